Background: an optimization exercise with open tools, aiming at small area, a short achievable clock period and few clock cycles per item. Do not read the settings as production practice. Where RTL was checked, it was by simulation tests only, not by an equivalence proof against the original. The runs stand in the order in which they began. Some may have run side by side, so a run need not build on the results above it, and the first need not be the original design. The series may have gaps, and a smaller design here may also do less where the tests do not look. Only the layout flow was run in runs 2 and 3; the RTL was not checked for function there. No activity file was given, so power comes from the tool's default toggle rates.

==> design/flow/design.v <==
package bsr_pkg;
  localparam int ROW_BITS = 64;
  localparam logic [2:0] FUNC_CLEAR = 3'd0;
  localparam logic [2:0] FUNC_RECT  = 3'd1;
  localparam logic [2:0] FUNC_LINE  = 3'd2;
  localparam logic [2:0] FUNC_TRI   = 3'd3;
  localparam logic [2:0] FUNC_CIRC  = 3'd4;
  localparam logic [2:0] FUNC_READ  = 3'd5;
  typedef logic signed [10:0] coord_t;
  typedef struct packed {
    logic [2:0]        func;
    logic signed [7:0] pos_x;
    logic signed [7:0] pos_y;
    logic signed [7:0] end_x;
    logic signed [7:0] end_y;
    logic [6:0]        size_w;
    logic [6:0]        size_h;
    logic [6:0]        radius;
  } cmd_t;
  typedef struct packed {
    coord_t lo0;
    coord_t hi0;
    coord_t lo1;
    coord_t hi1;
  } span_t;
  localparam coord_t SPAN_LO_EMPTY = 11'sd1;
  localparam coord_t SPAN_HI_EMPTY = 11'sd0;
  function automatic logic [ROW_BITS-1:0] range_mask(coord_t lo, coord_t hi);
    logic [ROW_BITS-1:0] m;
    for (int c = 0; c < ROW_BITS; c++) begin
      m[c] = (c >= lo) && (c <= hi);
    end
    range_mask = m;
  endfunction
endpackage
module bsr_span (
  input  bsr_pkg::cmd_t   cmd,
  input  bsr_pkg::coord_t r,
  input  logic [6:0]      circ_k,
  input  logic            circ_on,
  output bsr_pkg::span_t  span
);
  bsr_pkg::coord_t px, py, ex, ey, w, h, k, xr, yb, a;
  always_comb begin
    px = bsr_pkg::coord_t'($signed(cmd.pos_x));
    py = bsr_pkg::coord_t'($signed(cmd.pos_y));
    ex = bsr_pkg::coord_t'($signed(cmd.end_x));
    ey = bsr_pkg::coord_t'($signed(cmd.end_y));
    w  = bsr_pkg::coord_t'(cmd.size_w);
    h  = bsr_pkg::coord_t'(cmd.size_h);
    k  = bsr_pkg::coord_t'(circ_k);
    xr = px + w - 11'sd1;
    yb = py + h - 11'sd1;
    a  = r - py;
    span.lo0 = bsr_pkg::SPAN_LO_EMPTY;
    span.hi0 = bsr_pkg::SPAN_HI_EMPTY;
    span.lo1 = bsr_pkg::SPAN_LO_EMPTY;
    span.hi1 = bsr_pkg::SPAN_HI_EMPTY;
    unique case (cmd.func)
      bsr_pkg::FUNC_RECT: begin
        if (cmd.size_w != '0 && cmd.size_h != '0 && r >= py && r <= yb) begin
          if (r == py || r == yb) begin
            span.lo0 = px;
            span.hi0 = xr;
          end else begin
            span.lo0 = px;
            span.hi0 = px;
            span.lo1 = xr;
            span.hi1 = xr;
          end
        end
      end
      bsr_pkg::FUNC_LINE: begin
        if (ey == py) begin
          if (r == py) begin
            span.lo0 = px;
            span.hi0 = ex;
          end
        end else if (ex == px) begin
          if (r >= py && r <= ey) begin
            span.lo0 = px;
            span.hi0 = px;
          end
        end
      end
      bsr_pkg::FUNC_TRI: begin
        if (a >= 11'sd0 && a < h) begin
          span.lo0 = px;
          span.hi0 = px + a;
        end
      end
      bsr_pkg::FUNC_CIRC: begin
        if (circ_on) begin
          span.lo0 = px - k;
          span.hi0 = px + k;
        end
      end
      default: begin
      end
    endcase
  end
endmodule
module bsr_ram #(
  parameter int WIDTH = 64,
  parameter int DEPTH = 32
) (
  input  logic                                       clk,
  input  logic                                       we,
  input  logic [((DEPTH > 1) ? $clog2(DEPTH) : 1)-1:0] waddr,
  input  logic [WIDTH-1:0]                           wdata,
  input  logic [((DEPTH > 1) ? $clog2(DEPTH) : 1)-1:0] raddr,
  output logic [WIDTH-1:0]                           rdata
);
  logic [WIDTH-1:0] mem [DEPTH];
  always_ff @(posedge clk) begin
    if (we) begin
      mem[waddr] <= wdata;
    end
    rdata <= mem[raddr];
  end
endmodule
module bitmap_shape_rasterizer #(
  parameter int CANVAS_ROWS = 32,
  parameter int CANVAS_COLS = 64
) (
  input  logic              clk,
  input  logic              rst,
  input  logic              cmd_valid,
  output logic              cmd_ready,
  input  logic [2:0]        cmd_func,
  input  logic signed [7:0] cmd_pos_x,
  input  logic signed [7:0] cmd_pos_y,
  input  logic signed [7:0] cmd_end_x,
  input  logic signed [7:0] cmd_end_y,
  input  logic [6:0]        cmd_size_w,
  input  logic [6:0]        cmd_size_h,
  input  logic [6:0]        cmd_radius,
  output logic              rsp_valid,
  input  logic              rsp_ready,
  output logic [4:0]        rsp_row_index,
  output logic [63:0]       rsp_row_bits
);
  localparam int ROW_AW = (CANVAS_ROWS > 1) ? $clog2(CANVAS_ROWS) : 1;
  localparam logic [2:0] S_IDLE  = 3'd0;
  localparam logic [2:0] S_CPREP = 3'd1;
  localparam logic [2:0] S_CDY   = 3'd2;
  localparam logic [2:0] S_CBIS  = 3'd3;
  localparam logic [2:0] S_CWR   = 3'd4;
  localparam logic [2:0] S_FWR   = 3'd5;
  localparam logic [2:0] S_RSP   = 3'd6;
  localparam logic [2:0] S_ROUT  = 3'd7;
  logic [2:0]              state;
  logic [ROW_AW-1:0]       row;
  bsr_pkg::cmd_t           cmd_q;
  logic [13:0]             radsq;
  logic signed [16:0]      tval;
  logic [6:0]              k;
  logic [2:0]              bitn;
  logic [CANVAS_ROWS-1:0]  valid;
  logic                    out_valid;
  logic [4:0]              out_index;
  logic [63:0]             out_bits;
  bsr_pkg::cmd_t           cmd_in;
  bsr_pkg::coord_t         r_c;
  bsr_pkg::coord_t         dy;
  logic [7:0]              dy_abs;
  logic [6:0]              cand;
  logic [7:0]              sq_op;
  logic [15:0]             sq;
  logic                    last_row;
  logic                    read_ok;
  logic                    out_free;
  logic [ROW_AW-1:0]       raddr;
  logic                    we;
  logic [CANVAS_COLS-1:0]  rdata;
  logic [CANVAS_COLS-1:0]  row_data;
  logic [CANVAS_COLS-1:0]  wdata;
  logic [bsr_pkg::ROW_BITS-1:0] mask;
  logic [6:0]              row_ext;
  bsr_pkg::span_t          span;
  assign cmd_in.func   = cmd_func;
  assign cmd_in.pos_x  = cmd_pos_x;
  assign cmd_in.pos_y  = cmd_pos_y;
  assign cmd_in.end_x  = cmd_end_x;
  assign cmd_in.end_y  = cmd_end_y;
  assign cmd_in.size_w = cmd_size_w;
  assign cmd_in.size_h = cmd_size_h;
  assign cmd_in.radius = cmd_radius;
  assign cmd_ready = (state == S_IDLE);
  assign rsp_valid     = out_valid;
  assign rsp_row_index = out_index;
  assign rsp_row_bits  = out_bits;
  assign r_c      = bsr_pkg::coord_t'(row);
  assign dy       = r_c - bsr_pkg::coord_t'($signed(cmd_q.pos_y));
  assign dy_abs   = dy[10] ? 8'(-dy) : 8'(dy);
  assign cand     = k | (7'd1 << bitn);
  assign last_row = (row == ROW_AW'(CANVAS_ROWS - 1));
  assign read_ok  = !cmd_pos_y[7] && (cmd_pos_y[6:0] < 7'(CANVAS_ROWS));
  assign out_free = !out_valid || rsp_ready;
  assign row_ext  = 7'(row);
  always_comb begin
    case (state)
      S_CPREP: sq_op = {1'b0, cmd_q.radius};
      S_CDY:   sq_op = dy_abs;
      S_CBIS:  sq_op = {1'b0, cand};
      default: sq_op = '0;
    endcase
  end
  assign sq = sq_op * sq_op;
  always_comb begin
    case (state)
      S_FWR:                          raddr = last_row ? '0 : row + ROW_AW'(1);
      S_CDY, S_CBIS, S_CWR, S_RSP, S_ROUT: raddr = row;
      default:                        raddr = '0;
    endcase
  end
  assign we       = (state == S_FWR) || (state == S_CWR);
  assign row_data = valid[row] ? rdata : '0;
  assign mask     = bsr_pkg::range_mask(span.lo0, span.hi0)
                  | bsr_pkg::range_mask(span.lo1, span.hi1);
  assign wdata    = row_data | mask[CANVAS_COLS-1:0];
  bsr_span u_span (
    .cmd     (cmd_q),
    .r       (r_c),
    .circ_k  (k),
    .circ_on (!tval[16]),
    .span    (span)
  );
  bsr_ram #(
    .WIDTH (CANVAS_COLS),
    .DEPTH (CANVAS_ROWS)
  ) u_ram (
    .clk   (clk),
    .we    (we),
    .waddr (row),
    .wdata (wdata),
    .raddr (raddr),
    .rdata (rdata)
  );
  always_ff @(posedge clk) begin
    if (rst) begin
      state     <= S_IDLE;
      valid     <= '0;
      out_valid <= 1'b0;
    end else begin
      if (state == S_ROUT && out_free) begin
        out_valid <= 1'b1;
      end else if (rsp_ready) begin
        out_valid <= 1'b0;
      end
      if (we) begin
        valid[row] <= 1'b1;
      end
      unique case (state)
        S_IDLE: begin
          if (cmd_valid) begin
            cmd_q <= cmd_in;
            row   <= '0;
            unique case (cmd_func)
              bsr_pkg::FUNC_CLEAR: valid <= '0;
              bsr_pkg::FUNC_RECT, bsr_pkg::FUNC_LINE, bsr_pkg::FUNC_TRI: state <= S_FWR;
              bsr_pkg::FUNC_CIRC: state <= S_CPREP;
              bsr_pkg::FUNC_READ: begin
                if (read_ok) begin
                  row   <= ROW_AW'(cmd_pos_y[6:0]);
                  state <= S_RSP;
                end
              end
              default: begin
              end
            endcase
          end
        end
        S_CPREP: begin
          radsq <= sq[13:0];
          state <= S_CDY;
        end
        S_CDY: begin
          tval  <= $signed({3'b000, radsq}) - $signed({1'b0, sq});
          k     <= '0;
          bitn  <= 3'd6;
          state <= S_CBIS;
        end
        S_CBIS: begin
          if (!tval[16] && $signed({1'b0, sq}) <= tval) begin
            k <= cand;
          end
          if (bitn == 3'd0) begin
            state <= S_CWR;
          end else begin
            bitn <= bitn - 3'd1;
          end
        end
        S_CWR: begin
          if (last_row) begin
            state <= S_IDLE;
          end else begin
            row   <= row + ROW_AW'(1);
            state <= S_CDY;
          end
        end
        S_FWR: begin
          if (last_row) begin
            state <= S_IDLE;
          end else begin
            row <= row + ROW_AW'(1);
          end
        end
        S_RSP: state <= S_ROUT;
        S_ROUT: begin
          if (out_free) begin
            out_index <= row_ext[4:0];
            out_bits  <= 64'(row_data);
            state     <= S_IDLE;
          end
        end
        default: state <= S_IDLE;
      endcase
    end
  end
endmodule
==> design/flow/run.sh <==
#!/bin/bash
# synth_recipe.tcl (not shown) runs the flow's synth.tcl, then flattens the netlist and writes it again
# the make line also repeats each setting of config.mk as NAME=value (left out here)
make -C /OpenROAD-flow-scripts/flow DESIGN_CONFIG=/design/flow/config.mk WORK_HOME=/design/flow/orfs CLKGATE_MAP_FILE= SYNTH_SCRIPT=/design/flow/synth_recipe.tcl finish
==> design/flow/config.mk <==
export PLATFORM = sky130hd
export DESIGN_NAME = bitmap_shape_rasterizer
export DESIGN_NICKNAME = bitmap_shape_rasterizer
export VERILOG_FILES = /design/flow/design.v
export SDC_FILE = /design/flow/constraint.sdc
export NUM_CORES = 4
export LEC_CHECK = 0
export CAP_MARGIN = 20
export CORE_MARGIN = 2
export CORE_UTILIZATION = 40
export SLEW_MARGIN = 20
==> design/flow/constraint.sdc <==
create_clock -name core_clock -period 10.0 [get_ports {clk}]
set_input_delay 2.0000 -clock core_clock [delete_from_list [all_inputs] [get_ports {clk}]]
set_output_delay 2.0000 -clock core_clock [all_outputs]
set_load 0.01 [all_outputs]
==> results.json, run 1 <==
{
  "crit_start": "row[0]$_DFFE_PP_",
  "fmax_mhz": 110,
  "track_usage_pct": 23.5,
  "cts_tree": "done",
  "layout_common_cells": "edfxtp_1, nand2_1, mux4_2, nand3_1, clkbuf_16",
  "yosysTopAreaCell": "edfxtp_1",
  "root_buffer": "clkbuf_16",
  "rr_endpoint": "k[4]$_SDFFCE_PN0P_",
  "synth_top_area_share_pct": 69.0,
  "maxSlewViolCount": 0,
  "clock_sinks": 2318,
  "syn_area_per_cell_um2": 16.6,
  "power.density_mw_per_mm2": 276,
  "vias": 56100,
  "synth-async-reset-ratio_pct": 0,
  "finalPower_mw": 30.4,
  "clk_pin_slew_ps": 60,
  "hold_buffers": 0,
  "arrival_ps": 9610,
  "antenna_found_initial": 2,
  "post-route-min-period_ps": 9070,
  "timing.rr.start": "row[0]$_DFFE_PP_",
  "period_share_pct": 90.7,
  "p_leak_nw": 36.9,
  "setup_violations": 0,
  "grt_pass1_vias": 55400,
  "cp_common_cell": "inv_1",
  "dp_cells": 9020,
  "grt_pass1_wl_um": 412000,
  "die_h_um": 495,
  "worstRegToRegCells": 39,
  "setup-tns-final_ps": 0,
  "io_buffers": 130,
  "antenna_left": 0,
  "htree_levels": 4,
  "initial_core_util_pct": 40.2,
  "hold_violations": 0,
  "area_growth_pct": 14.5,
  "pin_count": 131,
  "nets": 6296,
  "min_from": "valid[30]$_SDFF_PP0_",
  "die-width_um": 495,
  "synth_edf_count": 2218,
  "outcome": "timing/DRC/antenna clean",
  "cts_resized": 0,
  "synth_top_flop_cell": "edfxtp_1",
  "slowest_delay_ps": 530,
  "tightest_slew_ps": 1210,
  "die_area_mm2": 0.245,
  "synthTopCellsByArea": "edfxtp_1, mux4_2, nand2_1",
  "insertion_delay_ps": 920,
  "whs_ps": 462,
  "drive_above_1_share_pct": 18.4,
  "cp.required_ps": 10540,
  "drt_iter0_drc": 7109,
  "hpwl_um": 164000,
  "relSlewSlack_pct": 19.4,
  "max_cap_violations": 0,
  "cp-end-kind": "register",
  "finalClockSkew_ps": 105,
  "path_max_fanout": 8,
  "numCtsBuffers": 233,
  "drc": 0,
  "rsz0062_at_grt": "no",
  "syn_area_mm2": 0.0965,
  "first_pass_iters": 5,
  "via_per_inst": 5.92,
  "gr-total-overflow": 0,
  "startpoint_type": "register",
  "crit_end": "k[4]$_SDFFCE_PN0P_",
  "peakVddDrop_v": 0.000328,
  "ys_ff_latch": 2318,
  "routabilityCongestion": 0.980,
  "rows": 180,
  "grt_max_degree": 143,
  "synth-seq-area-share_pct": 71.1,
  "critical_path_class": "register to register",
  "clk_path_buf_depth": 3,
  "drt-total-wl_um": 291000,
  "wl_per_cell_um": 30.7,
  "min_path_type": "register to register",
  "yosysUniqueCellTypes": 105,
  "r2r_setup_slack_ps": 930,
  "mostFrequentLayoutCell": "edfxtp_1",
  "synth_warnings": 3,
  "post_cts_buffers": 0,
  "finish.utilization_pct": 46.0,
  "core-area_mm2": 0.240,
  "syn-instance-count": 5824,
  "instances_no_fill": 9473,
  "cpMaxStageDelayCell": "fa_1"
}
-- per-stage QoR --
step	cell area (µm²)	worst slack, ps
3_3_place_gp	102000	754
2_1_floorplan	96500	995
5_1_grt	110000	167
4_1_cts	110000	670
3_5_place_dp	103000	757
6_report	111000	932
-- worst min-delay path by stage --
stage                           endpoint  slack [ps]  cells past startpoint
floorplan           valid[10]$_SDFF_PP0_         430                      2
global placement     valid[2]$_SDFF_PP0_         440                      2
detailed placement  valid[20]$_SDFF_PP0_         450                      2
CTS                 valid[30]$_SDFF_PP0_         470                      2
global route         valid[3]$_SDFF_PP0_         490                      2
finish              valid[30]$_SDFF_PP0_         460                      2
-- report_power, final --
| part | internal [mW] | switching, mW |
|---|---|---|
| sequential | 12.1 | 0.204 |
| combinational | 3.32 | 5.94 |
| clock | 5.01 | 3.83 |
| total | 20.5 | 9.97 |
-- state kept, by name, indices dropped and copies added, names as in the netlist --
name / count
u_ram.mem: 2048
out_bits: 64
u_ram.rdata: 64
cmd_q: 56
valid: 32
tval: 17
radsq: 13
k: 7
out_index: 5
row: 5
bitn: 3
state: 3
out_valid: 1
-- critical path: cells and delay by family, from the launching register on --
family                     cells  cell delay, ps
adders and majority gates      8            3040
xor gates and xnor gates       2             330
and+or+nand+nor                7            1110
buffers and inverters          8            1180
AOI/OAI and AO/OA             14            2690
DFF                            1             390
-- cell families (layout without fill, tap and decap cells) --
kind of cell    count (synthesis)  after routing  synth area share, %
compound gates                636            636                 4.48
flops                        2318           2318                 71.1
other cells                     0              3                    0
fa+ha+maj                     160            160                 2.32
simple gates                 1687           1687                 7.85
buf+inv                       433            894                 1.73
mux                           509            509                 11.8
xor+xnor                       81             81                0.743
-- cells in the mapped netlist (20+ instances only) --
master	number
fa_1	32
xnor2_1	60
nand2_1	784
a21oi_1	142
and3_1	34
a31oi_1	26
nand2b_1	23
nor2b_1	24
ha_1	128
nand4_1	26
nand3_1	354
inv_1	152
clkbuf_1	140
edfxtp_1	2218
mux4_2	502
o31ai_1	21
a311oi_1	23
nor2_1	242
o21a_1	24
nor3_1	50
xor2_1	20
dfxtp_1	100
o21ai_0	155
a21o_1	31
a211o_1	20
buf_1	123
and2_1	75
-- final cells by class --
type | instances | area (µm²)
diodes | 3 | 7.51
clock buffers | 301 | 6260
clock inverters | 143 | 1550
fillers | 20500 | 130000
inverters | 154 | 578
multi-input cells | 3073 | 26800
flip-flops and latches | 2318 | 68600
well taps | 3185 | 3990
repair buffers | 296 | 2770
-- per-layer routing --
metal | global-route usage [%] | vias to the layer above | share of wire [%]
met5 | 0 | - | 0
met4 | 7.24 | 0 | 3.1
met3 | 3.36 | 424 | 7.4
met2 | 36.8 | 2477 | 47
met1 | 34.1 | 29800 | 43
li1 | - | 23300 | -
Testbench counts, summed over its fixed seeds: cycles 170,999, items 3,136.
==> run 2: changes to the inputs <==
==> design/flow/design.v (replaced) <==
package bsr_pkg;
  localparam logic [2:0] FUNC_CLEAR = 3'd0;
  localparam logic [2:0] FUNC_RECT  = 3'd1;
  localparam logic [2:0] FUNC_LINE  = 3'd2;
  localparam logic [2:0] FUNC_TRI   = 3'd3;
  localparam logic [2:0] FUNC_CIRC  = 3'd4;
  localparam logic [2:0] FUNC_READ  = 3'd5;
endpackage
module bsr_span (
  input  logic [2:0]        func,
  input  logic              valid,
  input  logic signed [7:0] pos_x,
  input  logic signed [7:0] pos_y,
  input  logic signed [7:0] end_x,
  input  logic signed [7:0] end_y,
  input  logic [6:0]        size_w,
  input  logic [6:0]        size_h,
  input  logic [6:0]        circ_d,
  input  logic [6:0]        circ_k,
  output logic [5:0]        a0_lo, a0_hp, a1_lo, a1_hp, e_lo, e_hp,
  output logic [6:0]        b_lo, b_hp, f0_lo, f0_hp, f1_lo, f1_hp,
  output logic [6:0]        d_hp
);
  function automatic logic [5:0] rlo(input logic signed [10:0] v);
    if (v < 0) rlo = 6'd0;
    else if (v > 11'sd32) rlo = 6'd32;
    else rlo = v[5:0];
  endfunction
  function automatic logic [5:0] rhp(input logic signed [10:0] v);
    if (v < 0) rhp = 6'd0;
    else if (v > 11'sd31) rhp = 6'd32;
    else rhp = 6'(v[4:0]) + 6'd1;
  endfunction
  function automatic logic [6:0] clo(input logic signed [10:0] v);
    if (v < 0) clo = 7'd0;
    else if (v > 11'sd64) clo = 7'd64;
    else clo = v[6:0];
  endfunction
  function automatic logic [6:0] chp(input logic signed [10:0] v);
    if (v < 0) chp = 7'd0;
    else if (v > 11'sd63) chp = 7'd64;
    else chp = 7'(v[5:0]) + 7'd1;
  endfunction
  logic signed [10:0] px, py, ex, ey, w, h, d, k, xr, yb;
  logic signed [10:0] ra0l, ra0h, ra1l, ra1h, rel, reh, cbl, cbh, cf0l, cf0h, cf1l, cf1h, dt;
  logic hit_a, hit_e;
  always_comb begin
    px = {{3{pos_x[7]}}, pos_x};
    py = {{3{pos_y[7]}}, pos_y};
    ex = {{3{end_x[7]}}, end_x};
    ey = {{3{end_y[7]}}, end_y};
    w  = {4'b0000, size_w};
    h  = {4'b0000, size_h};
    d  = {4'b0000, circ_d};
    k  = {4'b0000, circ_k};
    xr = px + w - 11'sd1;
    yb = py + h - 11'sd1;
    hit_a = 1'b0;
    hit_e = 1'b0;
    ra0l = py;      ra0h = py;
    ra1l = yb;      ra1h = yb;
    rel  = py;      reh  = yb;
    cbl  = px;      cbh  = xr;
    cf0l = px;      cf0h = px;
    cf1l = xr;      cf1h = xr;
    dt   = 11'sd94;
    case (func)
      bsr_pkg::FUNC_RECT: begin
        hit_a = (size_w != 7'd0) && (size_h != 7'd0);
        hit_e = hit_a;
      end
      bsr_pkg::FUNC_LINE: begin
        ra1l = 11'sd1;  ra1h = 11'sd0;
        cbh  = ex;
        reh  = ey;
        cf1l = 11'sd1;  cf1h = 11'sd0;
        hit_a = (ey == py);
        hit_e = (ey != py) && (ex == px);
      end
      bsr_pkg::FUNC_TRI: begin
        hit_a = 1'b1;
        ra0h = yb;
        ra1l = 11'sd1;  ra1h = 11'sd0;
        cbh  = 11'sd64;
        dt   = px - py + 11'sd31;
      end
      bsr_pkg::FUNC_CIRC: begin
        hit_a = 1'b1;
        hit_e = 1'b1;
        ra0l = py - d;  ra0h = py + d;
        ra1l = 11'sd1;  ra1h = 11'sd0;
        cbl  = px - k;  cbh  = px + k;
        rel  = py - k;  reh  = py + k;
        cf0l = px - d;  cf0h = px + d;
        cf1l = 11'sd1;  cf1h = 11'sd0;
      end
      default: ;
    endcase
    hit_a = hit_a && valid;
    hit_e = hit_e && valid;
    a0_lo = rlo(ra0l);  a0_hp = hit_a ? rhp(ra0h) : 6'd0;
    a1_lo = rlo(ra1l);  a1_hp = hit_a ? rhp(ra1h) : 6'd0;
    e_lo  = rlo(rel);   e_hp  = hit_e ? rhp(reh)  : 6'd0;
    b_lo  = clo(cbl);   b_hp  = chp(cbh);
    f0_lo = clo(cf0l);  f0_hp = chp(cf0h);
    f1_lo = clo(cf1l);  f1_hp = chp(cf1h);
    if (dt < 0) d_hp = 7'd0;
    else if (dt > 11'sd94) d_hp = 7'd95;
    else d_hp = 7'(dt[6:0]) + 7'd1;
  end
endmodule
module bsr_ram (
  input  logic        clk,
  input  logic        keep,
  input  logic        en,
  input  logic [5:0]  a0_lo, a0_hp, a1_lo, a1_hp, e_lo, e_hp,
  input  logic [6:0]  b_lo, b_hp, f0_lo, f0_hp, f1_lo, f1_hp,
  input  logic [6:0]  d_hp,
  input  logic [31:0] rsel,
  output logic [63:0] rdata
);
  logic [2047:0] pix;
  logic [31:0] av, ev;
  logic [63:0] bv, fv;
  logic [94:0] dv;
  always_comb begin
    for (int r = 0; r < 32; r++) begin
      av[r] = en && (((6'(r) >= a0_lo) && (6'(r) < a0_hp)) || ((6'(r) >= a1_lo) && (6'(r) < a1_hp)));
      ev[r] = en && (6'(r) >= e_lo) && (6'(r) < e_hp);
    end
    for (int c = 0; c < 64; c++) begin
      bv[c] = (7'(c) >= b_lo) && (7'(c) < b_hp);
      fv[c] = ((7'(c) >= f0_lo) && (7'(c) < f0_hp)) || ((7'(c) >= f1_lo) && (7'(c) < f1_hp));
    end
    for (int j = 0; j < 95; j++) begin
      dv[j] = 7'(j) < d_hp;
    end
  end
  always_ff @(posedge clk) begin
    for (int r = 0; r < 32; r++) begin
      for (int c = 0; c < 64; c++) begin
        pix[r*64 + c] <= (pix[r*64 + c] && keep) || (av[r] && bv[c] && dv[c - r + 31]) || (ev[r] && fv[c]);
      end
    end
  end
  always_comb begin
    rdata = '0;
    for (int r = 0; r < 32; r++) begin
      rdata = rdata | (pix[r*64 +: 64] & {64{rsel[r]}});
    end
  end
endmodule
module bitmap_shape_rasterizer #(
  parameter int CANVAS_ROWS = 32,
  parameter int CANVAS_COLS = 64
) (
  input  logic              clk,
  input  logic              rst,
  input  logic              cmd_valid,
  output logic              cmd_ready,
  input  logic [2:0]        cmd_func,
  input  logic signed [7:0] cmd_pos_x,
  input  logic signed [7:0] cmd_pos_y,
  input  logic signed [7:0] cmd_end_x,
  input  logic signed [7:0] cmd_end_y,
  input  logic [6:0]        cmd_size_w,
  input  logic [6:0]        cmd_size_h,
  input  logic [6:0]        cmd_radius,
  output logic              rsp_valid,
  input  logic              rsp_ready,
  output logic [4:0]        rsp_row_index,
  output logic [63:0]       rsp_row_bits
);
  logic              a_v, a_last, a_rd, a_clr, a_drw;
  logic [2:0]        a_func;
  logic signed [7:0] a_px, a_py, a_ex, a_ey;
  logic [6:0]        a_w, a_h, a_d, a_k;
  logic [6:0]        g_cur, g_k;
  logic [7:0]        g_err;
  logic              b_v, b_rd, b_clr, b_drw, b_one;
  logic [2:0]        b_func;
  logic signed [7:0] b_px, b_py, b_ex, b_ey;
  logic [6:0]        b_w, b_h, b_r;
  logic              stall;
  logic              acc;
  logic              in_nop, in_rd, in_clr, in_drw, in_circ, in_one;
  logic [5:0]  s1_a0_lo, s1_a0_hp, s1_a1_lo, s1_a1_hp, s1_e_lo, s1_e_hp;
  logic [6:0]  s1_b_lo, s1_b_hp, s1_f0_lo, s1_f0_hp, s1_f1_lo, s1_f1_hp, s1_d_hp;
  logic        s1_clr, s1_rd;
  logic [4:0]  s1_row;
  logic [31:0] s1_rsel;
  logic [5:0]  n_a0_lo, n_a0_hp, n_a1_lo, n_a1_hp, n_e_lo, n_e_hp;
  logic [6:0]  n_b_lo, n_b_hp, n_f0_lo, n_f0_hp, n_f1_lo, n_f1_hp, n_d_hp;
  logic        n_clr, n_rd;
  logic [4:0]  n_row;
  logic        rst_q;
  logic        o_v, k_v;
  logic [4:0]  o_idx, k_idx;
  logic [63:0] o_bits, k_bits;
  logic [63:0] rdata;
  logic        rd_now, o_free;
  assign stall     = k_v;
  assign cmd_ready = !b_v || (!stall && a_last);
  assign acc       = cmd_valid && cmd_ready;
  assign in_rd   = (cmd_func == bsr_pkg::FUNC_READ);
  assign in_nop  = (cmd_func[2:1] == 2'b11) || (in_rd && (cmd_pos_y[7] || (cmd_pos_y[6:5] != 2'b00)));
  assign in_clr  = (cmd_func == bsr_pkg::FUNC_CLEAR);
  assign in_circ = (cmd_func == bsr_pkg::FUNC_CIRC);
  assign in_drw  = !in_clr && !cmd_func[2] || in_circ;
  assign in_one  = !in_circ || (cmd_radius <= 7'd1);
  logic signed [9:0] ea1, eb1, ea2, eb2;
  logic signed [7:0] dk;
  logic [6:0]  nx_d, nx_cur, nx_k;
  logic [7:0]  nx_err;
  logic        nx_last, skip;
  always_comb begin
    ea1 = $signed({2'b00, g_err}) - $signed({2'b00, g_cur, 1'b1});
    eb1 = ea1 + $signed({2'b00, g_k, 1'b0}) - 10'sd1;
    ea2 = $signed({2'b00, g_err}) - $signed({1'b0, g_cur, 2'b00}) - 10'sd4;
    eb2 = ea2 + $signed({2'b00, g_k, 1'b0}) - 10'sd1;
    dk  = $signed({1'b0, g_k}) - $signed({1'b0, g_cur});
    skip = !ea1[9] && (dk >= 8'sd1);
    if (skip) begin
      nx_d   = g_cur + 7'd1;
      nx_cur = g_cur + 7'd2;
      if (!ea2[9]) begin
        nx_k    = g_k;
        nx_err  = ea2[7:0];
        nx_last = (dk < 8'sd2);
      end else begin
        nx_k    = g_k - 7'd1;
        nx_err  = eb2[7:0];
        nx_last = eb2[9] || (dk < 8'sd3);
      end
    end else begin
      nx_d   = g_cur;
      nx_cur = g_cur + 7'd1;
      if (!ea1[9]) begin
        nx_k    = g_k;
        nx_err  = ea1[7:0];
        nx_last = (dk < 8'sd1);
      end else begin
        nx_k    = g_k - 7'd1;
        nx_err  = eb1[7:0];
        nx_last = eb1[9] || (dk < 8'sd2);
      end
    end
  end
  logic co, a_done, a_keep, b_keep, sel_b, drw_v;
  assign co     = a_v && a_last && b_v &&
                  (((a_rd || a_clr) && (b_one && b_drw || b_clr)) || (a_drw && b_clr));
  assign a_done = a_v && a_last;
  assign a_keep = a_v && !a_last;
  assign b_keep = b_v && !co;
  assign sel_b  = co && b_drw;
  assign drw_v  = sel_b || (a_v && a_drw && !co);
  logic              la_from_b, la_from_in, lb_from_in;
  logic [2:0]        l_func;
  logic signed [7:0] l_px, l_py, l_ex, l_ey;
  logic [6:0]        l_w, l_h, l_r;
  logic              l_rd, l_clr, l_drw, l_one;
  always_comb begin
    if (stall) begin
      la_from_b  = 1'b0;
      la_from_in = acc && !in_nop && !a_v;
      lb_from_in = acc && !in_nop && a_v;
    end else begin
      la_from_b  = !a_keep && b_keep;
      la_from_in = acc && !in_nop && !a_keep && !b_keep;
      lb_from_in = acc && !in_nop && (a_keep || b_keep);
    end
    if (la_from_b) begin
      l_func = b_func; l_px = b_px; l_py = b_py; l_ex = b_ex; l_ey = b_ey;
      l_w = b_w; l_h = b_h; l_r = b_r;
      l_rd = b_rd; l_clr = b_clr; l_drw = b_drw; l_one = b_one;
    end else begin
      l_func = cmd_func; l_px = cmd_pos_x; l_py = cmd_pos_y; l_ex = cmd_end_x; l_ey = cmd_end_y;
      l_w = cmd_size_w; l_h = cmd_size_h; l_r = cmd_radius;
      l_rd = in_rd; l_clr = in_clr; l_drw = in_drw; l_one = in_one;
    end
  end
  always_ff @(posedge clk) begin
    if (la_from_b || la_from_in) begin
      a_func <= l_func;
      a_px   <= l_px;
      a_py   <= l_py;
      a_ex   <= l_ex;
      a_ey   <= l_ey;
      a_w    <= l_w;
      a_h    <= l_h;
      a_rd   <= l_rd;
      a_clr  <= l_clr;
      a_drw  <= l_drw;
      a_d    <= 7'd0;
      a_k    <= l_r;
      a_last <= l_one;
      g_cur  <= 7'd1;
      g_k    <= l_r - 7'd1;
      g_err  <= {l_r, 1'b0} - 8'd2;
    end else if (a_keep && !stall) begin
      a_d    <= nx_d;
      a_k    <= g_k;
      a_last <= nx_last;
      g_cur  <= nx_cur;
      g_k    <= nx_k;
      g_err  <= nx_err;
    end
    if (lb_from_in) begin
      b_func <= cmd_func;
      b_px   <= cmd_pos_x;
      b_py   <= cmd_pos_y;
      b_ex   <= cmd_end_x;
      b_ey   <= cmd_end_y;
      b_w    <= cmd_size_w;
      b_h    <= cmd_size_h;
      b_r    <= cmd_radius;
      b_rd   <= in_rd;
      b_clr  <= in_clr;
      b_drw  <= in_drw;
      b_one  <= in_one;
    end
    if (rst) begin
      a_v <= 1'b0;
      b_v <= 1'b0;
    end else begin
      a_v <= la_from_b || la_from_in || (a_v && (stall || !a_last));
      b_v <= lb_from_in || (b_v && (stall || (a_keep && !co)));
    end
  end
  bsr_span u_span (
    .func   (sel_b ? b_func : a_func),
    .valid  (drw_v),
    .pos_x  (sel_b ? b_px : a_px),
    .pos_y  (sel_b ? b_py : a_py),
    .end_x  (sel_b ? b_ex : a_ex),
    .end_y  (sel_b ? b_ey : a_ey),
    .size_w (sel_b ? b_w : a_w),
    .size_h (sel_b ? b_h : a_h),
    .circ_d (sel_b ? 7'd0 : a_d),
    .circ_k (sel_b ? b_r : a_k),
    .a0_lo  (n_a0_lo), .a0_hp (n_a0_hp),
    .a1_lo  (n_a1_lo), .a1_hp (n_a1_hp),
    .e_lo   (n_e_lo),  .e_hp  (n_e_hp),
    .b_lo   (n_b_lo),  .b_hp  (n_b_hp),
    .f0_lo  (n_f0_lo), .f0_hp (n_f0_hp),
    .f1_lo  (n_f1_lo), .f1_hp (n_f1_hp),
    .d_hp   (n_d_hp)
  );
  assign n_clr = (a_v && a_clr) || (co && b_clr);
  assign n_rd  = a_v && a_rd;
  assign n_row = a_py[4:0];
  always_ff @(posedge clk) begin
    if (rst) begin
      s1_a0_hp <= 6'd0;
      s1_a1_hp <= 6'd0;
      s1_e_hp  <= 6'd0;
      s1_clr   <= 1'b0;
      s1_rd    <= 1'b0;
    end else if (!stall) begin
      s1_a0_hp <= n_a0_hp;
      s1_a1_hp <= n_a1_hp;
      s1_e_hp  <= n_e_hp;
      s1_clr   <= n_clr;
      s1_rd    <= n_rd;
    end
    if (!stall) begin
      s1_a0_lo <= n_a0_lo;
      s1_a1_lo <= n_a1_lo;
      s1_e_lo  <= n_e_lo;
      s1_b_lo  <= n_b_lo;
      s1_b_hp  <= n_b_hp;
      s1_f0_lo <= n_f0_lo;
      s1_f0_hp <= n_f0_hp;
      s1_f1_lo <= n_f1_lo;
      s1_f1_hp <= n_f1_hp;
      s1_d_hp  <= n_d_hp;
      s1_row   <= n_row;
      for (int r = 0; r < 32; r++) s1_rsel[r] <= (n_row == 5'(r));
    end
  end
  bsr_ram u_ram (
    .clk   (clk),
    .keep  (!(rst_q || (s1_clr && !stall))),
    .en    (!stall),
    .a0_lo (s1_a0_lo), .a0_hp (s1_a0_hp),
    .a1_lo (s1_a1_lo), .a1_hp (s1_a1_hp),
    .e_lo  (s1_e_lo),  .e_hp  (s1_e_hp),
    .b_lo  (s1_b_lo),  .b_hp  (s1_b_hp),
    .f0_lo (s1_f0_lo), .f0_hp (s1_f0_hp),
    .f1_lo (s1_f1_lo), .f1_hp (s1_f1_hp),
    .d_hp  (s1_d_hp),
    .rsel  (s1_rsel),
    .rdata (rdata)
  );
  assign rd_now = s1_rd && !stall;
  assign o_free = !o_v || rsp_ready;
  always_ff @(posedge clk) begin
    rst_q <= rst;
    if (rst) begin
      o_v <= 1'b0;
      k_v <= 1'b0;
    end else if (o_free) begin
      o_v <= k_v || rd_now;
      k_v <= 1'b0;
    end else if (rd_now) begin
      k_v <= 1'b1;
    end
    if (o_free) begin
      if (k_v) begin
        o_idx  <= k_idx;
        o_bits <= k_bits;
      end else begin
        o_idx  <= s1_row;
        o_bits <= rdata;
      end
    end
    if (!o_free && !k_v) begin
      k_idx  <= s1_row;
      k_bits <= rdata;
    end
  end
  assign rsp_valid     = o_v;
  assign rsp_row_index = o_idx;
  assign rsp_row_bits  = o_bits;
endmodule
==> design/flow/flow/run.sh (new file) <==
#!/bin/bash
# Own layout flow: the standard flow, with the canvas flip-flops placed
# on a regular grid after the floorplan (grid.tcl) and released again after
# global placement (unfix.tcl). Each step's output goes to its own log file.
set -euo pipefail
W=$(pwd)
RES=$W/orfs/results/$FLOW_PLATFORM/bitmap_shape_rasterizer/base
bash standard.sh floorplan > "$W/log_1_floorplan.txt" 2>&1
GRID_DB=$RES/2_floorplan.odb openroad -no_init -exit "$W/flow/grid.tcl" > "$W/log_2_grid.txt" 2>&1
bash standard.sh "$RES/3_3_place_gp.odb" > "$W/log_3_place_gp.txt" 2>&1
GRID_DB=$RES/3_3_place_gp.odb openroad -no_init -exit "$W/flow/unfix.tcl" > "$W/log_4_unfix.txt" 2>&1
bash standard.sh > "$W/log_5_finish.txt" 2>&1
==> design/flow/flow/grid.tcl (new file) <==
# Place the 2048 canvas flip-flops on a regular 32 x 64 grid (canvas row r,
# column c) in the top right of the core, fixed, so that global placement
# builds the per-pixel logic around them and row, column and diagonal nets
# run straight. Reads and rewrites the floorplan database given in GRID_DB.
read_db $::env(GRID_DB)
set block [ord::get_db_block]
set pitch_x 19
set pitch_y 4
set flop_w 16

set rows [lsort -command {apply {{a b} {expr {[lindex [$a getOrigin] 1] - [lindex [$b getOrigin] 1]}}}} [$block getRows]]
set nrows [llength $rows]
set row0 [lindex $rows 0]
set site_w [[$row0 getSite] getWidth]
set x_org [lindex [$row0 getOrigin] 0]
set nsites [$row0 getSiteCount]
puts "grid: $nrows rows of $nsites sites, site width $site_w"

# occupancy per row: list of used site flags
array set occ {}
for {set i 0} {$i < $nrows} {incr i} {
  set occ($i) [lrepeat $nsites 0]
}
set ry {}
foreach row $rows { lappend ry [lindex [$row getOrigin] 1] }
foreach inst [$block getInsts] {
  if {![$inst isPlaced]} { continue }
  set bb [$inst getBBox]
  set y [$bb yMin]
  set i [lsearch -exact $ry $y]
  if {$i < 0} { continue }
  set s0 [expr {([$bb xMin] - $x_org) / $site_w}]
  set s1 [expr {([$bb xMax] - $x_org + $site_w - 1) / $site_w}]
  for {set s $s0} {$s < $s1} {incr s} { lset occ($i) $s 1 }
}

set arr_w [expr {64 * $pitch_x}]
set s_start [expr {$nsites - $arr_w - 2}]
set top [expr {$nrows - 2}]

proc free_span {i s w} {
  upvar occ occ
  for {set k 0} {$k < $w} {incr k} {
    if {[lindex $occ($i) [expr {$s + $k}]]} { return 0 }
  }
  return 1
}

set placed 0
foreach inst [$block getInsts] {
  set n [$inst getName]
  if {![regexp {^u_ram\.pix\\?\[([0-9]+)\\?\]} $n -> idx]} { continue }
  set r [expr {$idx / 64}]
  set c [expr {$idx % 64}]
  set base [expr {$top - $pitch_y * ($r + 1) + 1}]
  set sx [expr {$s_start + $c * $pitch_x + 1}]
  set done 0
  foreach dr {1 2 0 3} {
    set i [expr {$base + $dr}]
    foreach dx {0 1 2 -1 3 -2 4 -3 5 -4 6 -5 7 -6 8 -7} {
      set s [expr {$sx + $dx}]
      if {$s < 0 || $s + $flop_w > $nsites} { continue }
      if {[free_span $i $s $flop_w]} {
        set row [lindex $rows $i]
        $inst setOrient [$row getOrient]
        $inst setLocation [expr {$x_org + $s * $site_w}] [lindex $ry $i]
        $inst setPlacementStatus FIRM
        for {set k 0} {$k < $flop_w} {incr k} { lset occ($i) [expr {$s + $k}] 1 }
        set done 1
        incr placed
        break
      }
    }
    if {$done} { break }
  }
  if {!$done} { puts "grid: no place for $n" }
}
puts "grid: placed $placed flops"
write_db $::env(GRID_DB)
==> design/flow/flow/unfix.tcl (new file) <==
# Release the canvas flip-flops placed by grid.tcl so that later steps may
# resize them and legalize around them.
read_db $::env(GRID_DB)
set n 0
foreach inst [[ord::get_db_block] getInsts] {
  if {[regexp {^u_ram\.pix} [$inst getName]]} {
    $inst setPlacementStatus PLACED
    incr n
  }
}
puts "unfix: released $n flops"
write_db $::env(GRID_DB)
==> design/flow/standard.sh (new file) <==
#!/bin/bash
# synth_recipe.tcl (not shown) runs the flow's synth.tcl, then flattens the netlist and writes it again
# the make line also repeats each setting of config.mk as NAME=value (left out here)
make -C /OpenROAD-flow-scripts/flow DESIGN_CONFIG=/design/flow/config.mk WORK_HOME=/design/flow/orfs CLKGATE_MAP_FILE= SYNTH_SCRIPT=/design/flow/synth_recipe.tcl "${@:-finish}"
--- a/design/flow/config.mk
+++ b/design/flow/config.mk
@@ -7,5 +7,8 @@
 export LEC_CHECK = 0
+export ABC_CLOCK_PERIOD_IN_PS = 4000
 export CAP_MARGIN = 20
-export CORE_MARGIN = 2
-export CORE_UTILIZATION = 40
+export CORE_AREA = 6 6 634 454
+export DIE_AREA = 0 0 640 460
+export PLACE_DENSITY = 0.55
+export SETUP_SLACK_MARGIN = 5
 export SLEW_MARGIN = 20
removed: design/flow/run.sh
==> results.json, run 2 <==
{
  "synth-seq-area-share_pct": 44.7,
  "synthSimpleGateAreaFrac_pct": 15.1,
  "clk_path_buf_depth": 4,
  "syn_area_per_cell_um2": 9.47,
  "synthTopCellsByArea": "dfxtp_1, a221o_1, edfxtp_1",
  "synth_top_flop_cell": "dfxtp_1",
  "synth_fa_ha_area_share_pct": 1.87,
  "synth-async-reset-ratio_pct": 0,
  "routabilityCongestion": 1.10,
  "die_h_um": 460,
  "failed_stage": "global routing (5_1_grt)",
  "yosysTopAreaCell": "dfxtp_1",
  "track_usage_pct": 56.1,
  "place_area_mm2": 0.123,
  "numCtsBuffers": 248,
  "root_buffer": "clkbuf_16",
  "io_buffers": 130,
  "syn-instance-count": 12600,
  "rows": 163,
  "die-width_um": 640,
  "hpwl_um": 529000,
  "clock_sinks": 2464,
  "grt_pass1_vias": 121000,
  "outcome": "aborted with a tool error",
  "initial_core_util_pct": 42.7,
  "syn_area_mm2": 0.119,
  "grt_max_degree": 219,
  "htree_levels": 4,
  "gr-total-overflow": 148,
  "synth_comb_area_leader": "compound AO/OA/AOI/OAI gates",
  "synth_xor_area_share_pct": 1.18,
  "synth_compound_area_share_pct": 29.7,
  "ys_ff_latch": 2464,
  "pin_count": 131,
  "grt_pass1_wl_um": 1160000,
  "toolErrorMsg": "[ERROR GRT-0116] Global routing finished with congestion. Check the congestion regions in the DRC Viewer.",
  "yosysMostFrequentCell": "dfxtp_1",
  "synthMuxAreaShare_pct": 1.60,
  "ys_top_cells_by_count": "dfxtp_1, nor3_1, a221o_1",
  "yosysUniqueCellTypes": 109,
  "synth_warnings": 3,
  "synth_top_area_share_pct": 35.2,
  "synth_edf_count": 377
}
run 2: changes by cell type after synthesis, sizes merged, moves of 502 or more:
cell / delta
a22oi: +872
dfxtp: +1987
edfxtp: -1841
clkbuf: +1318
a221o: +1945
mux4: -502
nor3: +1918
run 2: per-layer routing:
| layer | GRT overflow | track usage, % |
|---|---|---|
| met5 | 0 | 13.0 |
| met4 | 79 | 45.6 |
| met1 | 0 | 62.3 |
| met3 | 0 | 43.2 |
| met2 | 69 | 68.0 |
run 2: cell families after synthesis:
family,count (synthesis)
compound gates,4170
simple gates,3591
flops,2464
buf+inv,1825
mux,172
fa+ha+maj,170
xor+xnor,158
run 2: power by group through the flow:
stage / Combinational (mW) / Clock, mW / Sequential [mW]
3_3_place_gp: 10.0 / 0 / 11.6
2_1_floorplan: 6.09 / 0 / 11.1
3_5_place_dp: 9.96 / 0 / 11.6
4_1_cts: 10.0 / 9.69 / 11.4
run 2: repair_timing:
action	4_1_cts
resized for setup	36
pin swaps	4
setup endpoints to repair	81
setup buffers	13
gates cloned	1
hold buffers	0
run 2: metrics by stage:
| stage | utilization (%) | setup slack, ps | instances |
|---|---|---|---|
| 2_1_floorplan | - | 5000 | 12600 |
| 3_3_place_gp | 44.3 | 3640 | 15200 |
| 4_1_cts | 47.4 | 5000 | 15700 |
| 3_5_place_dp | 44.3 | 3520 | 15200 |
run 2: worst max-delay path by stage:
stage                               start                        end  slack, ps  depth (start not counted)
after detailed placement   a_v$_SDFF_PP0_  s1_f1_hp[2]$_SDFFCE_PP0N_       3520                         17
after floorplan           b_clr$_DFFE_PP_   s1_a0_hp[2]$_SDFFE_PP0N_       5000                         21
after global placement     a_v$_SDFF_PP0_  s1_f1_hp[2]$_SDFFCE_PP0N_       3640                         17
after CTS                 b_clr$_DFFE_PP_   s1_a0_hp[1]$_SDFFE_PP0N_       5000                         18
==> run 3: changes to the inputs <==
--- a/design/flow/design.v
+++ b/design/flow/design.v
@@ -145,7 +145,14 @@
   end
+  logic [63:0] t0 [32];
+  logic [63:0] t1 [16];
+  logic [63:0] t2 [8];
+  logic [63:0] t3 [4];
+  logic [63:0] t4 [2];
   always_comb begin
-    rdata = '0;
-    for (int r = 0; r < 32; r++) begin
-      rdata = rdata | (pix[r*64 +: 64] & {64{rsel[r]}});
-    end
+    for (int r = 0; r < 32; r++) t0[r] = pix[r*64 +: 64] & {64{rsel[r]}};
+    for (int i = 0; i < 16; i++) t1[i] = t0[2*i] | t0[2*i+1];
+    for (int i = 0; i < 8; i++)  t2[i] = t1[2*i] | t1[2*i+1];
+    for (int i = 0; i < 4; i++)  t3[i] = t2[2*i] | t2[2*i+1];
+    for (int i = 0; i < 2; i++)  t4[i] = t3[2*i] | t3[2*i+1];
+    rdata = t4[0] | t4[1];
   end
==> design/flow/flow/run.sh (replaced) <==
#!/bin/bash
# Own layout flow: the standard flow, with the canvas flip-flops placed
# on a regular grid after the floorplan (grid.tcl) and released again after
# global placement (unfix.tcl). The buffers Yosys/ABC insert are removed at
# the floorplan (REMOVE_ABC_BUFFERS) so that placement-aware buffering
# replaces them. Each step's output goes to its own log file.
set -euo pipefail
W=$(pwd)
RES=$W/orfs/results/$FLOW_PLATFORM/bitmap_shape_rasterizer/base
bash standard.sh REMOVE_ABC_BUFFERS=1 floorplan > "$W/log_1_floorplan.txt" 2>&1
GRID_DB=$RES/2_floorplan.odb openroad -no_init -exit "$W/flow/grid.tcl" > "$W/log_2_grid.txt" 2>&1
bash standard.sh REMOVE_ABC_BUFFERS=1 "$RES/3_3_place_gp.odb" > "$W/log_3_place_gp.txt" 2>&1
GRID_DB=$RES/3_3_place_gp.odb openroad -no_init -exit "$W/flow/unfix.tcl" > "$W/log_4_unfix.txt" 2>&1
bash standard.sh REMOVE_ABC_BUFFERS=1 finish > "$W/log_5_finish.txt" 2>&1
==> results.json, run 3 <==
{
  "yosysTopAreaCell": "dfxtp_1",
  "root_buffer": "clkbuf_16",
  "synth-seq-area-share_pct": 44.7,
  "rows": 163,
  "post-place-ws_ps": 3720,
  "grt_pass1_wl_um": 1290000,
  "synth_top_flop_cell": "dfxtp_1",
  "synth_comb_area_leader": "compound AO/OA/AOI/OAI gates",
  "gr-total-overflow": 506,
  "synthSimpleGateAreaFrac_pct": 14.9,
  "synth_compound_area_share_pct": 30.0,
  "clock_sinks": 2464,
  "yosysMostFrequentCell": "dfxtp_1",
  "initial_core_util_pct": 42.7,
  "hpwl_um": 550000,
  "hold_buffers": 0,
  "failed_stage": "global routing (5_1_grt)",
  "io_buffers": 130,
  "clk_path_buf_depth": 4,
  "synth_fa_ha_area_share_pct": 1.85,
  "syn_area_per_cell_um2": 9.41,
  "track_usage_pct": 62.0,
  "die_h_um": 460,
  "grt_max_degree": 195,
  "synth_warnings": 8,
  "toolErrorMsg": "[ERROR GRT-0116] Global routing finished with congestion. Check the congestion regions in the DRC Viewer.",
  "numCtsBuffers": 268,
  "synth_top_area_share_pct": 35.2,
  "routabilityCongestion": 1.13,
  "synth_xor_area_share_pct": 1.20,
  "pin_count": 131,
  "htree_levels": 5,
  "synth-async-reset-ratio_pct": 0,
  "grt_pass1_vias": 128000,
  "outcome": "aborted with a tool error",
  "ys_ff_latch": 2464,
  "synthMuxAreaShare_pct": 1.56,
  "ys_top_cells_by_count": "dfxtp_1, nor3_1, a221o_1",
  "yosysUniqueCellTypes": 107,
  "synth_edf_count": 377,
  "syn_area_mm2": 0.119,
  "syn-instance-count": 12600,
  "die-width_um": 640,
  "synthTopCellsByArea": "dfxtp_1, a221o_1, edfxtp_1"
}
## run 3: changes by cell type after synthesis, moves of 30 or more
cell     before   now
a21oi_1     228   352
a221o_1    1954  1821
nor2_1      404   367
nor3_1     1968  1938
o21ai_0     292   381
## run 3: timing repair
item | 4_1_cts
setup buffers | 3
hold endpoints to repair | 0
pin swaps | 3
gates resized for setup | 36
endpoints found under the setup margin | 68
## run 3: routing by layer
layer	track usage (%)	overflow
met4	49.6	215
met5	19.5	0
met2	72.9	282
met1	68.3	4
met3	51.1	5
## run 3: worst max-delay path by stage
stage,start,to,cells past startpoint
2_1_floorplan,k_v$_SDFFE_PP0P_,u_ram.pix[2025]$_DFF_P_,4
3_3_place_gp,a_v$_SDFF_PP0_,s1_b_hp[4]$_SDFFCE_PP0N_,14
3_5_place_dp,a_v$_SDFF_PP0_,s1_b_hp[4]$_SDFFCE_PP0N_,14
4_1_cts,a_v$_SDFF_PP0_,s1_f1_hp[4]$_SDFFCE_PP0N_,17
## run 3: kinds of logic after synthesis
family / count (synthesis)
muxes: 166
AOI/OAI and AO/OA: 4317
DFF: 2464
adders and majority gates: 167
xor gates and xnor gates: 157
and+or+nand+nor: 3537
buffers and inverters: 1815
## run 3: through the flow
stage          util [%]  power [mW]  hold slack [ps]  instances  instance area, µm²
3_3_place_gp       44.4        21.8              434      15300              124000
2_1_floorplan         -        16.5              422      11000              113000
3_5_place_dp       44.4        21.7              432      15300              124000
4_1_cts            47.6        31.7              448      15800              132000
## run 3: power groups by stage
stage / clock network [mW] / logic [mW] / registers, mW
2_1_floorplan: 0 / 5.36 / 11.1
3_3_place_gp: 0 / 10.3 / 11.5
3_5_place_dp: 0 / 10.2 / 11.5
4_1_cts: 10.2 / 10.3 / 11.3
==> run 4: changes to the inputs <==
--- a/design/flow/design.v
+++ b/design/flow/design.v
@@ -145,15 +145,52 @@
   end
-  logic [63:0] t0 [32];
-  logic [63:0] t1 [16];
+  logic [63:0] t1n [16];
   logic [63:0] t2 [8];
-  logic [63:0] t3 [4];
+  logic [63:0] t3n [4];
   logic [63:0] t4 [2];
-  always_comb begin
-    for (int r = 0; r < 32; r++) t0[r] = pix[r*64 +: 64] & {64{rsel[r]}};
-    for (int i = 0; i < 16; i++) t1[i] = t0[2*i] | t0[2*i+1];
-    for (int i = 0; i < 8; i++)  t2[i] = t1[2*i] | t1[2*i+1];
-    for (int i = 0; i < 4; i++)  t3[i] = t2[2*i] | t2[2*i+1];
-    for (int i = 0; i < 2; i++)  t4[i] = t3[2*i] | t3[2*i+1];
-    rdata = t4[0] | t4[1];
+  logic [63:0] t5n;
+  for (genvar c = 0; c < 64; c++) begin : g_col
+    for (genvar i = 0; i < 16; i++) begin : g_l1
+      bsr_rd_leaf u_leaf (
+        .a  (pix[(2*i)*64 + c]),
+        .sa (rsel[2*i]),
+        .b  (pix[(2*i+1)*64 + c]),
+        .sb (rsel[2*i+1]),
+        .yn (t1n[i][c])
+      );
+    end
+    for (genvar i = 0; i < 8; i++) begin : g_l2
+      bsr_rd_nand u_n (.an (t1n[2*i][c]), .bn (t1n[2*i+1][c]), .y (t2[i][c]));
+    end
+    for (genvar i = 0; i < 4; i++) begin : g_l3
+      bsr_rd_nor u_n (.a (t2[2*i][c]), .b (t2[2*i+1][c]), .yn (t3n[i][c]));
+    end
+    for (genvar i = 0; i < 2; i++) begin : g_l4
+      bsr_rd_nand u_n (.an (t3n[2*i][c]), .bn (t3n[2*i+1][c]), .y (t4[i][c]));
+    end
+    bsr_rd_nor u_l5 (.a (t4[0][c]), .b (t4[1][c]), .yn (t5n[c]));
   end
+  assign rdata = ~t5n;
+endmodule
+module bsr_rd_leaf (
+  input  logic a,
+  input  logic sa,
+  input  logic b,
+  input  logic sb,
+  output logic yn
+);
+  assign yn = ~((a & sa) | (b & sb));
+endmodule
+module bsr_rd_nand (
+  input  logic an,
+  input  logic bn,
+  output logic y
+);
+  assign y = ~(an & bn);
+endmodule
+module bsr_rd_nor (
+  input  logic a,
+  input  logic b,
+  output logic yn
+);
+  assign yn = ~(a | b);
 endmodule
--- a/design/flow/config.mk
+++ b/design/flow/config.mk
@@ -14 +14,3 @@
 export SLEW_MARGIN = 20
+export SYNTH_HIERARCHICAL = 1
+export SYNTH_MINIMUM_KEEP_SIZE = 0
==> results.json, run 4 <==
{
  "clk_path_buf_depth": 4,
  "drt_iter0_drc": 18100,
  "htree_levels": 5,
  "grt_max_degree": 257,
  "initial_core_util_pct": 45.6,
  "worstRegToRegCells": 8,
  "die-width_um": 640,
  "place_area_mm2": 0.132,
  "reg_top3": "u_ram.pix: 2048 flops, k_bits: 64 flops, o_bits: 64 flops",
  "slowest_delay_ps": 880,
  "ys_ff_latch": 2464,
  "core-area_mm2": 0.278,
  "wl_per_cell_um": 35.5,
  "drt-total-wl_um": 585000,
  "nets": 12800,
  "rows": 163,
  "setup-tns-final_ps": 0,
  "rsz0062_at_grt": "no",
  "min_from": "a_d[2]$_SDFFE_PN0P_",
  "maxSlewViolCount": 0,
  "yosysTopAreaCell": "dfxtp_1",
  "vias": 121000,
  "antenna_found_initial": 35,
  "max_cap_violations": 0,
  "top_register": "u_ram.pix",
  "grt_pass1_vias": 113000,
  "synth_edf_count": 377,
  "nFillCells": 25400,
  "rr_endpoint": "u_ram.pix[37]$_DFF_P_",
  "period_share_pct": 48.9,
  "tightest_slew_ps": 1360,
  "hold_buffers": 0,
  "drive_above_1_share_pct": 20.0,
  "timing.rr.start": "k_v$_SDFFE_PP0P_",
  "routabilityCongestion": 0.981,
  "cpMaxStageDelayCell": "buf_4",
  "clk_pin_slew_ps": 60,
  "setup_violations": 0,
  "synthTopCellsByArea": "dfxtp_1, a221o_1, a22oi_2",
  "p_leak_nw": 50.9,
  "first_pass_iters": 6,
  "power.density_mw_per_mm2": 280,
  "synth-async-reset-ratio_pct": 0,
  "cp-end-kind": "register",
  "synth_top_area_share_pct": 32.9,
  "io_buffers": 130,
  "hold_violations": 0,
  "ys_top_cells_by_count": "dfxtp_1, nor3_1, a221o_1",
  "cp.required_ps": 10780,
  "synth-seq-area-share_pct": 41.8,
  "syn_area_mm2": 0.127,
  "insertion_delay_ps": 900,
  "track_usage_pct": 37.6,
  "clock_sinks": 2464,
  "pin_count": 131,
  "die_area_mm2": 0.294,
  "antenna_left": 0,
  "crit_chain": "inv_6, buf_4, a21oi_4, buf_12, buf_4, buf_4, a22oi_1, o41ai_2",
  "largest_register_ffs": 2048,
  "layout_common_cells": "dfxtp_1, nor3_1, a221o_1, nand2_1, a22oi_2",
  "post-route-min-period_ps": 4890,
  "r2r_setup_slack_ps": 5110,
  "grt_pass1_wl_um": 831000,
  "drc": 0,
  "postLayoutCellArea_mm2": 0.142,
  "crit_start": "k_v$_SDFFE_PP0P_",
  "gr-total-overflow": 0,
  "cp_common_cell": "buf_4",
  "yosysMostFrequentCell": "dfxtp_1",
  "finalClockSkew_ps": 56.9,
  "die_h_um": 460,
  "fmax_mhz": 205,
  "startpoint_type": "register",
  "via_per_inst": 7.33,
  "path_max_fanout": 141,
  "synth_top_flop_cell": "dfxtp_1",
  "syn_area_per_cell_um2": 9.71,
  "instances_no_fill": 16500,
  "mostFrequentLayoutCell": "dfxtp_1",
  "arrival_ps": 5670,
  "synth_warnings": 13,
  "peakVddDrop_v": 0.000330,
  "hpwl_um": 443000,
  "critical_path_class": "register to register",
  "cts_tree": "done",
  "area_growth_pct": 11.6,
  "relSlewSlack_pct": 9.53,
  "outcome": "timing/DRC/antenna clean",
  "dp_cells": 15900,
  "numCtsBuffers": 266,
  "min_path_type": "register to register",
  "crit_end": "u_ram.pix[37]$_DFF_P_",
  "root_buffer": "clkbuf_16",
  "yosysUniqueCellTypes": 134,
  "syn-instance-count": 13100
}
run 4: worst min path at each step:
stage | end | depth (start not counted)
floorplan | k_idx[0]$_DFFE_PP_ | 0
global placement | u_ram.pix[579]$_DFF_P_ | 2
detailed placement | k_idx[0]$_DFFE_PP_ | 0
CTS | a_d[2]$_SDFFE_PN0P_ | 2
global route | u_ram.pix[1207]$_DFF_P_ | 2
finish | a_d[2]$_SDFFE_PN0P_ | 2
run 4: area by class of cell:
cell class | count | area [µm²] | share of cell area (%)
sequential | 2464 | 53100 | 37.5
clock buffer | 381 | 7740 | 5.47
tap | 3712 | 4640 | 3.28
clock inverter | 82 | 800 | 0.565
antenna | 31 | 77.6 | 0.0548
timing repair buffer | 570 | 5030 | 3.55
multi-input combinational | 8944 | 69100 | 48.8
inverter | 275 | 1070 | 0.758
run 4: critical path: cells and delay by family, from the launching register on:
kind / cells / cell delay [ps]
AOI/OAI and AO/OA: 3 / 560
buffers and inverters: 5 / 2970
DFF: 1 / 770
run 4: timing repair:
action,CTS,global route
setup endpoints to repair,85,55
resized for setup,30,36
pin swaps,2,7
setup buffers,10,18
gates cloned,1,1
run 4: where the power goes:
part,switching [mW],internal [mW],total [mW]
Sequential,0.895,11.2,12.1
Clock,4.39,5.71,10.1
Combinational,13.2,4.24,17.4
run 4: per-module statistics from Yosys, one instance, submodules excluded:
module,copies in the design,cells inside,flip-flops and latches
bitmap_shape_rasterizer,1,1213,416
bsr_rd_nor,320,1,0
bsr_ram,1,8857,2048
bsr_rd_nand,640,1,0
bsr_span,1,1020,0
bsr_rd_leaf,1024,1,0
run 4: layer usage:
| layer | track usage, % | share of wire, % |
|---|---|---|
| met5 | 0 | 0.034 |
| met4 | 19.1 | 6.0 |
| met3 | 11.0 | 11 |
| met2 | 53.6 | 41 |
| met1 | 51.5 | 42 |
run 4: per-stage QoR:
step / util [%] / worst slack (ps) / hold WS [ps] / power [mW]
floorplan: - / -75620 / 422 / 20.9
global placement: 47.4 / 3770 / 461 / 28.7
detailed placement: 47.5 / 3730 / 456 / 28.8
CTS: 50.6 / 4990 / 476 / 38.8
global route: 50.9 / 5010 / 508 / 40.6
finish: 50.9 / 5110 / 468 / 39.6
run 4: logic make-up after synthesis:
logic type                 Yosys count  synth area share (%)
AOI/OAI and AO/OA                 4689                  34.0
xor gates and xnor gates           113                 0.780
adders and majority gates          186                  1.92
buffers and inverters             1667                  5.51
DFF                               2464                  41.8
muxes                              219                  1.91
and+or+nand+nor                   3736                  14.0
Testbench counts for the RTL of run 4, summed over its fixed seeds: cycles 3,796, items 3,136.
==> run 5: changes to the inputs <==
--- a/design/flow/flow/grid.tcl
+++ b/design/flow/flow/grid.tcl
@@ -6,4 +6,4 @@
 set block [ord::get_db_block]
-set pitch_x 19
-set pitch_y 4
+set pitch_x 22
+set pitch_y 5
 set flop_w 16
--- a/design/flow/config.mk
+++ b/design/flow/config.mk
@@ -9,5 +9,5 @@
 export CAP_MARGIN = 20
-export CORE_AREA = 6 6 634 454
-export DIE_AREA = 0 0 640 460
-export PLACE_DENSITY = 0.55
+export CORE_AREA = 6 6 734 554
+export DIE_AREA = 0 0 740 560
+export PLACE_DENSITY = 0.45
 export SETUP_SLACK_MARGIN = 5
==> results.json, run 5 <==
{
  "outcome": "timing/DRC/antenna clean",
  "tightest_slew_ps": 1340,
  "area_growth_pct": 13.6,
  "clk_pin_slew_ps": 80,
  "maxUsedRoutingLayer": "met5",
  "ys_ff_latch": 2464,
  "hold_buffers": 0,
  "period_share_pct": 48.9,
  "wl_per_cell_um": 34.8,
  "synth_warnings": 13,
  "mostFrequentLayoutCell": "dfxtp_1",
  "nFillCells": 39500,
  "largest_register_ffs": 2048,
  "arrival_ps": 5600,
  "clk_path_buf_depth": 4,
  "die-width_um": 740,
  "cts_tree": "done",
  "max_cap_violations": 0,
  "finalClockSkew_ps": 76.4,
  "hold_violations": 0,
  "htree_levels": 5,
  "yosysMostFrequentCell": "dfxtp_1",
  "ys_top_cells_by_count": "dfxtp_1, nor3_1, a221o_1",
  "syn_area_per_cell_um2": 9.71,
  "cp.required_ps": 10710,
  "wl_met2_um": 266000,
  "yosysUniqueCellTypes": 134,
  "grt_max_degree": 195,
  "relSlewSlack_pct": 10.9,
  "p_switching_mw": 19.2,
  "p_int_mw": 21.3,
  "die_area_mm2": 0.414,
  "top_register": "u_ram.pix",
  "wl_met1_um": 271000,
  "rows": 200,
  "min_path_type": "register to register",
  "fmax_mhz": 204,
  "grt_pass1_wl_um": 878000,
  "reg_top3": "u_ram.pix: 2048 flops, k_bits: 64 flops, o_bits: 64 flops",
  "antenna_left": 0,
  "initial_core_util_pct": 32.1,
  "layout_common_cells": "dfxtp_1, nor3_1, a221o_1, nand2_1, a22oi_2",
  "core-area_mm2": 0.396,
  "numCtsBuffers": 279,
  "antenna_found_initial": 42,
  "syn_area_mm2": 0.127,
  "pwr-share-comb_pct": 44.7,
  "p_clk_share_pct": 25.5,
  "register_area_mm2": 0.0531,
  "rsz0062_at_grt": "yes",
  "power.density_mw_per_mm2": 281,
  "via_per_inst": 6.52,
  "critical_path_class": "register to register",
  "grt_pass1_vias": 111000,
  "setup-tns-final_ps": 0,
  "whs_ps": 468,
  "track_usage_pct": 28.6,
  "routabilityCongestion": 0.977,
  "yosysTopAreaCell": "dfxtp_1",
  "pin_count": 131,
  "peakVddDrop_v": 0.000422,
  "synth_edf_count": 377,
  "vias": 118000,
  "synth_top_area_share_pct": 32.9,
  "multi_input_area_mm2": 0.0691,
  "wl_met3_um": 65400,
  "insertion_delay_ps": 910,
  "p_leak_nw": 51.3,
  "syn-instance-count": 13100,
  "p_seq_share_pct": 29.8,
  "root_buffer": "clkbuf_16",
  "hpwl_um": 489000,
  "clock_sinks": 2464,
  "synthTopCellsByArea": "dfxtp_1, a221o_1, a22oi_2",
  "synth_top_flop_cell": "dfxtp_1",
  "io_buffers": 130,
  "drc": 0,
  "die_h_um": 560,
  "cp-end-kind": "register",
  "synth-seq-area-share_pct": 41.8,
  "nets": 12900,
  "post-route-min-period_ps": 4890,
  "drt_iter0_drc": 15300,
  "swShare_pct": 47.4,
  "maxSlewViolCount": 0,
  "drive_above_1_share_pct": 20.5,
  "drt-total-wl_um": 631000,
  "setup_violations": 0,
  "synth-async-reset-ratio_pct": 0,
  "path_max_fanout": 19,
  "finish.utilization_pct": 36.4,
  "gr-total-overflow": 0,
  "startpoint_type": "register",
  "first_pass_iters": 14
}
[run 5: power by group through the flow]
| stage | logic [mW] | clock network (mW) | registers [mW] |
|---|---|---|---|
| after floorplan | 8.58 | 0 | 12.3 |
| after global placement | 17.4 | 0 | 12.3 |
| after detailed placement | 17.4 | 0 | 12.3 |
| after CTS | 17.5 | 10.5 | 12.0 |
| after global routing | 18.6 | 10.9 | 12.2 |
| final | 18.1 | 10.3 | 12.1 |
[run 5: stage by stage]
stage	cells	setup slack, ps	instance area [µm²]	power [mW]
2_1_floorplan	11700	-75620	121000	20.9
3_3_place_gp	17600	3800	135000	29.7
3_5_place_dp	17600	3830	135000	29.6
4_1_cts	18100	5000	144000	40.0
5_1_grt	18100	4970	144000	41.6
6_report	18100	5110	144000	40.5
[run 5: routing by layer]
layer  vias to the layer above  GRT usage (%)
met2                      6369           42.2
met1                     60100           39.1
li1                      50500              -
met4                        20           10.8
met5                         -              0
met3                      1206           8.48
[run 5: final cells by class]
| cell class | count | share of cell area (%) |
|---|---|---|
| Antenna cell | 38 | 0.0660 |
| Multi-Input combinational cell | 8945 | 47.9 |
| Timing Repair Buffer | 659 | 3.81 |
| Sequential cell | 2464 | 36.8 |
| Clock inverter | 91 | 0.469 |
| Clock buffer | 405 | 5.57 |
| Tap cell | 5252 | 4.56 |
| Inverter | 275 | 0.739 |
[run 5: cells by family (layout without fill, tap and decap cells)]
| logic type | Yosys count | after routing | share of synthesized area, % |
|---|---|---|---|
| AND/OR/NAND/NOR | 3736 | 3738 | 14.0 |
| buffers and inverters | 1667 | 1430 | 5.51 |
| multiplexers | 219 | 219 | 1.91 |
| other | 0 | 38 | 0 |
| flip-flops | 2464 | 2464 | 41.8 |
| AO/OA/AOI/OAI | 4689 | 4689 | 34.0 |
| XOR/XNOR | 113 | 113 | 0.780 |
| adder cells (fa/ha/maj) | 186 | 186 | 1.92 |
[run 5: final timing paths]
path | start | endpoint | slack [ps] | depth (start not counted)
worst max-delay path | b_clr$_DFFE_PP_ | s1_f1_hp[4]$_DFFE_PN_ | 5110 | 13
worst min register to register | s1_row[4]$_DFFE_PN_ | k_idx[4]$_DFFE_PP_ | 470 | 0
worst max register to register | b_clr$_DFFE_PP_ | s1_f1_hp[4]$_DFFE_PN_ | 5110 | 13
worst min-delay path | s1_row[4]$_DFFE_PN_ | k_idx[4]$_DFFE_PP_ | 470 | 0
[run 5: repair_timing]
action | 4_1_cts | 5_1_grt
cloned | 1 | 2
setup buffers | 14 | 15
gates resized for setup | 34 | 28
endpoints found under the setup margin | 72 | 44
pin swaps | 5 | 5
[run 5: Yosys stat by module, one instance, submodules excluded]
| module | flops+latches | area, µm² |
|---|---|---|
| bitmap_shape_rasterizer | 416 | 18100 |
| bsr_ram | 2048 | 85500 |
| bsr_rd_leaf | 0 | 12.5 |
| bsr_rd_nand | 0 | 3.75 |
| bsr_rd_nor | 0 | 3.75 |
| bsr_span | 0 | 6870 |
[run 5: worst max-delay path: stages, from the launching register on]
cell and delay [ps]:
edfxtp_1 450, a211oi_4 110, nor2_4 280, nand3_4 270
buf_12 280, mux2_2 580, clkinvlp_4 370, ha_1 450
or4b_2 700, nor4bb_1 300, nor3_1 110, and2_1 230
or2_2 320, nor3_1 220
==> run 6: changes to the inputs <==
==> design/flow/design.v (replaced) <==
package bsr_pkg;
  localparam int ROW_BITS = 64;
  localparam logic [2:0] FUNC_CLEAR = 3'd0;
  localparam logic [2:0] FUNC_RECT  = 3'd1;
  localparam logic [2:0] FUNC_LINE  = 3'd2;
  localparam logic [2:0] FUNC_TRI   = 3'd3;
  localparam logic [2:0] FUNC_CIRC  = 3'd4;
  localparam logic [2:0] FUNC_READ  = 3'd5;
  typedef logic signed [10:0] coord_t;
  typedef struct packed {
    logic [2:0]        func;
    logic signed [7:0] pos_x;
    logic signed [7:0] pos_y;
    logic signed [7:0] end_x;
    logic signed [7:0] end_y;
    logic [6:0]        size_w;
    logic [6:0]        size_h;
    logic [6:0]        radius;
  } cmd_t;
  typedef struct packed {
    coord_t lo0;
    coord_t hi0;
    coord_t lo1;
    coord_t hi1;
  } span_t;
  localparam coord_t SPAN_LO_EMPTY = 11'sd1;
  localparam coord_t SPAN_HI_EMPTY = 11'sd0;
  function automatic logic [ROW_BITS-1:0] range_mask(coord_t lo, coord_t hi);
    logic [ROW_BITS-1:0] m;
    for (int c = 0; c < ROW_BITS; c++) begin
      m[c] = (c >= lo) && (c <= hi);
    end
    range_mask = m;
  endfunction
endpackage
module bsr_span (
  input  bsr_pkg::cmd_t   cmd,
  input  bsr_pkg::coord_t r,
  input  logic [6:0]      circ_k,
  input  logic            circ_on,
  output bsr_pkg::span_t  span
);
  bsr_pkg::coord_t px, py, ex, ey, w, h, k, xr, yb, a;
  always_comb begin
    px = bsr_pkg::coord_t'($signed(cmd.pos_x));
    py = bsr_pkg::coord_t'($signed(cmd.pos_y));
    ex = bsr_pkg::coord_t'($signed(cmd.end_x));
    ey = bsr_pkg::coord_t'($signed(cmd.end_y));
    w  = bsr_pkg::coord_t'(cmd.size_w);
    h  = bsr_pkg::coord_t'(cmd.size_h);
    k  = bsr_pkg::coord_t'(circ_k);
    xr = px + w - 11'sd1;
    yb = py + h - 11'sd1;
    a  = r - py;
    span.lo0 = bsr_pkg::SPAN_LO_EMPTY;
    span.hi0 = bsr_pkg::SPAN_HI_EMPTY;
    span.lo1 = bsr_pkg::SPAN_LO_EMPTY;
    span.hi1 = bsr_pkg::SPAN_HI_EMPTY;
    unique case (cmd.func)
      bsr_pkg::FUNC_RECT: begin
        if (cmd.size_w != '0 && cmd.size_h != '0 && r >= py && r <= yb) begin
          if (r == py || r == yb) begin
            span.lo0 = px;
            span.hi0 = xr;
          end else begin
            span.lo0 = px;
            span.hi0 = px;
            span.lo1 = xr;
            span.hi1 = xr;
          end
        end
      end
      bsr_pkg::FUNC_LINE: begin
        if (ey == py) begin
          if (r == py) begin
            span.lo0 = px;
            span.hi0 = ex;
          end
        end else if (ex == px) begin
          if (r >= py && r <= ey) begin
            span.lo0 = px;
            span.hi0 = px;
          end
        end
      end
      bsr_pkg::FUNC_TRI: begin
        if (a >= 11'sd0 && a < h) begin
          span.lo0 = px;
          span.hi0 = px + a;
        end
      end
      bsr_pkg::FUNC_CIRC: begin
        if (circ_on) begin
          span.lo0 = px - k;
          span.hi0 = px + k;
        end
      end
      default: begin
      end
    endcase
  end
endmodule
module bsr_ram #(
  parameter int WIDTH = 64,
  parameter int DEPTH = 32
) (
  input  logic                                       clk,
  input  logic                                       we,
  input  logic [((DEPTH > 1) ? $clog2(DEPTH) : 1)-1:0] waddr,
  input  logic [WIDTH-1:0]                           wdata,
  input  logic [((DEPTH > 1) ? $clog2(DEPTH) : 1)-1:0] raddr,
  output logic [WIDTH-1:0]                           rdata
);
  logic [WIDTH-1:0] mem [DEPTH];
  always_ff @(posedge clk) begin
    if (we) begin
      mem[waddr] <= wdata;
    end
    rdata <= mem[raddr];
  end
endmodule
module bitmap_shape_rasterizer #(
  parameter int CANVAS_ROWS = 32,
  parameter int CANVAS_COLS = 64
) (
  input  logic              clk,
  input  logic              rst,
  input  logic              cmd_valid,
  output logic              cmd_ready,
  input  logic [2:0]        cmd_func,
  input  logic signed [7:0] cmd_pos_x,
  input  logic signed [7:0] cmd_pos_y,
  input  logic signed [7:0] cmd_end_x,
  input  logic signed [7:0] cmd_end_y,
  input  logic [6:0]        cmd_size_w,
  input  logic [6:0]        cmd_size_h,
  input  logic [6:0]        cmd_radius,
  output logic              rsp_valid,
  input  logic              rsp_ready,
  output logic [4:0]        rsp_row_index,
  output logic [63:0]       rsp_row_bits
);
  localparam int ROW_AW = (CANVAS_ROWS > 1) ? $clog2(CANVAS_ROWS) : 1;
  localparam logic [2:0] S_IDLE  = 3'd0;
  localparam logic [2:0] S_CPREP = 3'd1;
  localparam logic [2:0] S_CDY   = 3'd2;
  localparam logic [2:0] S_CBIS  = 3'd3;
  localparam logic [2:0] S_CWR   = 3'd4;
  localparam logic [2:0] S_FWR   = 3'd5;
  localparam logic [2:0] S_RSP   = 3'd6;
  localparam logic [2:0] S_ROUT  = 3'd7;
  logic [2:0]              state;
  logic [ROW_AW-1:0]       row;
  bsr_pkg::cmd_t           cmd_q;
  logic [13:0]             radsq;
  logic signed [16:0]      tval;
  logic [6:0]              k;
  logic [2:0]              bitn;
  logic [CANVAS_ROWS-1:0]  valid;
  logic                    out_valid;
  logic [4:0]              out_index;
  logic [63:0]             out_bits;
  bsr_pkg::cmd_t           cmd_in;
  bsr_pkg::coord_t         r_c;
  bsr_pkg::coord_t         dy;
  logic [7:0]              dy_abs;
  logic [6:0]              cand;
  logic [7:0]              sq_op;
  logic [15:0]             sq;
  logic                    last_row;
  logic                    read_ok;
  logic                    out_free;
  logic [ROW_AW-1:0]       raddr;
  logic                    we;
  logic [CANVAS_COLS-1:0]  rdata;
  logic [CANVAS_COLS-1:0]  row_data;
  logic [CANVAS_COLS-1:0]  wdata;
  logic [bsr_pkg::ROW_BITS-1:0] mask;
  logic [6:0]              row_ext;
  bsr_pkg::span_t          span;
  logic [ROW_AW-1:0]       row_hi;
  logic signed [10:0]      in_lo, in_hi;
  logic [ROW_AW-1:0]       in_lo_c, in_hi_c;
  logic                    in_hit;
  assign cmd_in.func   = cmd_func;
  assign cmd_in.pos_x  = cmd_pos_x;
  assign cmd_in.pos_y  = cmd_pos_y;
  assign cmd_in.end_x  = cmd_end_x;
  assign cmd_in.end_y  = cmd_end_y;
  assign cmd_in.size_w = cmd_size_w;
  assign cmd_in.size_h = cmd_size_h;
  assign cmd_in.radius = cmd_radius;
  assign cmd_ready = (state == S_IDLE);
  assign rsp_valid     = out_valid;
  assign rsp_row_index = out_index;
  assign rsp_row_bits  = out_bits;
  assign r_c      = bsr_pkg::coord_t'(row);
  assign dy       = r_c - bsr_pkg::coord_t'($signed(cmd_q.pos_y));
  assign dy_abs   = dy[10] ? 8'(-dy) : 8'(dy);
  assign cand     = k | (7'd1 << bitn);
  assign last_row = (row == row_hi);
  assign read_ok  = !cmd_pos_y[7] && (cmd_pos_y[6:0] < 7'(CANVAS_ROWS));
  assign out_free = !out_valid || rsp_ready;
  assign row_ext  = 7'(row);
  always_comb begin
    case (state)
      S_CPREP: sq_op = {1'b0, cmd_q.radius};
      S_CDY:   sq_op = dy_abs;
      S_CBIS:  sq_op = {1'b0, cand};
      default: sq_op = '0;
    endcase
  end
  assign sq = sq_op * sq_op;
  always_comb begin
    case (state)
      S_FWR:                          raddr = last_row ? '0 : row + ROW_AW'(1);
      S_CDY, S_CBIS, S_CWR, S_RSP, S_ROUT: raddr = row;
      default:                        raddr = in_lo_c;
    endcase
  end
  assign we       = (state == S_FWR) || (state == S_CWR);
  assign row_data = valid[row] ? rdata : '0;
  assign mask     = bsr_pkg::range_mask(span.lo0, span.hi0)
                  | bsr_pkg::range_mask(span.lo1, span.hi1);
  assign wdata    = row_data | mask[CANVAS_COLS-1:0];
  bsr_span u_span (
    .cmd     (cmd_q),
    .r       (r_c),
    .circ_k  (k),
    .circ_on (!tval[16]),
    .span    (span)
  );
  bsr_ram #(
    .WIDTH (CANVAS_COLS),
    .DEPTH (CANVAS_ROWS)
  ) u_ram (
    .clk   (clk),
    .we    (we),
    .waddr (row),
    .wdata (wdata),
    .raddr (raddr),
    .rdata (rdata)
  );
  always_comb begin
    bsr_pkg::coord_t py, ey, h, r;
    py = bsr_pkg::coord_t'($signed(cmd_pos_y));
    ey = bsr_pkg::coord_t'($signed(cmd_end_y));
    h  = bsr_pkg::coord_t'(cmd_size_h);
    r  = bsr_pkg::coord_t'(cmd_radius);
    in_lo = py;
    in_hi = py + h - 11'sd1;
    case (cmd_func)
      bsr_pkg::FUNC_LINE: begin
        if (cmd_end_y == cmd_pos_y) in_hi = py;
        else if (cmd_end_x == cmd_pos_x) in_hi = ey;
        else in_hi = py - 11'sd1;
      end
      bsr_pkg::FUNC_CIRC: begin
        in_lo = py - r;
        in_hi = py + r;
      end
      default: ;
    endcase
    if (cmd_func == bsr_pkg::FUNC_RECT && cmd_size_w == '0) in_hi = py - 11'sd1;
    in_lo_c = (in_lo < 0) ? '0 : ROW_AW'(in_lo);
    in_hi_c = (in_hi > 11'sd31) ? ROW_AW'(31) : ROW_AW'(in_hi);
    in_hit  = (in_lo <= in_hi) && (in_hi >= 0) && (in_lo <= 11'sd31);
  end
  always_ff @(posedge clk) begin
    if (rst) begin
      state     <= S_IDLE;
      valid     <= '0;
      out_valid <= 1'b0;
    end else begin
      if (state == S_ROUT && out_free) begin
        out_valid <= 1'b1;
      end else if (rsp_ready) begin
        out_valid <= 1'b0;
      end
      if (we) begin
        valid[row] <= 1'b1;
      end
      unique case (state)
        S_IDLE: begin
          if (cmd_valid) begin
            cmd_q  <= cmd_in;
            row    <= in_lo_c;
            row_hi <= in_hi_c;
            unique case (cmd_func)
              bsr_pkg::FUNC_CLEAR: valid <= '0;
              bsr_pkg::FUNC_RECT, bsr_pkg::FUNC_LINE, bsr_pkg::FUNC_TRI: if (in_hit) state <= S_FWR;
              bsr_pkg::FUNC_CIRC: if (in_hit) state <= S_CPREP;
              bsr_pkg::FUNC_READ: begin
                if (read_ok) begin
                  row   <= ROW_AW'(cmd_pos_y[6:0]);
                  state <= S_RSP;
                end
              end
              default: begin
              end
            endcase
          end
        end
        S_CPREP: begin
          radsq <= sq[13:0];
          state <= S_CDY;
        end
        S_CDY: begin
          tval  <= $signed({3'b000, radsq}) - $signed({1'b0, sq});
          k     <= '0;
          bitn  <= 3'd6;
          state <= S_CBIS;
        end
        S_CBIS: begin
          if (!tval[16] && $signed({1'b0, sq}) <= tval) begin
            k <= cand;
          end
          if (bitn == 3'd0) begin
            state <= S_CWR;
          end else begin
            bitn <= bitn - 3'd1;
          end
        end
        S_CWR: begin
          if (last_row) begin
            state <= S_IDLE;
          end else begin
            row   <= row + ROW_AW'(1);
            state <= S_CDY;
          end
        end
        S_FWR: begin
          if (last_row) begin
            state <= S_IDLE;
          end else begin
            row <= row + ROW_AW'(1);
          end
        end
        S_RSP: state <= S_ROUT;
        S_ROUT: begin
          if (out_free) begin
            out_index <= row_ext[4:0];
            out_bits  <= 64'(row_data);
            state     <= S_IDLE;
          end
        end
        default: state <= S_IDLE;
      endcase
    end
  end
endmodule
==> design/flow/run.sh (new file) <==
#!/bin/bash
# synth_recipe.tcl (not shown) runs the flow's synth.tcl, then flattens the netlist and writes it again
# the make line also repeats each setting of config.mk as NAME=value (left out here)
make -C /OpenROAD-flow-scripts/flow DESIGN_CONFIG=/design/flow/config.mk WORK_HOME=/design/flow/orfs CLKGATE_MAP_FILE= SYNTH_SCRIPT=/design/flow/synth_recipe.tcl finish
==> design/flow/config.mk (replaced) <==
export PLATFORM = sky130hd
export DESIGN_NAME = bitmap_shape_rasterizer
export DESIGN_NICKNAME = bitmap_shape_rasterizer
export VERILOG_FILES = /design/flow/design.v
export SDC_FILE = /design/flow/constraint.sdc
export NUM_CORES = 4
export LEC_CHECK = 0
export CAP_MARGIN = 20
export CORE_MARGIN = 2
export CORE_UTILIZATION = 40
export SLEW_MARGIN = 20
removed: design/flow/flow/run.sh
removed: design/flow/flow/grid.tcl
removed: design/flow/flow/unfix.tcl
removed: design/flow/standard.sh
==> results.json, run 6 <==
{
  "outcome": "timing/DRC/antenna clean",
  "antenna_left": 0,
  "synth_edf_count": 2223,
  "ys_ff_latch": 2323,
  "numCtsBuffers": 231,
  "cp_common_cell": "inv_1",
  "instances_no_fill": 9463,
  "finalPower_mw": 26.0,
  "yosysTopAreaCell": "edfxtp_1",
  "p_int_mw": 18.7,
  "p_clk_share_pct": 33.8,
  "grt_pass1_wl_um": 426000,
  "nets": 6208,
  "synth_warnings": 3,
  "root_buffer": "clkbuf_16",
  "r2r_setup_slack_ps": 720,
  "clk_pin_slew_ps": 60,
  "io_buffers": 130,
  "initial_core_util_pct": 40.2,
  "die_h_um": 502,
  "core-area_mm2": 0.246,
  "setup-tns-final_ps": 0,
  "reg_top3": "u_ram.mem: 2048 flops, out_bits: 64 flops, u_ram.rdata: 64 flops",
  "drc": 0,
  "syn-instance-count": 5633,
  "drt_iter0_drc": 6883,
  "ys_top_cells_by_count": "edfxtp_1, mux4_2, nand2_1",
  "rows": 182,
  "top_register": "u_ram.mem",
  "mostFrequentLayoutCell": "edfxtp_1",
  "yosysMostFrequentCell": "edfxtp_1",
  "die-width_um": 502,
  "vias": 56600,
  "tightest_slew_ps": 1230,
  "power.density_mw_per_mm2": 229,
  "insertion_delay_ps": 940,
  "min_path_type": "register to register",
  "die_area_mm2": 0.252,
  "rsz0062_at_grt": "no",
  "maxSlewViolCount": 0,
  "synth-async-reset-ratio_pct": 0,
  "finalClockSkew_ps": 122,
  "relSlewSlack_pct": 17.7,
  "first_pass_iters": 6,
  "routabilityCongestion": 0.998,
  "hpwl_um": 177000,
  "fmax_mhz": 108,
  "cp-end-kind": "register",
  "grt_max_degree": 91,
  "track_usage_pct": 23.8,
  "period_share_pct": 92.8,
  "area_growth_pct": 14.7,
  "post-route-min-period_ps": 9280,
  "setup_violations": 0,
  "layout_setup_ws_ps": 718,
  "rr_endpoint": "k[2]$_SDFFCE_PN0P_",
  "path_max_fanout": 7,
  "layout_common_cells": "edfxtp_1, mux4_2, nand2_1, clkbuf_16, inv_1",
  "min_from": "valid[14]$_SDFF_PP0_",
  "post-place-ws_ps": 637,
  "syn_area_mm2": 0.0990,
  "gr-total-overflow": 0,
  "cp.required_ps": 10550,
  "max_cap_violations": 0,
  "cpMaxStageDelayCell": "a31oi_1",
  "synth-seq-area-share_pct": 69.4,
  "critical_path_class": "register to register",
  "largest_register_ffs": 2048,
  "dp_cells": 9019,
  "p_switching_mw": 7.32,
  "swShare_pct": 28.2,
  "whs_path_depth": 2,
  "drive_above_1_share_pct": 20.4,
  "yosysUniqueCellTypes": 121,
  "arrival_ps": 9830,
  "worstRegToRegCells": 33,
  "multi_input_area_mm2": 0.0289,
  "clk_path_buf_depth": 3,
  "wl_per_cell_um": 32.0,
  "p_seq_share_pct": 44.5,
  "hold_violations": 0,
  "p_leak_nw": 37.5,
  "pin_count": 131,
  "syn_area_per_cell_um2": 17.6,
  "peakVddDrop_v": 0.000194,
  "whs_endpoint": "valid[14]$_SDFF_PP0_",
  "clock_sinks": 2323,
  "startpoint_type": "register",
  "nFillCells": 20800,
  "pwr-share-comb_pct": 21.7,
  "cts_tree": "done",
  "slowest_delay_ps": 680,
  "register_area_mm2": 0.0688,
  "synthTopCellsByArea": "edfxtp_1, mux4_2, ha_1",
  "via_per_inst": 5.98,
  "synth_top_area_share_pct": 67.4,
  "timing.rr.start": "row[0]$_DFFE_PP_",
  "drt-total-wl_um": 302000,
  "hold_buffers": 0,
  "antenna_found_initial": 7,
  "grt_pass1_vias": 56200,
  "whs_ps": 469,
  "synth_top_flop_cell": "edfxtp_1",
  "htree_levels": 4
}
run 6: cells by family after synthesis:
logic type / Yosys count / synth area share, %
XOR/XNOR: 124 / 1.10
flip-flops: 2323 / 69.4
multiplexers: 724 / 13.9
buffers and inverters: 483 / 1.97
AO/OA/AOI/OAI: 813 / 5.99
adder cells (fa/ha/maj): 204 / 2.84
AND/OR/NAND/NOR: 962 / 4.76
run 6: power by group through the flow:
stage | combinational (mW) | sequential, mW | clock (mW)
2_1_floorplan | 3.79 | 11.7 | 0
3_3_place_gp | 5.52 | 11.8 | 0
3_5_place_dp | 5.59 | 11.8 | 0
4_1_cts | 5.62 | 11.6 | 8.93
5_1_grt | 6.04 | 11.6 | 9.30
6_report | 5.63 | 11.6 | 8.79
run 6: cell type report:
cell class / count / share of cell area, %
Antenna cell: 1 / 0.00220
Tap cell: 3312 / 3.65
Sequential cell: 2323 / 60.5
Timing Repair Buffer: 333 / 2.72
Clock inverter: 127 / 1.25
Inverter: 228 / 0.754
Clock buffer: 312 / 5.59
Multi-Input combinational cell: 2827 / 25.5
run 6: through the flow:
stage	cell area [µm²]	utilization [%]
after floorplan	99000	-
after global placement	106000	42.9
after detailed placement	106000	42.9
after CTS	113000	46.1
after global routing	114000	46.1
final	114000	46.1
run 6: worst max-delay path by stage:
| stage | from | endpoint | slack (ps) |
|---|---|---|---|
| 6_report | row[0]$_DFFE_PP_ | k[2]$_SDFFCE_PN0P_ | 720 |
| 4_1_cts | row[0]$_DFFE_PP_ | k[2]$_SDFFCE_PN0P_ | 560 |
| 2_1_floorplan | row[0]$_DFFE_PP_ | k[0]$_SDFFCE_PN0P_ | 750 |
| 3_5_place_dp | row[0]$_DFFE_PP_ | k[0]$_SDFFCE_PN0P_ | 640 |
| 3_3_place_gp | row[0]$_DFFE_PP_ | k[2]$_SDFFCE_PN0P_ | 660 |
| 5_1_grt | row[0]$_DFFE_PP_ | k[2]$_SDFFCE_PN0P_ | 160 |
run 6: repair_timing:
| action | in CTS | in global routing |
|---|---|---|
| resized for setup | 0 | 1 |
| setup endpoints to repair | 0 | 7 |
| setup buffers | 0 | 0 |
run 6: critical path, delay by kind of cell (launching register included):
kind	cells	cell delay (ps)
XOR/XNOR	5	1240
buffers and inverters	5	520
AO/OA/AOI/OAI	10	2540
adder cells (fa/ha/maj)	7	2840
AND/OR/NAND/NOR	6	1350
flip-flops	1	400
run 6: per-layer routing:
metal  track usage (%)  share of wire [%]  up-vias
li1                  -                  -    23400
met1              33.5                 42    30000
met2              37.3                 47     2638
met3              4.43                8.3      505
met4              7.90                3.5        2
met5                 0             0.0043        -
Testbench counts for the RTL of run 6, summed over its fixed seeds: cycles 45,240, items 3,136.

[static timing again, ports no longer ideal]
The flow's constraints put no driver on any port. The routed layouts listed below were extracted and timed again, unchanged, in two steps. Step 1: set_driving_cell puts a clkbuf_16 on clk and a buf_2 on each other input, an assumption about the parent block. Step 2 adds t to the input delays and takes it off the output delays; t is the mean of the earliest and latest rising clock arrival at the registers after step 1. Input paths then give back, and output paths get back, about the clock's delay inside the block. Slacks: ideal / step 1 / step 2; pairs: ideal / step 1.
run | t, ns | setup WS [ns] | worst setup path at the end
run 1 | 0.963 | 0.932 / 0.932 / 0.932 | register to register
run 4 | 0.972 | 5.113 / 5.113 / 4.657 | input to register
run 5 | 0.986 | 5.109 / 5.109 / 4.745 | input to register
run 6 | 0.978 | 0.718 / 0.718 / 0.718 | register to register
After both steps every run listed still meets setup and hold. The setup slack of run 4, which loses most, moves by 0.000 ns with the drivers and by -0.456 ns with both steps.
